From an optimization exercise on the open Yosys and OpenROAD flow, aimed at small area and a short achievable clock period; shortcuts taken in it are not production practice.
Only simulation tests tie the RTL to the original design; equivalence was not proved.
Order is by start time. A run may have started before the one above it ended, and the first run may already hold edits.
Not every run is shown, and edits may drop behaviour that the tests do not exercise.
Power is estimated from default activity; no workload was simulated.

--- flow/run.sh ---
#!/bin/bash
# synth_recipe.tcl (not shown) runs the flow's synth.tcl, then flattens the netlist and writes it again
# the make line also repeats each setting of config.mk as NAME=value (left out here)
make -C /OpenROAD-flow-scripts/flow DESIGN_CONFIG=/design/flow/config.mk WORK_HOME=/design/flow/orfs CLKGATE_MAP_FILE= SYNTH_SCRIPT=/design/flow/synth_recipe.tcl finish
--- flow/config.mk ---
export PLATFORM = sky130hd
export DESIGN_NAME = mips_pipe
export DESIGN_NICKNAME = mips_pipe
export VERILOG_FILES = /design/flow/design.v
export SDC_FILE = /design/flow/constraint.sdc
export NUM_CORES = 4
export LEC_CHECK = 0
export CAP_MARGIN = 20
export CORE_MARGIN = 2
export CORE_UTILIZATION = 40
export SLEW_MARGIN = 20
--- flow/constraint.sdc ---
create_clock -name core_clock -period 6.5 [get_ports {clk}]
set_input_delay 1.3000 -clock core_clock [delete_from_list [all_inputs] [get_ports {clk}]]
set_output_delay 1.3000 -clock core_clock [all_outputs]
set_load 0.01 [all_outputs]
--- flow/design.v ---
package mips_pkg;
  typedef union packed {
    struct packed {
      logic [5:0] op;
      logic [4:0] rs;
      logic [4:0] rt;
      logic [4:0] rd;
      logic [4:0] shamt;
      logic [5:0] funct;
    } r_fmt;
    struct packed {
      logic [5:0]  op;
      logic [4:0]  rs;
      logic [4:0]  rt;
      logic [15:0] imm;
    } i_fmt;
    struct packed {
      logic [5:0]  op;
      logic [25:0] target;
    } j_fmt;
  } mips_instr_u;
  typedef enum logic [2:0] {
    ALU_AND = 3'b000,
    ALU_OR  = 3'b001,
    ALU_ADD = 3'b010,
    ALU_SUB = 3'b110,
    ALU_SLT = 3'b111
  } alu_ctrl_e;
endpackage
`timescale 1ns/100ps
module mips_ctrl (
  input  mips_pkg::mips_instr_u instr_d,
  output logic                  memtoreg_d,
  output logic                  memwrite_d,
  output logic                  alusrc_d,
  output logic                  regdst_d,
  output logic                  regwrite_d,
  output logic                  branch_d,
  output logic                  jump_d,
  output logic                  jal_d,
  output logic                  jr_d,
  output mips_pkg::alu_ctrl_e   alucontrol_d
);
  mips_pkg::alu_ctrl_e rtype_alu;
  logic      rtype_ok;
  always_comb begin
    rtype_ok = 1'b1;
    case (instr_d.r_fmt.funct)
      6'b100000: rtype_alu = mips_pkg::ALU_ADD;
      6'b100010: rtype_alu = mips_pkg::ALU_SUB;
      6'b100100: rtype_alu = mips_pkg::ALU_AND;
      6'b100101:  rtype_alu = mips_pkg::ALU_OR;
      6'b101010: rtype_alu = mips_pkg::ALU_SLT;
      default: begin
        rtype_alu = mips_pkg::ALU_ADD;
        rtype_ok  = 1'b0;
      end
    endcase
  end
  always_comb begin
    memtoreg_d   = 1'b0;
    memwrite_d   = 1'b0;
    alusrc_d     = 1'b0;
    regdst_d     = 1'b0;
    regwrite_d   = 1'b0;
    branch_d     = 1'b0;
    jump_d       = 1'b0;
    jal_d        = 1'b0;
    jr_d         = 1'b0;
    alucontrol_d = mips_pkg::ALU_ADD;
    case (instr_d.r_fmt.op)
      6'b000000: begin
        if (rtype_ok) begin
          regwrite_d   = 1'b1;
          regdst_d     = 1'b1;
          alucontrol_d = rtype_alu;
        end else if (instr_d.r_fmt.funct == 6'b001000) begin
          jump_d = 1'b1;
          jr_d   = 1'b1;
        end
      end
      6'b100011: begin
        regwrite_d = 1'b1;
        alusrc_d   = 1'b1;
        memtoreg_d = 1'b1;
      end
      6'b101011: begin
        memwrite_d = 1'b1;
        alusrc_d   = 1'b1;
      end
      6'b001000: begin
        regwrite_d = 1'b1;
        alusrc_d   = 1'b1;
      end
      6'b000100: branch_d = 1'b1;
      6'b000010:   jump_d   = 1'b1;
      6'b000011: begin
        jump_d     = 1'b1;
        jal_d      = 1'b1;
        regwrite_d = 1'b1;
      end
      default: ;
    endcase
  end
endmodule
`timescale 1ns/100ps
module mips_regfile (
  input  logic        clk,
  input  logic        we,
  input  logic [4:0]  ra1,
  input  logic [4:0]  ra2,
  input  logic [4:0]  wa,
  input  logic [31:0] wd,
  output logic [31:0] rd1,
  output logic [31:0] rd2
);
  logic [31:0] rf [32];
  always_ff @(posedge clk) begin
    if (we && wa != 5'd0)
      rf[wa] <= wd;
  end
  assign rd1 = (ra1 == 5'd0)            ? 32'd0 :
               (we && wa == ra1)        ? wd    : rf[ra1];
  assign rd2 = (ra2 == 5'd0)            ? 32'd0 :
               (we && wa == ra2)        ? wd    : rf[ra2];
endmodule
`timescale 1ns/100ps
module mips_alu (
  input  logic [31:0]         a,
  input  logic [31:0]         b,
  input  mips_pkg::alu_ctrl_e f,
  output logic [31:0]         y
);
  always_comb begin
    case (f)
      mips_pkg::ALU_AND: y = a & b;
      mips_pkg::ALU_OR:  y = a | b;
      mips_pkg::ALU_ADD: y = a + b;
      mips_pkg::ALU_SUB: y = a - b;
      mips_pkg::ALU_SLT: y = {31'd0, $signed(a) < $signed(b)};
      default: y = a + b;
    endcase
  end
endmodule
`timescale 1ns/100ps
module mips_datapath (
  input  logic                  clk,
  input  logic                  rst_n,
  input  logic                  memtoreg_d,
  input  logic                  memwrite_d,
  input  logic                  alusrc_d,
  input  logic                  regdst_d,
  input  logic                  regwrite_d,
  input  logic                  branch_d,
  input  logic                  jump_d,
  input  logic                  jal_d,
  input  logic                  jr_d,
  input  mips_pkg::alu_ctrl_e   alucontrol_d,
  output mips_pkg::mips_instr_u instr_d,
  output logic [31:0]           pc_f,
  input  logic [31:0]           instr_f,
  output logic                  memwrite_m,
  output logic [31:0]           aluout_m,
  output logic [31:0]           writedata_m,
  input  logic [31:0]           readdata_m
);
  logic [31:0] pcplus4_f, pcnext_f;
  logic [31:0] pc_d, pcplus4_d, pcbranch_d, pcjump_d;
  logic [31:0] rd1_d, rd2_d, signimm_d;
  logic        pcsrc_d;
  logic        memtoreg_e, memwrite_e, alusrc_e, regdst_e, regwrite_e, jal_e;
  mips_pkg::alu_ctrl_e   alucontrol_e;
  logic [4:0]  rt_e, rd_e, writereg_e;
  logic [31:0] rd1_e, rd2_e, signimm_e, link_e, srcb_e, aluout_e;
  logic        memtoreg_m, regwrite_m, jal_m;
  logic [4:0]  writereg_m;
  logic [31:0] link_m;
  logic        memtoreg_w, regwrite_w, jal_w;
  logic [4:0]  writereg_w;
  logic [31:0] aluout_w, readdata_w, link_w, result_w;
  assign pcplus4_f = pc_f + 32'd4;
  assign pcnext_f = jump_d  ? (jr_d ? rd1_d : pcjump_d) :
                    pcsrc_d ? pcbranch_d : pcplus4_f;
  mips_regfile u_rf (
    .clk (clk),
    .we  (regwrite_w),
    .ra1 (instr_d.r_fmt.rs),
    .ra2 (instr_d.r_fmt.rt),
    .wa  (writereg_w),
    .wd  (result_w),
    .rd1 (rd1_d),
    .rd2 (rd2_d)
  );
  assign pcplus4_d = pc_d + 32'd4;
  assign signimm_d = {{16{instr_d.i_fmt.imm[15]}}, instr_d.i_fmt.imm};
  assign pcbranch_d = pcplus4_d + {signimm_d[29:0], 2'b00};
  assign pcjump_d   = {pcplus4_d[31:28], instr_d.j_fmt.target, 2'b00};
  assign pcsrc_d    = branch_d && (rd1_d == rd2_d);
  assign srcb_e = alusrc_e ? signimm_e : rd2_e;
  mips_alu u_alu (
    .a (rd1_e),
    .b (srcb_e),
    .f (alucontrol_e),
    .y (aluout_e)
  );
  assign writereg_e = jal_e    ? 5'd31 :
                      regdst_e ? rd_e : rt_e;
  assign result_w = jal_w      ? link_w     :
                    memtoreg_w ? readdata_w : aluout_w;
  always_ff @(posedge clk or negedge rst_n) begin
    if (!rst_n) begin
      pc_f         <= 32'h0000_0000;
      instr_d      <= '0;
      memtoreg_e   <= 1'b0;
      memwrite_e   <= 1'b0;
      alusrc_e     <= 1'b0;
      regdst_e     <= 1'b0;
      regwrite_e   <= 1'b0;
      jal_e        <= 1'b0;
      alucontrol_e <= mips_pkg::ALU_ADD;
      memtoreg_m   <= 1'b0;
      memwrite_m   <= 1'b0;
      regwrite_m   <= 1'b0;
      jal_m        <= 1'b0;
      memtoreg_w   <= 1'b0;
      regwrite_w   <= 1'b0;
      jal_w        <= 1'b0;
    end else begin
      pc_f         <= pcnext_f;
      instr_d      <= instr_f;
      memtoreg_e   <= memtoreg_d;
      memwrite_e   <= memwrite_d;
      alusrc_e     <= alusrc_d;
      regdst_e     <= regdst_d;
      regwrite_e   <= regwrite_d;
      jal_e        <= jal_d;
      alucontrol_e <= alucontrol_d;
      memtoreg_m   <= memtoreg_e;
      memwrite_m   <= memwrite_e;
      regwrite_m   <= regwrite_e;
      jal_m        <= jal_e;
      memtoreg_w   <= memtoreg_m;
      regwrite_w   <= regwrite_m;
      jal_w        <= jal_m;
    end
  end
  always_ff @(posedge clk) begin
    pc_d        <= pc_f;
    rd1_e       <= rd1_d;
    rd2_e       <= rd2_d;
    rt_e        <= instr_d.r_fmt.rt;
    rd_e        <= instr_d.r_fmt.rd;
    signimm_e   <= signimm_d;
    link_e      <= pc_d + 32'd8;
    aluout_m    <= aluout_e;
    writedata_m <= rd2_e;
    writereg_m  <= writereg_e;
    link_m      <= link_e;
    aluout_w    <= aluout_m;
    readdata_w  <= readdata_m;
    writereg_w  <= writereg_m;
    link_w      <= link_m;
  end
endmodule
`timescale 1ns/100ps
module mips_pipe (
  input  logic        clk,
  input  logic        rst_n,
  output logic [31:0] pc_f,
  input  logic [31:0] instr_f,
  output logic        memwrite_m,
  output logic [31:0] aluout_m,
  output logic [31:0] writedata_m,
  input  logic [31:0] readdata_m
);
  mips_pkg::mips_instr_u instr_d;
  logic        memtoreg_d, memwrite_d, alusrc_d, regdst_d, regwrite_d;
  logic        branch_d, jump_d, jal_d, jr_d;
  mips_pkg::alu_ctrl_e   alucontrol_d;
  mips_ctrl u_ctrl (
    .instr_d      (instr_d),
    .memtoreg_d   (memtoreg_d),
    .memwrite_d   (memwrite_d),
    .alusrc_d     (alusrc_d),
    .regdst_d     (regdst_d),
    .regwrite_d   (regwrite_d),
    .branch_d     (branch_d),
    .jump_d       (jump_d),
    .jal_d        (jal_d),
    .jr_d         (jr_d),
    .alucontrol_d (alucontrol_d)
  );
  mips_datapath u_dp (
    .clk          (clk),
    .rst_n        (rst_n),
    .memtoreg_d   (memtoreg_d),
    .memwrite_d   (memwrite_d),
    .alusrc_d     (alusrc_d),
    .regdst_d     (regdst_d),
    .regwrite_d   (regwrite_d),
    .branch_d     (branch_d),
    .jump_d       (jump_d),
    .jal_d        (jal_d),
    .jr_d         (jr_d),
    .alucontrol_d (alucontrol_d),
    .instr_d      (instr_d),
    .pc_f         (pc_f),
    .instr_f      (instr_f),
    .memwrite_m   (memwrite_m),
    .aluout_m     (aluout_m),
    .writedata_m  (writedata_m),
    .readdata_m   (readdata_m)
  );
endmodule
==> out/results.ini, run 1 <==
[power_and_ir_drop]
swShare_pct=29.5
comb_power_share_pct=19.3
intPower_mw=18.8
seq_power_share_pct=45.4
p_leak_nw=27.0
power.switching_mw=7.83
vdd_drop_max_v=0.000244
p_clk_share_pct=35.3
p_per_area_nw_per_um2=341
power_mw=26.6

[route]
via_count=44100
drtIter0Drc=6013
postRouteAntennaNets=0
vias_per_cell=6.28
drcViolationCount=0
firstDrtPassIters=6
drt-total-wl_mm=238
wire_per_inst_um=33.9

[yosys]
synth.distinct_cells=85
synth_edf_count=1024
synthesis.area_sq_um=67400
synth_flop_cell=edfxtp_1
yosysSeqAreaShare_pct=59.0
yosysWarnings=4
yosys-top-cells-count=edfxtp_1, mux4_2, dfxtp_1
synth_area_leader_cell=edfxtp_1
synth-async-reset-ratio_pct=5.50
synth.most_common_cell=edfxtp_1
ys_ff_latch=1455
syn-instance-count=4396
syn_avg_cell_area_sq_um=15.3
synth_top_cell_area_share_pct=45.6
ys_top_cells_by_area=edfxtp_1, mux4_2, dfxtp_1

[setup_path]
startpoint_type=flop
arrival_ns=6.53
r2r-start=u_dp.instr_d[23]
worstRegToRegCells=14
end_kind=flop
crit_type=reg -> reg
rr_endpoint=u_dp.pc_f[18]
critPathRequiredTime_ns=7.15
crit_fanout=44
crit_path_start=u_dp.instr_d[23]
critPathCapture=u_dp.pc_f[18]
regToRegSetupSlack_ns=0.62

[global_route]
grt_util_all_layers_pct=27.1
grt_pass1_vias=43300
grt.overflow.total=0
grt_pass1_wl_mm=330
antenna_found_initial=10
grt_max_degree=73

[cells_and_area]
seqCellArea_sq_um=39800
multi_input_area_sq_um=26300
syn2layout_area_growth_pct=15.8
layout.nets=4895
layoutNonFillerInstCount=7017
n_fill_cell=14300
design_area_sq_um=78100
drive_gt1_share_pct=22.3

[timing]
slew_headroom_pct=8.24
tns_ns=0
setup_viol=0
setup_ws_ns=0.616
tightest_slew_ns=1.38
fin_crit_sh_pct=90.5
maxSlewViolCount=0
clock.fmax_ghz=0.170
hold_viol=0
fin_skew_ns=0.0410
rsz0062_at_grt=no
fin_crit_ns=5.88

[clock_network]
htree_levels=4
postCtsSetupRepairBufs=0
clock_latency_ns=0.83
clk_pin_slew_ns=0.06
cts_buffer_depth=3
cts_resized=0
cts.sinks=1455
numCtsBuffers=155
cts_tree=done
root_buffer=clkbuf_16
cts_hold_repair.buffers=0

[status]
status=no timing/DRC/antenna violations

[place]
io_buffers=162
dp_hpwl_mm=157
place_area_sq_um=72600
gp_congestion=0.943
dp.cells=6719
place_ws_ns=0.864

[die]
pin_count=163
dieWidth_um=415
num_rows=150
core_area_sq_um=167000
initial_core_util_pct=40.3
dieArea_sq_um=172000
die_h_um=415

[run]
maxCapViolCount=0

[worst_hold_path]
min_path_type=reg -> reg
min_path_cells=0

[final cells by class]
class	instances	area share, %
timing repair buffer	351	4.10
tap	2204	3.53
multi-input combinational	2570	33.7
clock inverter	92	1.44
sequential	1455	51.0
clock buffer	198	5.53
inverter	140	0.673
antenna	7	0.0224
[layout by cell type, fill, tap and decap left out, drive strengths merged, types with 35 or more instances in the layout]
master,instances
dfxtp,351
mux2i,193
ha,153
dfrtp,79
xnor2,115
nand3,93
inv,150
a211oi,36
clkbuf,198
a21o,42
nor2,217
xor2,69
a22oi,75
mux4,520
edfxtp,1024
nor2b,35
a21oi,160
nand2,184
o22ai,67
nor3,52
o21ai,146
buf,190
clkinv,58
clkdlybuf4s50,161
[critical path: stages, from the launching register on]
cell and delay [ns]:
dfrtp_4 1.03, xnor2_1 0.20, nand2_1 0.15, o21ai_2 0.63, buf_4 0.51, o22ai_1 0.25
nor2_1 0.72, nor2_1 0.12, nor4_1 0.56, nand4_1 0.27, nor4_2 0.37, buf_4 0.25
buf_4 0.26, mux2i_1 0.24, o21ai_1 0.08
[worst min path at each step]
stage                         start         endpoint  slack, ns
floorplan            u_dp.link_e[0]   u_dp.link_m[0]       0.31
global placement    u_dp.link_e[11]  u_dp.link_m[11]       0.31
detailed placement  u_dp.link_e[25]  u_dp.link_m[25]       0.31
CTS                 u_dp.link_m[28]  u_dp.link_w[28]       0.30
global route        u_dp.link_m[28]  u_dp.link_w[28]       0.30
finish              u_dp.link_m[28]  u_dp.link_w[28]       0.30
[registers in the layout, indices dropped and copies added (netlist names), 5 cells and up]
name,flops
u_dp.writereg_w,5
u_dp.aluout_m,32
u_dp.instr_d,32
u_dp.rt_e,5
u_dp.writedata_m,32
u_dp.rd2_e,32
u_dp.rd_e,5
u_dp.link_m,32
u_dp.signimm_e,11
u_dp.link_w,32
u_dp.readdata_w,32
u_dp.rd1_e,32
u_dp.link_e,32
u_dp.aluout_w,32
u_dp.u_rf.rf,1024
u_dp.pc_f,32
u_dp.pc_d,32
u_dp.writereg_m,5
[through the flow]
stage	utilization, %	hold WS (ns)
2_1_floorplan	-	0.310
3_3_place_gp	43.3	0.310
3_5_place_dp	43.4	0.312
4_1_cts	46.6	0.297
5_1_grt	46.6	0.298
6_report	46.7	0.296
[kinds of logic (layout without fill, tap and decap cells)]
logic type | after synthesis | count (layout) | synth area share (%)
and+or+nand+nor | 721 | 721 | 4.98
buffers and inverters | 402 | 781 | 2.84
muxes | 729 | 729 | 20.5
DFF | 1455 | 1455 | 59.0
other | 1 | 39 | 0.00556
adders and majority gates | 156 | 156 | 2.93
AOI/OAI and AO/OA | 748 | 748 | 7.39
xor gates and xnor gates | 184 | 184 | 2.39
[power by group through the flow]
stage | Clock [mW] | Combinational [mW] | Sequential [mW]
4_1_cts | 9.49 | 5.03 | 12.1
3_3_place_gp | 0 | 4.97 | 12.2
5_1_grt | 9.84 | 5.46 | 12.1
6_report | 9.39 | 5.15 | 12.1
2_1_floorplan | 0 | 2.87 | 12.0
3_5_place_dp | 0 | 5.01 | 12.2
[layer usage]
layer / GRT usage, % / vias up / wire (um)
met3: 6.43 / 615 / 24100
li1: - / 18000 / -
met5: 0 / - / 0
met2: 43.4 / 2693 / 111000
met1: 33.5 / 22800 / 86200
met4: 16.5 / 0 / 16000
==> run 2, diff against run 1 <==
==> flow/design.v (replaced) <==
package mips_pkg;
  typedef union packed {
    struct packed {
      logic [5:0] op;
      logic [4:0] rs;
      logic [4:0] rt;
      logic [4:0] rd;
      logic [4:0] shamt;
      logic [5:0] funct;
    } r_fmt;
    struct packed {
      logic [5:0]  op;
      logic [4:0]  rs;
      logic [4:0]  rt;
      logic [15:0] imm;
    } i_fmt;
    struct packed {
      logic [5:0]  op;
      logic [25:0] target;
    } j_fmt;
  } mips_instr_u;
  typedef enum logic [2:0] {
    ALU_AND = 3'b000,
    ALU_OR  = 3'b001,
    ALU_ADD = 3'b010,
    ALU_SUB = 3'b110,
    ALU_SLT = 3'b111
  } alu_ctrl_e;
endpackage
`timescale 1ns/100ps
module mips_ctrl (
  input  logic [31:0] instr,
  output logic        regwrite,    
  output logic [4:0]  writereg,    
  output logic        memwrite,
  output logic        memtoreg,
  output logic        alusrc,      
  output logic        jal,
  output logic        branch,
  output logic        jump,        
  output logic        jr,
  output logic [1:0]  alusel,      
  output logic        sub          
);
  logic [5:0] op, fn;
  logic       rtype, r_add, r_sub, r_and, r_or, r_slt, r_alu;
  logic       is_lw, is_sw, is_addi, is_beq, is_j, is_jal;
  logic       wr_en;
  assign op = instr[31:26];
  assign fn = instr[5:0];
  assign rtype   = (op == 6'b000000);
  assign r_add   = rtype && (fn == 6'b100000);
  assign r_sub   = rtype && (fn == 6'b100010);
  assign r_and   = rtype && (fn == 6'b100100);
  assign r_or    = rtype && (fn == 6'b100101);
  assign r_slt   = rtype && (fn == 6'b101010);
  assign r_alu   = r_add || r_sub || r_and || r_or || r_slt;
  assign jr      = rtype && (fn == 6'b001000);
  assign is_lw   = (op == 6'b100011);
  assign is_sw   = (op == 6'b101011);
  assign is_addi = (op == 6'b001000);
  assign is_beq  = (op == 6'b000100);
  assign is_j    = (op == 6'b000010);
  assign is_jal  = (op == 6'b000011);
  assign writereg = is_jal ? 5'd31 :
                    rtype  ? instr[15:11] : instr[20:16];
  assign wr_en    = r_alu || is_lw || is_addi || is_jal;
  assign regwrite = wr_en && (writereg != 5'd0);
  assign memwrite = is_sw;
  assign memtoreg = is_lw;
  assign alusrc   = is_lw || is_sw || is_addi || is_jal;
  assign jal      = is_jal;
  assign branch   = is_beq;
  assign jump     = is_j || is_jal;
  assign alusel   = r_and ? 2'd1 : r_or ? 2'd2 : r_slt ? 2'd3 : 2'd0;
  assign sub      = r_sub || r_slt;
endmodule
`timescale 1ns/100ps
module mips_regfile (
  input  logic        clk,
  input  logic        we,
  input  logic [4:0]  ra1,
  input  logic [4:0]  ra2,
  input  logic [4:0]  wa,
  input  logic [31:0] wd,
  output logic [31:0] rd1,
  output logic [31:0] rd2
);
  logic [31:0] rf [32];
  assign rf[0] = 32'd0;
  for (genvar i = 1; i < 32; i++) begin : g_reg
    always_ff @(posedge clk) begin
      if (we && wa == i)
        rf[i] <= wd;
    end
  end
  assign rd1 = rf[ra1];
  assign rd2 = rf[ra2];
endmodule
`timescale 1ns/100ps
module mips_alu (
  input  logic [31:0] a,
  input  logic [31:0] b,
  input  logic [1:0]  sel,    
  input  logic        sub,
  output logic [31:0] y
);
  logic [31:0] bx, sum;
  logic        lt;
  assign bx  = b ^ {32{sub}};
  assign sum = a + bx + {31'd0, sub};
  assign lt  = (a[31] == bx[31]) ? a[31] : sum[31];
  always_comb begin
    case (sel)
      2'd1:    y = a & b;
      2'd2:    y = a | b;
      2'd3:    y = {31'd0, lt};
      default: y = sum;
    endcase
  end
endmodule
`timescale 1ns/100ps
module mips_datapath (
  input  logic        clk,
  input  logic        rst_n,
  output logic [31:0] pc_f,
  input  logic [31:0] instr_f,
  output logic        memwrite_m,
  output logic [31:0] aluout_m,
  output logic [31:0] writedata_m,
  input  logic [31:0] readdata_m
);
  logic        regwrite_f, memwrite_f, memtoreg_f, alusrc_f, jal_f;
  logic        branch_f, jump_f, jr_f, sub_f;
  logic [1:0]  alusel_f;
  logic [4:0]  writereg_f;
  logic        regwrite_d, memwrite_d, memtoreg_d, alusrc_d, jal_d;
  logic        branch_d, jump_d, jr_d, sub_d;
  logic [1:0]  alusel_d;
  logic [4:0]  writereg_d;
  logic [25:0] field_d;             
  logic [31:0] rd1_d, rd2_d, pcplus4_f, pcbranch_d, pcjump_d, pcother_d, pcnext_f;
  logic        taken_d;
  logic        regwrite_e, memwrite_e, memtoreg_e, alusrc_e, sub_e;
  logic [1:0]  alusel_e;
  logic [4:0]  writereg_e;
  logic [31:0] a_e, rd2_e, srcb_e, aluout_e;
  logic [15:0] imm_e;
  logic        regwrite_m, memtoreg_m;
  logic [4:0]  writereg_m;
  logic [31:0] result_m;
  mips_ctrl u_ctrl (
    .instr    (instr_f),
    .regwrite (regwrite_f),
    .writereg (writereg_f),
    .memwrite (memwrite_f),
    .memtoreg (memtoreg_f),
    .alusrc   (alusrc_f),
    .jal      (jal_f),
    .branch   (branch_f),
    .jump     (jump_f),
    .jr       (jr_f),
    .alusel   (alusel_f),
    .sub      (sub_f)
  );
  mips_regfile u_rf (
    .clk (clk),
    .we  (regwrite_m),
    .ra1 (field_d[25:21]),
    .ra2 (field_d[20:16]),
    .wa  (writereg_m),
    .wd  (result_m),
    .rd1 (rd1_d),
    .rd2 (rd2_d)
  );
  assign pcplus4_f  = pc_f + 32'd4;
  assign pcbranch_d = pc_f + {{14{field_d[15]}}, field_d[15:0], 2'b00};
  assign pcjump_d   = {pc_f[31:28], field_d, 2'b00};
  assign pcother_d  = jr_d ? rd1_d : jump_d ? pcjump_d : pcplus4_f;
  assign taken_d    = branch_d && (rd1_d == rd2_d);
  assign pcnext_f   = taken_d ? pcbranch_d : pcother_d;
  assign srcb_e = alusrc_e ? {{16{imm_e[15]}}, imm_e} : rd2_e;
  mips_alu u_alu (
    .a   (a_e),
    .b   (srcb_e),
    .sel (alusel_e),
    .sub (sub_e),
    .y   (aluout_e)
  );
  assign result_m = memtoreg_m ? readdata_m : aluout_m;
  always_ff @(posedge clk or negedge rst_n) begin
    if (!rst_n) begin
      pc_f       <= 32'h0000_0000;
      regwrite_d <= 1'b0;
      memwrite_d <= 1'b0;
      branch_d   <= 1'b0;
      jump_d     <= 1'b0;
      jr_d       <= 1'b0;
      regwrite_e <= 1'b0;
      memwrite_e <= 1'b0;
      regwrite_m <= 1'b0;
      memwrite_m <= 1'b0;
    end else begin
      pc_f       <= pcnext_f;
      regwrite_d <= regwrite_f;
      memwrite_d <= memwrite_f;
      branch_d   <= branch_f;
      jump_d     <= jump_f;
      jr_d       <= jr_f;
      regwrite_e <= regwrite_d;
      memwrite_e <= memwrite_d;
      regwrite_m <= regwrite_e;
      memwrite_m <= memwrite_e;
    end
  end
  always_ff @(posedge clk) begin
    memtoreg_d  <= memtoreg_f;
    alusrc_d    <= alusrc_f;
    jal_d       <= jal_f;
    alusel_d    <= alusel_f;
    sub_d       <= sub_f;
    writereg_d  <= writereg_f;
    field_d     <= instr_f[25:0];
    a_e         <= jal_d ? pcplus4_f : rd1_d;
    rd2_e       <= rd2_d;
    imm_e       <= jal_d ? 16'd0 : field_d[15:0];
    memtoreg_e  <= memtoreg_d;
    alusrc_e    <= alusrc_d;
    alusel_e    <= alusel_d;
    sub_e       <= sub_d;
    writereg_e  <= writereg_d;
    aluout_m    <= aluout_e;
    writedata_m <= rd2_e;
    memtoreg_m  <= memtoreg_e;
    writereg_m  <= writereg_e;
  end
endmodule
`timescale 1ns/100ps
module mips_pipe (
  input  logic        clk,
  input  logic        rst_n,
  output logic [31:0] pc_f,
  input  logic [31:0] instr_f,
  output logic        memwrite_m,
  output logic [31:0] aluout_m,
  output logic [31:0] writedata_m,
  input  logic [31:0] readdata_m
);
  mips_datapath u_dp (
    .clk         (clk),
    .rst_n       (rst_n),
    .pc_f        (pc_f),
    .instr_f     (instr_f),
    .memwrite_m  (memwrite_m),
    .aluout_m    (aluout_m),
    .writedata_m (writedata_m),
    .readdata_m  (readdata_m)
  );
endmodule
==> run 2 against run 1 <==
Effect of this change: non-clock buffer count grew 60; first-iteration DRC count up 100%; maximum frequency shrank 3.2%; sequential share of layout area rose by 2.6 points; synthesized cell count decreased by 2.2%; global-route usage up 15 points; critical path depth shrank 2; die area is 18% lower; power fell by 16%; core utilization rose by 1.1 points; largest cell class unchanged; largest power group unchanged; highest routed layer is now met5.
==> out/results.ini, run 2 <==
[power_and_ir_drop]
p_leak_nw=22.9  ; -15%
swShare_pct=30.4  ; +0.97 points
vdd_drop_max_v=0.000275  ; +13%
p_clk_share_pct=35.5  ; +0.2 points
intPower_mw=15.5  ; -18%
power.switching_mw=6.76  ; -14%
p_per_area_nw_per_um2=342  ; +0.58%
comb_power_share_pct=19.0  ; -0.3 points
seq_power_share_pct=45.5  ; about the same

[global_route]
grt_max_degree=62  ; -15%
antenna_found_initial=35  ; +25
grt_pass1_wl_mm=398  ; +20%
grt.overflow.total=0  ; unchanged
grt_util_all_layers_pct=42.0  ; +15 points
grt_pass1_vias=45000  ; +3.9%

[yosys]
syn-instance-count=4298  ; -2.2%
ys_top_cells_by_area=edfxtp_1, a22oi_1, dfxtp_1
synth.distinct_cells=91  ; +7.1%
synth_area_leader_cell=edfxtp_1
synth_flop_cell=edfxtp_1
ys_ff_latch=1230  ; -15%
yosysSeqAreaShare_pct=63.3  ; +4.3 points
synth_edf_count=992  ; -3.1%
syn_avg_cell_area_sq_um=12.8  ; -17%
synthesis.area_sq_um=54900  ; -19%
yosys-top-cells-count=edfxtp_1, a22oi_1, and3_1
synth-async-reset-ratio_pct=3.33  ; -2.2 points
synth.most_common_cell=edfxtp_1
yosysWarnings=4  ; unchanged
synth_top_cell_area_share_pct=54.3  ; +8.7 points

[clock_network]
cts_tree=done
root_buffer=clkbuf_16
cts_hold_repair.buffers=0  ; unchanged
htree_levels=4  ; unchanged
cts_buffer_depth=3  ; unchanged
clock_latency_ns=0.84  ; about the same
cts.sinks=1230  ; -15%
clk_pin_slew_ns=0.06  ; about the same
numCtsBuffers=134  ; -14%
cts_resized=0  ; unchanged
postCtsSetupRepairBufs=0  ; unchanged

[cells_and_area]
seqCellArea_sq_um=34800  ; -13%
n_fill_cell=12000  ; -16%
largest_reg_flops=992  ; -3.1%
design_area_sq_um=64900  ; -17%
multi_input_area_sq_um=19600  ; -26%
final_cell_mix=edfxtp_1, a22oi_1, and3_1, buf_4, dfxtp_1
final_common_cell=edfxtp_1
drive_gt1_share_pct=14.3  ; -8.0 points
fin_util_pct=47.8  ; +1.1 points
syn2layout_area_growth_pct=18.2
regMostFlops=u_dp.u_rf.rf
layout.nets=4690  ; -4.2%

[die]
dieArea_sq_um=140000  ; -18%
initial_core_util_pct=40.4  ; +0.14 points
core_area_sq_um=136000  ; -19%
num_rows=135  ; -10%
die_h_um=374  ; -9.7%
pin_count=163  ; unchanged
dieWidth_um=374  ; -9.7%

[place]
dp_hpwl_mm=193  ; +22%
place_ws_ns=0.990  ; +0.126 ns
place_area_sq_um=60300  ; -17%
gp_congestion=1.06  ; +13%
io_buffers=162  ; unchanged

[worst_hold_path]
min_from=u_dp.sub_d
min_path_cells=0  ; unchanged
min_path_type=reg -> reg
holdPathEnd=u_dp.sub_e

[timing]
hold_viol=0  ; unchanged
tightest_slew_ns=1.32  ; -0.0602 ns
maxSlewViolCount=0  ; unchanged
fin_hold_ws_ns=0.324  ; +0.0284 ns
clock.fmax_ghz=0.165  ; -3.2%
setup_viol=0  ; unchanged
fin_skew_ns=0.0470  ; +0.00603 ns
rsz0062_at_grt=no
fin_crit_ns=6.07  ; +0.191 ns
tns_ns=0  ; unchanged
setup_ws_ns=0.425  ; -0.191 ns
slew_headroom_pct=12.0  ; +3.8 points
fin_crit_sh_pct=93.5  ; +2.9 points

[setup_path]
critPathRequiredTime_ns=7.21  ; +0.06 ns
slowest_stage=nor2_4
slowest_delay_ns=1.16  ; +0.13 ns
crit_type=reg -> reg
regToRegSetupSlack_ns=0.43  ; -0.19 ns
r2r-start=u_dp.field_d[17]
crit_path_start=u_dp.field_d[17]
cp_cell_sequence=nand3b_1 -> nor2_4 -> buf_4 -> a22oi_1 -> nand4_1 -> or4_1 -> xor2_1 -> nor4_1 -> nand3_1 -> nor4_4 -> buf_12 -> mux2_2
startpoint_type=flop
end_kind=flop
crit_fanout=61  ; +39%
worstRegToRegCells=12  ; -2
arrival_ns=6.78  ; +0.25 ns
rr_endpoint=u_dp.pc_f[26]

[route]
wire_per_inst_um=46.7  ; +38%
firstDrtPassIters=10  ; +4
postRouteAntennaNets=0  ; unchanged
drt-total-wl_mm=303  ; +28%
drtIter0Drc=12000  ; +100%
vias_per_cell=7.61  ; +21%
via_count=49300  ; +12%
drcViolationCount=0  ; unchanged

[status]
status=no timing/DRC/antenna violations

[run]
maxCapViolCount=0  ; unchanged

-- run 2: cell count changes after synthesis, sizes merged, moves of 90 or more --
cell | previous run | this run
nand4 | 30 | 120
inv | 135 | 25
dfxtp | 351 | 197
mux4 | 520 | 0
and3 | 14 | 316
ha | 153 | 60
a22oi | 75 | 651
mux2i | 193 | 47
-- run 2: power by group through the flow --
stage	Combinational [mW]	Clock, mW	Sequential, mW
after global routing	4.35	8.20	10.1
after CTS	4.02	7.87	10.1
final	4.23	7.89	10.1
after global placement	4.00	0	10.3
after detailed placement	4.01	0	10.3
after floorplan	2.02	0	10.1
-- run 2: layer usage --
layer,vias up,track usage (%),wire length [um]
met4,26,31.4,30100
li1,17900,-,-
met5,-,0.446,353
met3,1849,20.6,52400
met1,23700,49.9,99800
met2,5901,58.1,120000
-- run 2: final cells by class --
| cell class | count | share of cell area (%) |
|---|---|---|
| tap | 1781 | 3.43 |
| timing repair buffer | 411 | 5.56 |
| sequential | 1230 | 53.6 |
| inverter | 27 | 0.156 |
| antenna | 34 | 0.131 |
| clock inverter | 77 | 1.43 |
| multi-input combinational | 2758 | 30.2 |
| clock buffer | 169 | 5.50 |
-- run 2: cell families after synthesis --
kind of cell,count (synthesis),synth area share (%)
AO/OA/AOI/OAI,1185,15.8
flip-flops,1230,63.3
AND/OR/NAND/NOR,1243,12.4
multiplexers,117,2.29
adder cells (fa/ha/maj),63,1.46
XOR/XNOR,150,2.39
buffers and inverters,310,2.36
-- run 2: worst max-delay path by stage --
stage | depth (start not counted) | end
floorplan | 16 | u_dp.aluout_m[31]
global placement | 12 | u_dp.pc_f[26]
detailed placement | 12 | u_dp.pc_f[26]
CTS | 12 | u_dp.pc_f[26]
global route | 12 | u_dp.pc_f[26]
finish | 12 | u_dp.pc_f[26]
-- run 2: through the flow --
step	instances	total power, mW
after floorplan	4298	12.2
after detailed placement	6206	14.3
after global routing	6457	22.7
after CTS	6452	22.0
final	6487	22.2
after global placement	6204	14.3
-- run 2: worst max-delay path: cells and delay by family, from the launching register on --
| kind | cells | cell delay [ns] |
|---|---|---|
| multiplexers | 1 | 0.37 |
| buffers and inverters | 2 | 0.69 |
| AND/OR/NAND/NOR | 7 | 3.62 |
| XOR/XNOR | 1 | 0.14 |
| flip-flops | 1 | 0.93 |
| AO/OA/AOI/OAI | 1 | 0.11 |
==> run 3, diff against run 2 <==
--- a/flow/design.v
+++ b/flow/design.v
@@ -40,5 +40,5 @@
   output logic        jump,        
   output logic        jr,
-  output logic [1:0]  alusel,      
+  output logic [4:0]  alusel,      
   output logic        sub          
 );
@@ -69,9 +69,9 @@
   assign memwrite = is_sw;
   assign memtoreg = is_lw;
-  assign alusrc   = is_lw || is_sw || is_addi || is_jal;
+  assign alusrc   = is_lw || is_sw || is_addi;
   assign jal      = is_jal;
   assign branch   = is_beq;
   assign jump     = is_j || is_jal;
-  assign alusel   = r_and ? 2'd1 : r_or ? 2'd2 : r_slt ? 2'd3 : 2'd0;
+  assign alusel   = {is_jal, r_slt, r_or, r_and, !(r_and || r_or || r_slt || is_jal)};
   assign sub      = r_sub || r_slt;
 endmodule
@@ -79,22 +79,35 @@
 module mips_regfile (
   input  logic        clk,
-  input  logic        we,
+  input  logic        we,     
+  input  logic [4:0]  wa,
+  input  logic [31:0] wd,
   input  logic [4:0]  ra1,
   input  logic [4:0]  ra2,
-  input  logic [4:0]  wa,
-  input  logic [31:0] wd,
+  input  logic        rz,
   output logic [31:0] rd1,
   output logic [31:0] rd2
 );
-  logic [31:0] rf [32];
-  assign rf[0] = 32'd0;
+  logic [31:0] rf [1:31];
+  logic [31:1] wsel, sel1, sel2;
+  logic        hit1, hit2;
   for (genvar i = 1; i < 32; i++) begin : g_reg
+    assign wsel[i] = we && (wa == i);
     always_ff @(posedge clk) begin
-      if (we && wa == i)
+      if (wsel[i])
         rf[i] <= wd;
     end
-  end
-  assign rd1 = rf[ra1];
-  assign rd2 = rf[ra2];
+    assign sel1[i] = !rz && (ra1 == i) && !wsel[i];
+    assign sel2[i] = !rz && (ra2 == i) && !wsel[i];
+  end
+  assign hit1 = !rz && we && (wa == ra1);
+  assign hit2 = !rz && we && (wa == ra2);
+  always_comb begin
+    rd1 = {32{hit1}} & wd;
+    rd2 = {32{hit2}} & wd;
+    for (int i = 1; i < 32; i++) begin
+      rd1 = rd1 | ({32{sel1[i]}} & rf[i]);
+      rd2 = rd2 | ({32{sel2[i]}} & rf[i]);
+    end
+  end
 endmodule
 `timescale 1ns/100ps
@@ -102,21 +115,54 @@
   input  logic [31:0] a,
   input  logic [31:0] b,
-  input  logic [1:0]  sel,    
-  input  logic        sub,
+  input  logic [31:0] link,
+  input  logic        sub,      
+  input  logic        op_add,   
+  input  logic        op_and,
+  input  logic        op_or,
+  input  logic        op_slt,
+  input  logic        op_link,
   output logic [31:0] y
 );
   logic [31:0] bx, sum;
   logic        lt;
-  assign bx  = b ^ {32{sub}};
-  assign sum = a + bx + {31'd0, sub};
+  assign bx = b ^ {32{sub}};
+  mips_add #(.W(32)) u_add (
+    .a   (a),
+    .b   (bx),
+    .cin (sub),
+    .s   (sum)
+  );
   assign lt  = (a[31] == bx[31]) ? a[31] : sum[31];
-  always_comb begin
-    case (sel)
-      2'd1:    y = a & b;
-      2'd2:    y = a | b;
-      2'd3:    y = {31'd0, lt};
-      default: y = sum;
-    endcase
-  end
+  assign y = ({32{op_add}}  & sum) |
+             ({32{op_and}}  & (a & b)) |
+             ({32{op_or}}   & (a | b)) |
+             ({32{op_link}} & link) |
+             {31'd0, op_slt & lt};
+endmodule
+module mips_add #(
+  parameter int W = 32
+) (
+  input  logic [W-1:0] a,
+  input  logic [W-1:0] b,
+  input  logic         cin,
+  output logic [W-1:0] s
+);
+  localparam int L = (W > 16) ? 5 : (W > 8) ? 4 : (W > 4) ? 3 : (W > 2) ? 2 : 1;
+  logic [W-1:0] g [L+1];
+  logic [W-1:0] p [L+1];
+  assign g[0] = (a & b) | {{(W-1){1'b0}}, (a[0] ^ b[0]) & cin};
+  assign p[0] = a ^ b;
+  for (genvar l = 0; l < L; l++) begin : g_lvl
+    for (genvar i = 0; i < W; i++) begin : g_bit
+      if (i >= (1 << l)) begin : g_op
+        assign g[l+1][i] = g[l][i] | (p[l][i] & g[l][i - (1 << l)]);
+        assign p[l+1][i] = p[l][i] & p[l][i - (1 << l)];
+      end else begin : g_pass
+        assign g[l+1][i] = g[l][i];
+        assign p[l+1][i] = p[l][i];
+      end
+    end
+  end
+  assign s = p[0] ^ {g[L][W-2:0], cin};
 endmodule
 `timescale 1ns/100ps
@@ -133,18 +179,18 @@
   logic        regwrite_f, memwrite_f, memtoreg_f, alusrc_f, jal_f;
   logic        branch_f, jump_f, jr_f, sub_f;
-  logic [1:0]  alusel_f;
+  logic [4:0]  alusel_f;
   logic [4:0]  writereg_f;
-  logic        regwrite_d, memwrite_d, memtoreg_d, alusrc_d, jal_d;
+  logic [31:0] rd1_f, rd2_f;
+  logic        regwrite_d, memwrite_d, memtoreg_d, alusrc_d;
   logic        branch_d, jump_d, jr_d, sub_d;
-  logic [1:0]  alusel_d;
+  logic [4:0]  alusel_d;
   logic [4:0]  writereg_d;
   logic [25:0] field_d;             
-  logic [31:0] rd1_d, rd2_d, pcplus4_f, pcbranch_d, pcjump_d, pcother_d, pcnext_f;
+  logic [31:0] rd1_d, rd2_d, srcb_d, aluout_d;
+  logic [31:0] pcplus4_f, pcbranch_d, pcjump_d, pcother_d, pcnext_f;
   logic        taken_d;
-  logic        regwrite_e, memwrite_e, memtoreg_e, alusrc_e, sub_e;
-  logic [1:0]  alusel_e;
+  logic        regwrite_e, memwrite_e, memtoreg_e;
   logic [4:0]  writereg_e;
-  logic [31:0] a_e, rd2_e, srcb_e, aluout_e;
-  logic [15:0] imm_e;
+  logic [31:0] aluout_e, writedata_e;
   logic        regwrite_m, memtoreg_m;
   logic [4:0]  writereg_m;
@@ -167,24 +213,39 @@
     .clk (clk),
     .we  (regwrite_m),
-    .ra1 (field_d[25:21]),
-    .ra2 (field_d[20:16]),
     .wa  (writereg_m),
     .wd  (result_m),
-    .rd1 (rd1_d),
-    .rd2 (rd2_d)
-  );
-  assign pcplus4_f  = pc_f + 32'd4;
-  assign pcbranch_d = pc_f + {{14{field_d[15]}}, field_d[15:0], 2'b00};
+    .ra1 (instr_f[25:21]),
+    .ra2 (instr_f[20:16]),
+    .rz  (jal_f),
+    .rd1 (rd1_f),
+    .rd2 (rd2_f)
+  );
+  assign pcplus4_f[1:0] = pc_f[1:0];
+  for (genvar i = 2; i < 32; i++) begin : g_inc
+    assign pcplus4_f[i] = pc_f[i] ^ (&pc_f[i-1:2] | (i == 2));
+  end
+  mips_add #(.W(30)) u_bradd (
+    .a   (pc_f[31:2]),
+    .b   ({{14{field_d[15]}}, field_d[15:0]}),
+    .cin (1'b0),
+    .s   (pcbranch_d[31:2])
+  );
+  assign pcbranch_d[1:0] = pc_f[1:0];
   assign pcjump_d   = {pc_f[31:28], field_d, 2'b00};
   assign pcother_d  = jr_d ? rd1_d : jump_d ? pcjump_d : pcplus4_f;
   assign taken_d    = branch_d && (rd1_d == rd2_d);
   assign pcnext_f   = taken_d ? pcbranch_d : pcother_d;
-  assign srcb_e = alusrc_e ? {{16{imm_e[15]}}, imm_e} : rd2_e;
+  assign srcb_d = alusrc_d ? {{16{field_d[15]}}, field_d[15:0]} : rd2_d;
   mips_alu u_alu (
-    .a   (a_e),
-    .b   (srcb_e),
-    .sel (alusel_e),
-    .sub (sub_e),
-    .y   (aluout_e)
+    .a       (rd1_d),
+    .b       (srcb_d),
+    .link    (pcplus4_f),
+    .sub     (sub_d),
+    .op_add  (alusel_d[0]),
+    .op_and  (alusel_d[1]),
+    .op_or   (alusel_d[2]),
+    .op_slt  (alusel_d[3]),
+    .op_link (alusel_d[4]),
+    .y       (aluout_d)
   );
   assign result_m = memtoreg_m ? readdata_m : aluout_m;
@@ -217,19 +278,16 @@
     memtoreg_d  <= memtoreg_f;
     alusrc_d    <= alusrc_f;
-    jal_d       <= jal_f;
     alusel_d    <= alusel_f;
     sub_d       <= sub_f;
     writereg_d  <= writereg_f;
     field_d     <= instr_f[25:0];
-    a_e         <= jal_d ? pcplus4_f : rd1_d;
-    rd2_e       <= rd2_d;
-    imm_e       <= jal_d ? 16'd0 : field_d[15:0];
+    rd1_d       <= rd1_f;
+    rd2_d       <= rd2_f;
+    aluout_e    <= aluout_d;
+    writedata_e <= rd2_d;
     memtoreg_e  <= memtoreg_d;
-    alusrc_e    <= alusrc_d;
-    alusel_e    <= alusel_d;
-    sub_e       <= sub_d;
     writereg_e  <= writereg_d;
     aluout_m    <= aluout_e;
-    writedata_m <= rd2_e;
+    writedata_m <= writedata_e;
     memtoreg_m  <= memtoreg_e;
     writereg_m  <= writereg_e;
--- a/flow/config.mk
+++ b/flow/config.mk
@@ -9,3 +9,5 @@
 export CORE_MARGIN = 2
 export CORE_UTILIZATION = 40
+export SETUP_SLACK_MARGIN = 3.7
 export SLEW_MARGIN = 20
+export TNS_END_PERCENT = 0
==> run 3 against run 2 <==
Effect of this change: global-route usage fell by 6.1 points; first-iteration DRC count fell by 5.2%; routed wire length fell by 14%; critical path depth fell by 2; via count fell by 6.6%; count of clock-buffer cells in the layout rose by 9; sequential power rose by 6%; largest cell class unchanged.
==> out/results.ini, run 3 <==
[status]
status=no timing/DRC/antenna violations

[power_and_ir_drop]
seq_power_share_pct=47.9  ; +2.4 points
swShare_pct=28.9  ; -1.5 points
p_clk_share_pct=34.4  ; -1.1 points
power.switching_mw=6.46  ; -4.5%
intPower_mw=15.9  ; +2.8%
comb_power_share_pct=17.7  ; -1.3 points
p_per_area_nw_per_um2=342  ; -0.18%
vdd_drop_max_v=0.000309  ; +12%
p_leak_nw=22.0  ; -3.8%

[setup_path]
crit_fanout=32  ; -48%
critPathRequiredTime_ns=7.07  ; -0.14 ns
cp_cell_sequence=nor2b_2 -> nand2_2 -> nor2_4 -> buf_8 -> nor3_2 -> buf_6 -> a22oi_1 -> nand4_1 -> a2111oi_0 -> nand4_1
regToRegSetupSlack_ns=2.96  ; +2.53 ns
arrival_ns=4.11  ; -2.67 ns
crit_type=reg -> reg
end_kind=flop
startpoint_type=flop
slowest_delay_ns=0.53  ; -0.63 ns
path_common_cell=nand4_1
slowest_stage=dfrtp_1

[global_route]
antenna_found_initial=10  ; -71%
grt_util_all_layers_pct=35.8  ; -6.1 points
grt_max_degree=68  ; +9.7%
grt_pass1_vias=42000  ; -6.6%
grt.overflow.total=0  ; unchanged
grt_pass1_wl_mm=341  ; -14%

[cells_and_area]
layoutNonFillerInstCount=6137  ; -5.4%
layout.nets=4375  ; -6.7%
multi_input_area_sq_um=18700  ; -4.7%
n_fill_cell=11600  ; -3.7%
final_common_cell=edfxtp_1
regMostFlops=u_dp.u_rf.rf
largest_reg_flops=992  ; unchanged
final_cell_mix=edfxtp_1, a22oi_1, dfxtp_1, buf_4, nand4_1
syn2layout_area_growth_pct=20.3
fin_util_pct=48.4  ; +0.60 points
drive_gt1_share_pct=17.4  ; +3.1 points
seqCellArea_sq_um=35700  ; +2.7%

[route]
wire_per_inst_um=42.2  ; -9.6%
via_count=46100  ; -6.6%
firstDrtPassIters=14  ; +4
postRouteAntennaNets=0  ; unchanged
vias_per_cell=7.51  ; -1.3%
drt-total-wl_mm=259  ; -14%
drcViolationCount=0  ; unchanged
drtIter0Drc=11400  ; -5.2%

[yosys]
yosysWarnings=9  ; +5
synthesis.area_sq_um=54300  ; -1.0%
synth_flop_cell=edfxtp_1
synth_edf_count=992  ; unchanged
synth.most_common_cell=edfxtp_1
synth_area_leader_cell=edfxtp_1
synth_top_cell_area_share_pct=54.8  ; +0.56 points
syn-instance-count=3942  ; -8.3%
yosysSeqAreaShare_pct=65.7  ; +2.3 points
syn_avg_cell_area_sq_um=13.8  ; +7.9%
synth-async-reset-ratio_pct=3.21  ; -0.12 points
yosys-top-cells-count=edfxtp_1, a22oi_1, dfxtp_1
synth.distinct_cells=86  ; -5.5%
ys_top_cells_by_area=edfxtp_1, dfxtp_1, a22oi_1
ys_ff_latch=1276  ; +3.7%

[clock_network]
numCtsBuffers=135  ; +0.75%
clock_latency_ns=0.80  ; -0.04 ns
cts_buffer_depth=3  ; unchanged
cts.sinks=1276  ; +3.7%
htree_levels=4  ; unchanged
root_buffer=clkbuf_16
clk_pin_slew_ns=0.06  ; about the same
cts_hold_repair.buffers=0  ; unchanged
cts_tree=done

[die]
dieWidth_um=373  ; -0.50%
core_area_sq_um=135000  ; -0.50%
num_rows=135  ; unchanged
die_h_um=373  ; -0.50%
dieArea_sq_um=139000  ; -1.0%
pin_count=163  ; unchanged
initial_core_util_pct=40.2  ; -0.21 points

[run]
maxCapViolCount=0  ; unchanged

[timing]
tightest_slew_ns=1.18  ; -0.137 ns
fin_hold_ws_ns=0.317  ; -0.00785 ns
fin_skew_ns=0.0462  ; -0.000849 ns
fin_crit_ns=3.54  ; -2.53 ns
hold_viol=0  ; unchanged
rsz0062_at_grt=yes
fin_crit_sh_pct=54.5  ; -39 points
tns_ns=0  ; unchanged
maxSlewViolCount=0  ; unchanged
setup_viol=0  ; unchanged
slew_headroom_pct=21.4  ; +9.4 points
clock.fmax_ghz=0.282  ; +71%

[place]
gp_congestion=0.979  ; -7.8%
dp.cells=5772  ; -7.0%
dp_hpwl_mm=142  ; -26%
io_buffers=162  ; unchanged

[worst_hold_path]
min_path_type=reg -> reg

[run 3: area by class of cell]
type	instances	share of cell area [%]
Sequential cell	1276	54.6
Multi-Input combinational cell	2348	28.6
Timing Repair Buffer	425	6.42
Clock buffer	178	5.64
Tap cell	1781	3.41
Clock inverter	64	0.970
Inverter	57	0.331
Antenna cell	8	0.0306
[run 3: logic make-up (layout without fill, tap and decap cells)]
| kind of cell | count (synthesis) | count (layout) | synth area share [%] |
|---|---|---|---|
| compound gates | 1337 | 1337 | 19.4 |
| xor+xnor | 136 | 136 | 2.19 |
| fa+ha+maj | 66 | 66 | 1.55 |
| buf+inv | 318 | 724 | 2.42 |
| flops | 1276 | 1276 | 65.7 |
| mux | 83 | 83 | 1.67 |
| other cells | 0 | 8 | 0 |
| simple gates | 726 | 726 | 7.12 |
[run 3: timing repair]
action / in CTS / in global routing
pin swaps: 61 / 47
setup buffers: 63 / 46
endpoints found under the setup margin: 379 / 479
gates cloned: 2 / 4
resized for setup: 202 / 91
[run 3: metal layers]
metal  track usage, %  vias to the layer above  wire, um
met5            0.629                        -       312
met4             22.3                       16     22000
met3             17.9                     1463     46500
met2             49.7                     5288    103000
met1             44.1                    22300     87500
li1                 -                    17000         -
[run 3: worst paths after layout]
kind                            cells after the start             endpoint           startpoint
min in group asynchronous                           1        u_dp.pc_f[28]                rst_n
worst max-delay path                               10        u_dp.rd1_d[2]      u_dp.regwrite_m
max in group asynchronous                           1         u_dp.pc_f[2]                rst_n
worst max register to register                     10        u_dp.rd1_d[2]      u_dp.regwrite_m
worst min-delay path                                0  u_dp.writedata_m[5]  u_dp.writedata_e[5]
worst min register to register                      0  u_dp.writedata_m[5]  u_dp.writedata_e[5]
[run 3: metrics by stage]
step	worst slack (ns)	cell area, sq um	total power, mW
floorplan	3.26	54600	12.5
global placement	1.63	58900	14.3
detailed placement	1.44	59000	14.4
CTS	3.12	64600	22.1
global route	3.02	65400	22.9
finish	2.96	65400	22.4
[run 3: power by group through the flow]
stage               registers, mW  clock network [mW]  logic [mW]
floorplan                    10.6                   0        1.95
global placement             10.8                   0        3.51
detailed placement           10.8                   0        3.57
CTS                          10.7                7.68        3.73
global route                 10.7                8.01        4.17
finish                       10.7                7.69        3.96
[run 3: critical path: cells and delay by family, from the launching register on]
kind | cells | cell delay (ns)
compound gates | 2 | 0.71
simple gates | 6 | 1.30
buf+inv | 2 | 0.77
flops | 1 | 0.53
==> run 4, diff against run 3 <==
--- a/flow/design.v
+++ b/flow/design.v
@@ -84,5 +84,4 @@
   input  logic [4:0]  ra1,
   input  logic [4:0]  ra2,
-  input  logic        rz,
   output logic [31:0] rd1,
   output logic [31:0] rd2
@@ -97,9 +96,9 @@
         rf[i] <= wd;
     end
-    assign sel1[i] = !rz && (ra1 == i) && !wsel[i];
-    assign sel2[i] = !rz && (ra2 == i) && !wsel[i];
+    assign sel1[i] = (ra1 == i) && !wsel[i];
+    assign sel2[i] = (ra2 == i) && !wsel[i];
   end
-  assign hit1 = !rz && we && (wa == ra1);
-  assign hit2 = !rz && we && (wa == ra2);
+  assign hit1 = we && (wa == ra1);
+  assign hit2 = we && (wa == ra2);
   always_comb begin
     rd1 = {32{hit1}} & wd;
@@ -181,12 +180,15 @@
   logic [4:0]  alusel_f;
   logic [4:0]  writereg_f;
-  logic [31:0] rd1_f, rd2_f;
-  logic        regwrite_d, memwrite_d, memtoreg_d, alusrc_d;
+  logic [31:0] rd1_f, rd2_f, srcb_f, simm_f;
+  logic [31:2] pcbranch_f, target_f;
+  logic [16:0] brlo_f;
+  logic [13:0] brhi_f, brinc_f, brdec_f;
+  logic        regwrite_d, memwrite_d, memtoreg_d;
   logic        branch_d, jump_d, jr_d, sub_d;
   logic [4:0]  alusel_d;
   logic [4:0]  writereg_d;
-  logic [25:0] field_d;             
   logic [31:0] rd1_d, rd2_d, srcb_d, aluout_d;
-  logic [31:0] pcplus4_f, pcbranch_d, pcjump_d, pcother_d, pcnext_f;
+  logic [31:2] target_d;
+  logic [31:0] pcplus4_f, pcother_d, pcnext_f;
   logic        taken_d;
   logic        regwrite_e, memwrite_e, memtoreg_e;
@@ -217,24 +219,36 @@
     .ra1 (instr_f[25:21]),
     .ra2 (instr_f[20:16]),
-    .rz  (jal_f),
     .rd1 (rd1_f),
     .rd2 (rd2_f)
   );
+  assign simm_f = {{16{instr_f[15]}}, instr_f[15:0]};
+  mips_add #(.W(17)) u_bradd (
+    .a   ({1'b0, pcplus4_f[17:2]}),
+    .b   ({1'b0, instr_f[15:0]}),
+    .cin (1'b0),
+    .s   (brlo_f)
+  );
+  assign brhi_f = pcplus4_f[31:18];
+  for (genvar i = 0; i < 14; i++) begin : g_brhi
+    if (i == 0) begin : g_lsb
+      assign brinc_f[i] = !brhi_f[i];
+      assign brdec_f[i] = !brhi_f[i];
+    end else begin : g_bit
+      assign brinc_f[i] = brhi_f[i] ^ (&brhi_f[i-1:0]);
+      assign brdec_f[i] = brhi_f[i] ^ !(|brhi_f[i-1:0]);
+    end
+  end
+  assign pcbranch_f[17:2]  = brlo_f[15:0];
+  assign pcbranch_f[31:18] = (brlo_f[16] == instr_f[15]) ? brhi_f :
+                             brlo_f[16] ? brinc_f : brdec_f;
+  assign target_f = jump_f ? {pcplus4_f[31:28], instr_f[25:0]} : pcbranch_f;
+  assign srcb_f = alusrc_f ? simm_f : rd2_f;
   assign pcplus4_f[1:0] = pc_f[1:0];
   for (genvar i = 2; i < 32; i++) begin : g_inc
     assign pcplus4_f[i] = pc_f[i] ^ (&pc_f[i-1:2] | (i == 2));
   end
-  mips_add #(.W(30)) u_bradd (
-    .a   (pc_f[31:2]),
-    .b   ({{14{field_d[15]}}, field_d[15:0]}),
-    .cin (1'b0),
-    .s   (pcbranch_d[31:2])
-  );
-  assign pcbranch_d[1:0] = pc_f[1:0];
-  assign pcjump_d   = {pc_f[31:28], field_d, 2'b00};
-  assign pcother_d  = jr_d ? rd1_d : jump_d ? pcjump_d : pcplus4_f;
-  assign taken_d    = branch_d && (rd1_d == rd2_d);
-  assign pcnext_f   = taken_d ? pcbranch_d : pcother_d;
-  assign srcb_d = alusrc_d ? {{16{field_d[15]}}, field_d[15:0]} : rd2_d;
+  assign pcother_d  = jr_d ? rd1_d : pcplus4_f;
+  assign taken_d    = jump_d || (branch_d && (rd1_d == rd2_d));
+  assign pcnext_f   = taken_d ? {target_d, jump_d ? 2'b00 : pc_f[1:0]} : pcother_d;
   mips_alu u_alu (
     .a       (rd1_d),
@@ -277,11 +291,11 @@
   always_ff @(posedge clk) begin
     memtoreg_d  <= memtoreg_f;
-    alusrc_d    <= alusrc_f;
     alusel_d    <= alusel_f;
     sub_d       <= sub_f;
     writereg_d  <= writereg_f;
-    field_d     <= instr_f[25:0];
     rd1_d       <= rd1_f;
     rd2_d       <= rd2_f;
+    srcb_d      <= srcb_f;
+    target_d    <= target_f;
     aluout_e    <= aluout_d;
     writedata_e <= rd2_d;
==> flow/flow/run.sh (new file) <==
#!/bin/bash
# Standard layout (standard synthesis included) with these changes:
#  - port buffers are buf_2 cells instead of the delay-cell default,
#  - timing repair may resize a cell to any cell of the same function
#    (not only one with the same footprint),
#  - clock tree synthesis adds no dummy loads and clusters up to 25 sinks
#    (within 80 um) per clkbuf_16 leaf buffer.
# The make output goes to flow.log here; each ORFS step keeps its own log
# under orfs/logs.
set -euo pipefail
bash standard.sh \
  "BUFFER_PORTS_ARGS=-buffer_cell sky130_fd_sc_hd__buf_2" \
  MATCH_CELL_FOOTPRINT=0 \
  "CTS_ARGS=-sink_clustering_enable -repair_clock_nets -dont_use_dummy_load -buf_list sky130_fd_sc_hd__clkbuf_16 -sink_clustering_size 25 -sink_clustering_max_diameter 80" \
  finish > flow.log 2>&1
==> flow/standard.sh (new file) <==
#!/bin/bash
# synth_recipe.tcl (not shown) runs the flow's synth.tcl, then flattens the netlist and writes it again
# the make line also repeats each setting of config.mk as NAME=value (left out here)
make -C /OpenROAD-flow-scripts/flow DESIGN_CONFIG=/design/flow/config.mk WORK_HOME=/design/flow/orfs CLKGATE_MAP_FILE= SYNTH_SCRIPT=/design/flow/synth_recipe.tcl "${@:-finish}"
removed: flow/run.sh
==> run 4 against run 3 <==
Effect of this change: routed wire length up 0.81%; largest cell class unchanged; die area up 1.1%; clock skew up 0.033 ns; critical path depth up 1; worst setup slack worse by 0.038 ns; synthesized area up 1.1%; power down 11%; sequential power up 4%; largest power group unchanged; clock power down 42%; synthesized cell count up 0.53%; combinational power up about 10%.
==> out/results.ini, run 4 <==
[yosys]
synth_area_leader_cell=edfxtp_1
yosysWarnings=9  ; unchanged
synth_flop_cell=edfxtp_1
yosys-top-cells-count=edfxtp_1, a22oi_1, dfxtp_1
ys_ff_latch=1311  ; +2.7%
synth.most_common_cell=edfxtp_1
ys_top_cells_by_area=edfxtp_1, dfxtp_1, a22oi_1
syn_avg_cell_area_sq_um=13.9  ; +0.55%
synth_top_cell_area_share_pct=54.2  ; -0.59 points
synth-async-reset-ratio_pct=3.13  ; -0.086 points
synthesis.area_sq_um=54900  ; +1.1%
synth.distinct_cells=84  ; -2.3%
synth_edf_count=992  ; unchanged
yosysSeqAreaShare_pct=66.2  ; +0.57 points
syn-instance-count=3963  ; +0.53%

[die]
die_h_um=375  ; +0.54%
dieWidth_um=375  ; +0.54%
dieArea_sq_um=140000  ; +1.1%
pin_count=163  ; unchanged
num_rows=135  ; unchanged
core_area_sq_um=136000  ; +0.50%
initial_core_util_pct=40.5  ; +0.23 points

[cells_and_area]
final_common_cell=edfxtp_1
layout.nets=4262  ; -2.6%
drive_gt1_share_pct=17.7  ; +0.24 points
largest_reg_flops=992  ; unchanged
design_area_sq_um=62000  ; -5.1%
n_fill_cell=11900  ; +3.1%
regMostFlops=u_dp.u_rf.rf
final_cell_mix=edfxtp_1, a22oi_1, dfxtp_1, buf_4, a22o_1
fin_util_pct=45.7  ; -2.7 points
syn2layout_area_growth_pct=12.9

[place]
place_ws_ns=1.89  ; +0.455 ns
gp_congestion=0.984  ; +0.58%
dp_hpwl_mm=149  ; +4.4%
place_area_sq_um=59100  ; +0.18%
io_buffers=162  ; unchanged

[power_and_ir_drop]
p_per_area_nw_per_um2=321  ; -6.1%
p_leak_nw=20.5  ; -7.1%
vdd_drop_max_v=0.000157  ; -49%
power_mw=19.9  ; -11%

[setup_path]
r2r-start=u_dp.regwrite_m
critPathRequiredTime_ns=7.11  ; +0.04 ns
path_common_cell=buf_4
crit_family=buffers and inverters
worstRegToRegCells=9  ; -1
cp.buffers_inverters=4  ; +2
rr_endpoint=u_dp.rd1_d[18]
crit_fanout=20  ; -38%
cp_cell_sequence=buf_2 -> nand3b_1 -> buf_4 -> a211oi_4 -> buf_4 -> buf_4 -> a22oi_1 -> nand4_1 -> nor3_1 -> nand3_1 -> o21a_1
crit_type=in -> reg
slowest_delay_ns=0.65  ; +0.12 ns
arrival_ns=4.19  ; +0.08 ns
startpoint_type=input port
cp.depth=11  ; +1
regToRegSetupSlack_ns=3.04  ; +0.08 ns
slowest_stage=buf_4
end_kind=flop

[worst_hold_path]
holdPathEnd=u_dp.aluout_m[0]
min_path_cells=0  ; unchanged
min_path_type=reg -> reg
min_from=u_dp.aluout_e[0]

[route]
via_count=45400  ; -1.5%
wire_per_inst_um=44.0  ; +4.3%
vias_per_cell=7.65  ; +1.9%
firstDrtPassIters=12  ; -2
drtIter0Drc=11100  ; -2.6%
postRouteAntennaNets=0  ; unchanged
drcViolationCount=0  ; unchanged
drt-total-wl_mm=261  ; +0.81%

[clock_network]
root_buffer=clkbuf_16
cts.sinks=1311  ; +2.7%
cts_buffer_depth=3  ; unchanged
clk_pin_slew_ns=0.10  ; +0.04 ns
numCtsBuffers=66  ; -51%
cts_hold_repair.buffers=0  ; unchanged
cts_tree=done
clock_latency_ns=0.71  ; -0.09 ns
htree_levels=3  ; -1

[global_route]
grt_pass1_vias=41900  ; -0.30%
grt_max_degree=63  ; -7.4%
grt.overflow.total=0  ; unchanged
grt_pass1_wl_mm=350  ; +2.6%
grt_util_all_layers_pct=36.0  ; +0.17 points
antenna_found_initial=7  ; -3

[timing]
slew_headroom_pct=23.0  ; +1.6 points
fin_crit_ns=3.58  ; +0.0384 ns
fin_skew_ns=0.0796  ; +0.0334 ns
hold_viol=0  ; unchanged
setup_viol=0  ; unchanged
fin_crit_sh_pct=55.1  ; +0.59 points
tns_ns=0  ; unchanged
clock.fmax_ghz=0.279  ; -1.1%
rsz0062_at_grt=yes
setup_ws_ns=2.92  ; -0.0384 ns
maxSlewViolCount=0  ; unchanged
tightest_slew_ns=1.12  ; -0.0558 ns

[run]
maxCapViolCount=0  ; unchanged

[status]
status=no timing/DRC/antenna violations

## run 4: changes by cell type in the layout (fill, tap and decap cells not counted), moves of 35 or more
cell             delta
o2111ai_1          +50
dfxtp_1            +35
buf_2             +162
clkbuf_16          -73
a221oi_1           +37
nand3_1            -87
clkdlybuf4s50_1   -151
a222oi_1           -39
## run 4: report_power, final
part | switching, mW | internal [mW] | leakage [nW]
Sequential | 0.594 | 10.5 | 11.8
Combinational | 2.97 | 1.39 | 7.89
Clock | 2.61 | 1.82 | 0.813
Total | 6.17 | 13.7 | 20.5
## run 4: repair_timing
action / 4_1_cts / 5_1_grt
pin swaps: 39 / 13
gates resized for setup: 115 / 34
setup endpoints to repair: 1311 / 737
setup buffers: 58 / 1
## run 4: layout make-up
| type | count | area [sq um] | share of cell area (%) |
|---|---|---|---|
| Clock buffer | 66 | 1650 | 2.66 |
| Sequential cell | 1311 | 36400 | 58.7 |
| Tap cell | 1781 | 2230 | 3.59 |
| Antenna cell | 11 | 27.5 | 0.0444 |
| Inverter | 50 | 188 | 0.303 |
| Multi-Input combinational cell | 2333 | 18800 | 30.2 |
| Timing Repair Buffer | 381 | 2780 | 4.47 |
## run 4: per-layer routing
metal / wire length (um) / part of all wire, % / track usage [%]
met1: 87000 / 33 / 43.8
met2: 106000 / 41 / 51.5
met3: 45600 / 17 / 16.6
met4: 22100 / 8.5 / 22.6
met5: 114 / 0.044 / 0.240
## run 4: worst reg2reg max path: stages (launching register included)
cell and delay (ns):
dfrtp_4 0.57, or4b_2 0.75, nor2_4 0.28, nor3_2 0.09, buf_4 0.42, a22o_1 0.33
a221oi_1 0.43, o2111ai_1 0.21, nor3_1 0.23, nand2_1 0.09
## run 4: how the worst max path moves through the flow
stage	from	endpoint	slack, ns
after floorplan	instr_f[0]	u_dp.target_d[22]	3.03
after global placement	instr_f[16]	u_dp.srcb_d[10]	1.88
after detailed placement	instr_f[20]	u_dp.srcb_d[16]	1.89
after CTS	u_dp.pc_f[2]	u_dp.target_d[31]	3.20
after global routing	u_dp.pc_f[2]	u_dp.target_d[25]	3.01
final	instr_f[18]	u_dp.srcb_d[28]	2.92
## run 4: cells by family after synthesis
| kind of cell | Yosys count | synth area share [%] |
|---|---|---|
| AO/OA/AOI/OAI | 1371 | 19.6 |
| XOR/XNOR | 134 | 2.14 |
| flip-flops | 1311 | 66.2 |
| AND/OR/NAND/NOR | 670 | 6.58 |
| adder cells (fa/ha/maj) | 54 | 1.25 |
| multiplexers | 104 | 2.03 |
| buffers and inverters | 319 | 2.22 |
## run 4: through the flow
stage	std cells	hold slack (ns)
6_report	5933	0.295
3_3_place_gp	5795	0.311
3_5_place_dp	5796	0.312
2_1_floorplan	3963	0.310
5_1_grt	5923	0.301
4_1_cts	5920	0.296
==> run 5, diff against run 4 <==
==> flow/run.sh (new file) <==
#!/bin/bash
# synth_recipe.tcl (not shown) runs the flow's synth.tcl, then flattens the netlist and writes it again
# the make line also repeats each setting of config.mk as NAME=value (left out here)
make -C /OpenROAD-flow-scripts/flow DESIGN_CONFIG=/design/flow/config.mk WORK_HOME=/design/flow/orfs CLKGATE_MAP_FILE= SYNTH_SCRIPT=/design/flow/synth_recipe.tcl finish
--- a/flow/config.mk
+++ b/flow/config.mk
@@ -9,4 +9,7 @@
 export CORE_MARGIN = 2
 export CORE_UTILIZATION = 40
+export CTS_BUF_LIST = sky130_fd_sc_hd__clkbuf_16
+export CTS_CLUSTER_DIAMETER = 80
+export CTS_CLUSTER_SIZE = 25
 export SETUP_SLACK_MARGIN = 3.7
 export SLEW_MARGIN = 20
removed: flow/flow/run.sh
removed: flow/standard.sh
==> run 5 against run 4 <==
Effect of this change: register-to-register slack worse by 0.04 ns; clock skew shrank 0.044 ns; clock power up 12%; core utilization rose by 1.2 points; sequential power barely moved; routed wire length up 0.47%; synthesized area unchanged; maximum frequency is essentially flat; critical endpoint is now u_dp.rd1_d[24]; power rose by 4.8%; critical path depth fell by 1; highest routed layer unchanged; final cell count rose by 1.3%.
==> out/results.ini, run 5 <==
[status]
status=no timing/DRC/antenna violations

[route]
drt-total-wl_mm=263  ; +0.47%
drcViolationCount=0  ; unchanged
met2_length_mm=106  ; -0.33%
drtIter0Drc=11800  ; +6.4%
top_layer_used=met5
wire_per_inst_um=43.7  ; -0.81%
vias_per_cell=7.57  ; -1.1%
via_count=45500  ; +0.23%
postRouteAntennaNets=0  ; unchanged
wl_met1_mm=87.8  ; +0.97%
wl_met3_mm=47.1  ; +3.3%
firstDrtPassIters=13  ; +1

[timing]
tns_ns=0  ; unchanged
setup_ws_ns=2.92  ; -0.000150 ns
rsz0062_at_grt=yes
fin_crit_ns=3.58  ; +0.000150 ns
tightest_slew_ns=1.10  ; -0.0184 ns
setup_viol=0  ; unchanged
clock.fmax_ghz=0.279  ; about the same
hold_viol=0  ; unchanged
fin_crit_sh_pct=55.1  ; about the same
slew_headroom_pct=24.3  ; +1.3 points
fin_skew_ns=0.0352  ; -0.0444 ns
maxSlewViolCount=0  ; unchanged

[die]
dieArea_sq_um=140000  ; unchanged
initial_core_util_pct=40.5  ; unchanged
num_rows=135  ; unchanged
dieWidth_um=375  ; unchanged
pin_count=163  ; unchanged
core_area_sq_um=136000  ; unchanged
die_h_um=375  ; unchanged

[cells_and_area]
final_common_cell=edfxtp_1
regMostFlops=u_dp.u_rf.rf
largest_reg_flops=992  ; unchanged
multi_input_area_sq_um=18800  ; +0.19%
drive_gt1_share_pct=14.8  ; -2.8 points
layout.nets=4289  ; +0.63%
syn2layout_area_growth_pct=15.9
seqCellArea_sq_um=36400  ; about the same
final_cell_mix=edfxtp_1, a22oi_1, dfxtp_1, buf_4, a22o_1
n_fill_cell=11900  ; -0.42%

[yosys]
synth_top_cell_area_share_pct=54.2  ; unchanged
synth_area_leader_cell=edfxtp_1
synth_flop_cell=edfxtp_1
synthesis.area_sq_um=54900  ; unchanged
yosysWarnings=9  ; unchanged
synth.most_common_cell=edfxtp_1
ys_top_cells_by_area=edfxtp_1, dfxtp_1, a22oi_1
ys_ff_latch=1311  ; unchanged
syn-instance-count=3963  ; unchanged
synth-async-reset-ratio_pct=3.13  ; unchanged
synth_edf_count=992  ; unchanged
synth.distinct_cells=84  ; unchanged
syn_avg_cell_area_sq_um=13.9  ; unchanged
yosysSeqAreaShare_pct=66.2  ; unchanged
yosys-top-cells-count=edfxtp_1, a22oi_1, dfxtp_1

[setup_path]
arrival_ns=4.19  ; about the same
crit_family=buffers and inverters
crit_type=in -> reg
slowest_delay_ns=0.59  ; -0.06 ns
end_kind=flop
critPathRequiredTime_ns=7.10  ; about the same
worstRegToRegCells=11  ; +2
startpoint_type=input port
cp.depth=10  ; -1
crit_fanout=23  ; +15%
slowest_stage=or3b_2
cp.buffers_inverters=3  ; -1
cp_cell_sequence=dlygate4sd2_1 -> or3b_2 -> nor3_2 -> buf_6 -> buf_4 -> a22o_1 -> a221oi_1 -> o2111ai_1 -> nor3_1 -> nand2_1

[global_route]
grt_pass1_vias=42300  ; +1.1%
grt.overflow.total=0  ; unchanged
grt_pass1_wl_mm=350  ; +0.13%
grt_max_degree=63  ; unchanged
grt_util_all_layers_pct=36.1  ; +0.078 points
antenna_found_initial=16  ; +9

[place]
place_ws_ns=1.48  ; -0.411 ns
gp_congestion=0.995  ; +1.1%
io_buffers=162  ; unchanged
dp_hpwl_mm=147  ; -1.1%

[clock_network]
clock_latency_ns=0.73  ; +0.02 ns
clk_pin_slew_ns=0.10  ; about the same
htree_levels=3  ; unchanged
root_buffer=clkbuf_16
numCtsBuffers=66  ; unchanged
cts_buffer_depth=3  ; unchanged
cts.sinks=1311  ; unchanged
cts_tree=done

[power_and_ir_drop]
p_per_area_nw_per_um2=328  ; +2.1%
power_mw=20.9  ; +4.8%
vdd_drop_max_v=0.000196  ; +24%
p_leak_nw=20.9  ; +2.2%

[worst_hold_path]
min_path_type=reg -> reg
min_path_cells=0  ; unchanged

[run]
maxCapViolCount=0  ; unchanged

[run 5: routing by layer]
metal | track usage [%] | vias to the layer above
met4 | 21.3 | 10
met1 | 43.8 | 22100
met3 | 18.0 | 1433
met2 | 51.4 | 5161
met5 | 0.240 | -
li1 | - | 16800
[run 5: worst reg2reg max path: stages, from the launching register on]
cell,delay (ns)
dfxtp_2,0.57
nand4b_1,0.15
buf_4,0.17
nor2_4,0.08
buf_6,0.39
nor3_2,0.11
buf_4,0.40
a22o_1,0.39
a221oi_1,0.25
o2111ai_1,0.16
nor3_1,0.33
nand2_1,0.32
[run 5: final timing paths]
| check | startpoint | slack (ns) | endpoint |
|---|---|---|---|
| hold / removal | u_dp.memtoreg_e | 0.33 | u_dp.memtoreg_m |
| hold reg to reg | u_dp.memtoreg_e | 0.33 | u_dp.memtoreg_m |
| min in group asynchronous | rst_n | 0.70 | u_dp.pc_f[13] |
| setup reg to reg | u_dp.writereg_m[2] | 3.00 | u_dp.rd1_d[31] |
| max in group asynchronous | rst_n | 5.27 | u_dp.regwrite_m |
| setup / recovery | instr_f[21] | 2.92 | u_dp.rd1_d[24] |
[run 5: logic make-up (layout without fill, tap and decap cells)]
| family | after synthesis | count (layout) | share of synthesized area [%] |
|---|---|---|---|
| AO/OA/AOI/OAI | 1371 | 1371 | 19.6 |
| flip-flops | 1311 | 1311 | 66.2 |
| AND/OR/NAND/NOR | 670 | 670 | 6.58 |
| buffers and inverters | 319 | 576 | 2.22 |
| XOR/XNOR | 134 | 134 | 2.14 |
| multiplexers | 104 | 104 | 2.03 |
| adder cells (fa/ha/maj) | 54 | 54 | 1.25 |
| other | 0 | 9 | 0 |
[run 5: power by group]
part / switching (mW) / total [mW] / internal (mW)
clock network: 2.84 / 4.94 / 2.10
registers: 0.571 / 11.1 / 10.5
logic: 3.06 / 4.82 / 1.76
[run 5: area by class of cell]
| type | count | share of cell area, % |
|---|---|---|
| Clock buffer | 72 | 2.83 |
| Sequential cell | 1311 | 57.2 |
| Tap cell | 1781 | 3.50 |
| Antenna cell | 9 | 0.0354 |
| Inverter | 50 | 0.295 |
| Clock inverter | 46 | 0.452 |
| Multi-Input combinational cell | 2333 | 29.5 |
| Timing Repair Buffer | 408 | 6.19 |
[run 5: timing repair]
| item | in CTS | in global routing |
|---|---|---|
| setup buffers | 77 | 13 |
| endpoints found under the setup margin | 844 | 719 |
| gates resized for setup | 155 | 29 |
| hold buffers | 0 | 0 |
| pin swaps | 44 | 15 |
[run 5: metrics by stage]
step	cells	cell area [sq um]	util, %	hold slack [ns]
CTS	5988	63400	46.7	0.330
floorplan	3963	55100	-	0.310
detailed placement	5793	60100	44.2	0.312
finish	6010	63700	46.9	0.330
global route	6002	63600	46.9	0.338
global placement	5792	60000	44.2	0.311
==> run 6, diff against run 5 <==
--- a/flow/design.v
+++ b/flow/design.v
@@ -181,5 +181,6 @@
   logic [4:0]  writereg_f;
   logic [31:0] rd1_f, rd2_f, srcb_f, simm_f;
-  logic [31:2] pcbranch_f, target_f;
+  logic [31:2] pcbranch_f;
+  logic [31:0] target_f;
   logic [16:0] brlo_f;
   logic [13:0] brhi_f, brinc_f, brdec_f;
@@ -188,6 +189,5 @@
   logic [4:0]  alusel_d;
   logic [4:0]  writereg_d;
-  logic [31:0] rd1_d, rd2_d, srcb_d, aluout_d;
-  logic [31:2] target_d;
+  logic [31:0] rd1_d, srcb_d, target_d, aluout_d;
   logic [31:0] pcplus4_f, pcother_d, pcnext_f;
   logic        taken_d;
@@ -224,10 +224,10 @@
   assign simm_f = {{16{instr_f[15]}}, instr_f[15:0]};
   mips_add #(.W(17)) u_bradd (
-    .a   ({1'b0, pcplus4_f[17:2]}),
+    .a   ({1'b0, pc_f[17:2]}),
     .b   ({1'b0, instr_f[15:0]}),
-    .cin (1'b0),
+    .cin (1'b1),
     .s   (brlo_f)
   );
-  assign brhi_f = pcplus4_f[31:18];
+  assign brhi_f = pc_f[31:18];
   for (genvar i = 0; i < 14; i++) begin : g_brhi
     if (i == 0) begin : g_lsb
@@ -242,5 +242,7 @@
   assign pcbranch_f[31:18] = (brlo_f[16] == instr_f[15]) ? brhi_f :
                              brlo_f[16] ? brinc_f : brdec_f;
-  assign target_f = jump_f ? {pcplus4_f[31:28], instr_f[25:0]} : pcbranch_f;
+  assign target_f = memwrite_f ? rd2_f :
+                    jump_f     ? {pcplus4_f[31:28], instr_f[25:0], 2'b00} :
+                                 {pcbranch_f, pc_f[1:0]};
   assign srcb_f = alusrc_f ? simm_f : rd2_f;
   assign pcplus4_f[1:0] = pc_f[1:0];
@@ -249,6 +251,6 @@
   end
   assign pcother_d  = jr_d ? rd1_d : pcplus4_f;
-  assign taken_d    = jump_d || (branch_d && (rd1_d == rd2_d));
-  assign pcnext_f   = taken_d ? {target_d, jump_d ? 2'b00 : pc_f[1:0]} : pcother_d;
+  assign taken_d    = jump_d || (branch_d && (rd1_d == srcb_d));
+  assign pcnext_f   = taken_d ? target_d : pcother_d;
   mips_alu u_alu (
     .a       (rd1_d),
@@ -295,9 +297,8 @@
     writereg_d  <= writereg_f;
     rd1_d       <= rd1_f;
-    rd2_d       <= rd2_f;
     srcb_d      <= srcb_f;
     target_d    <= target_f;
     aluout_e    <= aluout_d;
-    writedata_e <= rd2_d;
+    writedata_e <= target_d;
     memtoreg_e  <= memtoreg_d;
     writereg_e  <= writereg_d;
==> flow/flow/run.sh (new file) <==
#!/bin/bash
# Standard layout (standard synthesis included) with these changes:
#  - port buffers are buf_2 cells instead of the delay-cell default,
#  - timing repair may resize a cell to any cell of the same function
#    (not only one with the same footprint),
#  - clock tree synthesis adds no dummy loads and clusters up to 25 sinks
#    (within 80 um) per clkbuf_16 leaf buffer.
# The make output goes to flow.log here; each ORFS step keeps its own log
# under orfs/logs.
set -euo pipefail
bash standard.sh \
  "BUFFER_PORTS_ARGS=-buffer_cell sky130_fd_sc_hd__buf_2" \
  MATCH_CELL_FOOTPRINT=0 \
  "CTS_ARGS=-sink_clustering_enable -repair_clock_nets -dont_use_dummy_load -buf_list sky130_fd_sc_hd__clkbuf_16 -sink_clustering_size 25 -sink_clustering_max_diameter 80" \
  finish > flow.log 2>&1
==> flow/standard.sh (new file) <==
#!/bin/bash
# synth_recipe.tcl (not shown) runs the flow's synth.tcl, then flattens the netlist and writes it again
# the make line also repeats each setting of config.mk as NAME=value (left out here)
make -C /OpenROAD-flow-scripts/flow DESIGN_CONFIG=/design/flow/config.mk WORK_HOME=/design/flow/orfs CLKGATE_MAP_FILE= SYNTH_SCRIPT=/design/flow/synth_recipe.tcl "${@:-finish}"
--- a/flow/config.mk
+++ b/flow/config.mk
@@ -9,7 +9,4 @@
 export CORE_MARGIN = 2
 export CORE_UTILIZATION = 40
-export CTS_BUF_LIST = sky130_fd_sc_hd__clkbuf_16
-export CTS_CLUSTER_DIAMETER = 80
-export CTS_CLUSTER_SIZE = 25
 export SETUP_SLACK_MARGIN = 3.7
 export SLEW_MARGIN = 20
removed: flow/run.sh
==> run 6 against run 5 <==
Effect of this change: sequential power is essentially flat; worst setup slack gained 0.051 ns; worst hold slack lost 0.037 ns; sequential share of layout area grew 0.97 points; critical path depth is the same; global-route usage grew 0.28 points; still clean; synthesized cell count grew 3.5%; clock skew grew 0.062 ns.
==> out/results.ini, run 6 <==
[die]
initial_core_util_pct=40.3  ; -0.10 points
core_area_sq_um=136000  ; -0.12%
dieArea_sq_um=140000  ; -0.37%
dieWidth_um=374  ; -0.19%
pin_count=163  ; unchanged
num_rows=135  ; unchanged
die_h_um=374  ; -0.19%

[timing]
hold_viol=0  ; unchanged
rsz0062_at_grt=yes
fin_crit_sh_pct=54.3  ; -0.78 points
tns_ns=0  ; unchanged
tightest_slew_ns=1.08  ; -0.0196 ns
fin_skew_ns=0.0969  ; +0.0617 ns
maxSlewViolCount=0  ; unchanged
fin_hold_ws_ns=0.292  ; -0.0374 ns
clock.fmax_ghz=0.283  ; +1.4%
fin_crit_ns=3.53  ; -0.0505 ns
slew_headroom_pct=27.7  ; +3.4 points
setup_viol=0  ; unchanged

[global_route]
grt_max_degree=65  ; +3.2%
grt_pass1_vias=42500  ; +0.56%
antenna_found_initial=9  ; -7
grt.overflow.total=0  ; unchanged
grt_pass1_wl_mm=353  ; +0.74%
grt_util_all_layers_pct=36.4  ; +0.28 points

[route]
vias_per_cell=7.55  ; -0.23%
wire_per_inst_um=43.4  ; -0.60%
top_layer_used=met5
via_count=45900  ; +0.90%
drtIter0Drc=11800  ; +0.26%
drcViolationCount=0  ; unchanged
wl_met1_mm=86.6  ; -1.4%
met2_length_mm=107  ; +0.47%
firstDrtPassIters=14  ; +1
wl_met3_mm=46.6  ; -1.1%
drt-total-wl_mm=264  ; +0.53%
postRouteAntennaNets=0  ; unchanged

[power_and_ir_drop]
p_leak_nw=20.4  ; -2.3%
comb_power_share_pct=21.5  ; -1.6 points
p_clk_share_pct=21.8  ; -1.9 points
vdd_drop_max_v=0.000230  ; +17%
swShare_pct=31.5  ; +0.46 points
p_per_area_nw_per_um2=316  ; -3.6%
intPower_mw=13.3  ; -7.4%
seq_power_share_pct=56.7  ; +3.5 points
power.switching_mw=6.12  ; -5.4%

[setup_path]
slowest_delay_ns=0.69  ; +0.10 ns
arrival_ns=4.16  ; -0.03 ns
cp_cell_sequence=buf_2 -> nand3b_1 -> nor3_4 -> buf_6 -> a22oi_1 -> nand4_1 -> nor4_1 -> nand2_1 -> o22ai_1 -> nor2_1
critPathRequiredTime_ns=7.13  ; +0.03 ns
cp.buffers_inverters=2  ; -1
end_kind=flop
crit_type=in -> reg
crit_fanout=26  ; +13%
rr_endpoint=u_dp.rd1_d[12]
slowest_stage=nor3_4
r2r-start=u_dp.writereg_m[0]
startpoint_type=input port
crit_family=simple AND/OR/NAND/NOR gates
regToRegSetupSlack_ns=3.01  ; about the same
worstRegToRegCells=10  ; -1

[yosys]
yosys-top-cells-count=edfxtp_1, a22oi_1, dfxtp_1
synth_area_leader_cell=edfxtp_1
yosysSeqAreaShare_pct=65.4  ; -0.85 points
ys_top_cells_by_area=edfxtp_1, a22oi_1, dfxtp_1
yosysWarnings=9  ; unchanged
syn_avg_cell_area_sq_um=13.3  ; -3.8%
synth.distinct_cells=80  ; -4.8%
syn-instance-count=4102  ; +3.5%
synth_edf_count=992  ; unchanged
synth_top_cell_area_share_pct=54.4  ; +0.21 points
synth-async-reset-ratio_pct=3.20  ; +0.073 points
synth_flop_cell=edfxtp_1
ys_ff_latch=1281  ; -2.3%
synthesis.area_sq_um=54700  ; -0.38%
synth.most_common_cell=edfxtp_1

[clock_network]
cts_hold_repair.buffers=0  ; unchanged
htree_levels=2  ; -1
cts_buffer_depth=3  ; unchanged
clk_pin_slew_ns=0.09  ; about the same
cts_tree=done
clock_latency_ns=0.77  ; +0.04 ns
root_buffer=clkbuf_16
cts.sinks=1281  ; -2.3%
numCtsBuffers=61  ; -7.6%

[cells_and_area]
final_common_cell=edfxtp_1
regMostFlops=u_dp.u_rf.rf
fin_util_pct=45.4  ; -1.5 points
final_cell_mix=edfxtp_1, a22oi_1, dfxtp_1, nand2_1, buf_4
layout.nets=4472  ; +4.3%
largest_reg_flops=992  ; unchanged
layoutNonFillerInstCount=6078  ; +1.1%
syn2layout_area_growth_pct=12.5
drive_gt1_share_pct=15.6  ; +0.79 points

[worst_hold_path]
min_from=u_dp.writedata_e[0]
min_path_type=reg -> reg
holdPathEnd=u_dp.writedata_m[0]
min_path_cells=0  ; unchanged

[place]
gp_congestion=1.01  ; +1.5%
io_buffers=162  ; unchanged
dp_hpwl_mm=154  ; +4.7%
dp.cells=5950  ; +2.7%

[status]
status=no timing/DRC/antenna violations

[run]
maxCapViolCount=0  ; unchanged

run 6: cell types whose count changed in the layout (fill, tap and decap cells not counted), sizes merged, moves of 34 or more:
cell,delta
clkdlybuf4s50,-143
ha,+64
buf,+144
a211oi,-36
a21o,-34
a22o,-82
a22oi,+152
mux2,-43
nor2,+36
a221oi,-79
nand2,+78
run 6: power groups by stage:
stage               Clock (mW)  Sequential (mW)  Combinational (mW)
floorplan                    0             11.0                2.14
CTS                       4.20             11.0                3.99
detailed placement           0             11.2                3.83
global placement             0             11.2                3.80
finish                    4.23             11.0                4.19
global route              4.46             11.1                4.45
run 6: worst max-delay path by stage:
| stage | from | to | slack [ns] | cells past startpoint |
|---|---|---|---|---|
| finish | instr_f[19] | u_dp.target_d[27] | 2.97 | 10 |
| global route | instr_f[0] | u_dp.target_d[31] | 3.06 | 14 |
| CTS | instr_f[0] | u_dp.target_d[31] | 3.21 | 14 |
| detailed placement | instr_f[16] | u_dp.target_d[27] | 1.99 | 10 |
| global placement | instr_f[16] | u_dp.target_d[27] | 2.00 | 10 |
| floorplan | instr_f[0] | u_dp.target_d[31] | 2.76 | 13 |
run 6: cells by family after synthesis:
logic type | after synthesis | synth area share [%]
and+or+nand+nor | 772 | 7.23
adders and majority gates | 118 | 2.72
xor gates and xnor gates | 109 | 1.74
buffers and inverters | 389 | 2.78
AOI/OAI and AO/OA | 1351 | 18.6
DFF | 1281 | 65.4
muxes | 82 | 1.54
run 6: metrics by stage:
stage,instance area (sq um),power [mW],setup slack (ns)
2_1_floorplan,54900,13.1,2.76
3_3_place_gp,58800,15.0,2.00
3_5_place_dp,58800,15.0,1.99
4_1_cts,61400,19.2,3.21
5_1_grt,61600,20.0,3.06
6_report,61600,19.4,2.97
run 6: timing repair:
action | 4_1_cts | 5_1_grt
resized for setup | 155 | 28
cloned | 1 | 0
setup buffers | 56 | 0
endpoints found under the hold margin | 0 | 0
endpoints found under the setup margin | 768 | 602
pin swaps | 40 | 6
run 6: worst reg2reg max path, cell delays in order (launching register included):
cell	delay, ns
dfxtp_2	0.51
or2_2	0.43
nor2_4	0.09
buf_8	0.20
nor3_2	0.86
buf_6	0.62
a22o_1	0.26
a221oi_1	0.05
o2111ai_1	0.12
nor3_1	0.10
nand2_1	0.17
run 6: routing by layer:
layer	up-vias	track usage [%]
met4	10	23.9
met5	-	0.583
met1	22100	44.0
met3	1569	16.8
met2	5263	51.8
li1	17000	-
run 6: cell type report:
class / count / area [sq um]
Tap cell: 1781 / 2230
Timing Repair Buffer: 394 / 2870
Antenna cell: 10 / 25.0
Inverter: 119 / 473
Fill cell: 12100 / 74100
Multi-Input combinational cell: 2432 / 18700
Sequential cell: 1281 / 35800
Clock buffer: 61 / 1530
==> run 7, diff against run 6 <==
--- a/flow/config.mk
+++ b/flow/config.mk
@@ -9,5 +9,5 @@
 export CORE_MARGIN = 2
 export CORE_UTILIZATION = 40
-export SETUP_SLACK_MARGIN = 3.7
+export SETUP_SLACK_MARGIN = 3.4
 export SLEW_MARGIN = 20
-export TNS_END_PERCENT = 0
+export TNS_END_PERCENT = 100
==> run 7 against run 6 <==
Effect of this change: routed wire length rose by 0.63%; combinational power rose by 8.1%; clock skew fell by 0.016 ns; register-to-register slack improved by 0.22 ns; worst hold slack improved by 0.037 ns; highest routed layer unchanged.
==> out/results.ini, run 7 <==
[power_and_ir_drop]
power_mw=19.7  ; +1.3%
p_clk_share_pct=21.2  ; -0.6 points
p_per_area_nw_per_um2=310  ; -1.7%
power.switching_mw=6.25  ; +2.1%
comb_power_share_pct=23.0  ; +1.5 points
p_leak_nw=21.1  ; +3.3%
vdd_drop_max_v=0.000238  ; +3.7%
seq_power_share_pct=55.8  ; -0.9 points
intPower_mw=13.5  ; +1.0%
swShare_pct=31.7  ; +0.23 points

[setup_path]
arrival_ns=3.89  ; -0.27 ns
slowest_stage=or3_4
crit_family=compound AO/OA/AOI/OAI gates
end_kind=flop
critPathRequiredTime_ns=7.12  ; about the same
cp_cell_sequence=buf_12 -> clkinv_16 -> ha_4 -> inv_2 -> fa_2 -> a211oi_2 -> o21ai_2 -> a21oi_2 -> a21oi_4 -> a2bb2oi_4 -> or3_4 -> o41ai_4 -> mux2i_1 -> a221o_1
crit_type=in -> reg
crit_fanout=3  ; -88%
slowest_delay_ns=0.36  ; -0.33 ns
cp.buffers_inverters=3  ; +1
regToRegSetupSlack_ns=3.23  ; +0.22 ns
startpoint_type=input port

[timing]
tns_ns=0  ; unchanged
clock.fmax_ghz=0.305  ; +7.7%
setup_ws_ns=3.22  ; +0.253 ns
fin_hold_ws_ns=0.329  ; +0.0367 ns
setup_viol=0  ; unchanged
fin_skew_ns=0.0804  ; -0.0165 ns
slew_headroom_pct=26.8  ; -0.85 points
fin_crit_ns=3.28  ; -0.253 ns
hold_viol=0  ; unchanged
tightest_slew_ns=1.07  ; -0.0177 ns
rsz0062_at_grt=yes
maxSlewViolCount=0  ; unchanged
fin_crit_sh_pct=50.4  ; -3.9 points

[yosys]
syn_avg_cell_area_sq_um=13.3  ; unchanged
synth_top_cell_area_share_pct=54.4  ; unchanged
ys_ff_latch=1281  ; unchanged
synth.distinct_cells=80  ; unchanged
synth_flop_cell=edfxtp_1
yosysWarnings=9  ; unchanged
synth.most_common_cell=edfxtp_1
synth-async-reset-ratio_pct=3.20  ; unchanged
ys_top_cells_by_area=edfxtp_1, a22oi_1, dfxtp_1
yosys-top-cells-count=edfxtp_1, a22oi_1, dfxtp_1
yosysSeqAreaShare_pct=65.4  ; unchanged
synth_area_leader_cell=edfxtp_1
synth_edf_count=992  ; unchanged
syn-instance-count=4102  ; unchanged
synthesis.area_sq_um=54700  ; unchanged

[cells_and_area]
n_fill_cell=11900  ; -1.8%
regMostFlops=u_dp.u_rf.rf
largest_reg_flops=992  ; unchanged
layout.nets=4562  ; +2.0%
design_area_sq_um=63500  ; +3.1%
final_common_cell=edfxtp_1
drive_gt1_share_pct=20.0  ; +4.3 points
final_cell_mix=edfxtp_1, a22oi_1, dfxtp_1, buf_4, nand2_1
syn2layout_area_growth_pct=16.0

[die]
num_rows=135  ; unchanged
dieWidth_um=374  ; unchanged
dieArea_sq_um=140000  ; unchanged
pin_count=163  ; unchanged
initial_core_util_pct=40.3  ; unchanged
die_h_um=374  ; unchanged
core_area_sq_um=136000  ; unchanged

[clock_network]
root_buffer=clkbuf_16
cts_buffer_depth=3  ; unchanged
clock_latency_ns=0.77  ; about the same
numCtsBuffers=59  ; -3.3%
cts_tree=done
cts.sinks=1281  ; unchanged
clk_pin_slew_ns=0.09  ; about the same
htree_levels=2  ; unchanged

[status]
status=no timing/DRC/antenna violations

[place]
gp_congestion=0.972  ; -3.8%
place_ws_ns=2.08  ; +0.0915 ns
place_area_sq_um=58800  ; about the same
io_buffers=162  ; unchanged
dp_hpwl_mm=147  ; -4.4%

[route]
top_layer_used=met5
wl_met1_mm=86.2  ; -0.45%
drt-total-wl_mm=266  ; +0.63%
wl_met3_mm=48.8  ; +4.6%
vias_per_cell=7.54  ; -0.22%
wire_per_inst_um=43.0  ; -0.95%
firstDrtPassIters=13  ; -1
via_count=46500  ; +1.4%
drtIter0Drc=11400  ; -3.5%
met2_length_mm=107  ; +0.15%
drcViolationCount=0  ; unchanged
postRouteAntennaNets=0  ; unchanged

[worst_hold_path]
min_path_type=reg -> reg

[global_route]
grt_max_degree=47  ; -28%
grt_pass1_vias=42600  ; +0.20%
grt_pass1_wl_mm=350  ; -0.75%
grt.overflow.total=0  ; unchanged
antenna_found_initial=17  ; +8
grt_util_all_layers_pct=36.1  ; -0.27 points

[run]
maxCapViolCount=0  ; unchanged

==> run 7: routing by layer <==
layer,global-route usage [%],vias to the layer above
met1,43.4,22400
met4,22.5,24
met2,51.3,5358
met3,18.0,1616
met5,0.446,-
li1,-,17200
==> run 7: layout make-up <==
| cell class | instances | area, sq um | share of cell area [%] |
|---|---|---|---|
| timing repair buffer | 483 | 4020 | 6.34 |
| multi-input combinational | 2435 | 19400 | 30.6 |
| clock buffer | 59 | 1480 | 2.33 |
| sequential | 1281 | 35800 | 56.4 |
| antenna | 17 | 42.5 | 0.0670 |
| inverter | 119 | 480 | 0.757 |
| tap | 1781 | 2230 | 3.51 |
==> run 7: per-stage QoR <==
step / utilization (%) / instances
after floorplan: - / 4102
after global placement: 43.3 / 5936
after detailed placement: 43.3 / 5937
after CTS: 45.8 / 6117
after global routing: 46.8 / 6162
final: 46.8 / 6175
==> run 7: worst paths after layout <==
check | startpoint | end | cells after the start
max in group asynchronous | rst_n | u_dp.pc_f[18] | 2
min in group asynchronous | rst_n | u_dp.memwrite_e | 2
setup reg to reg | u_dp.rd1_d[29] | u_dp.pc_f[23] | 7
setup / recovery | instr_f[0] | u_dp.target_d[30] | 14
hold / removal | u_dp.writedata_e[5] | u_dp.writedata_m[5] | 0
hold reg to reg | u_dp.writedata_e[5] | u_dp.writedata_m[5] | 0
==> run 7: worst register-to-register path, stage by stage, from the launching register on <==
cell and delay [ns]:
dfxtp_1 0.64, inv_1 0.10, ha_1 0.35, nor4_2 0.51
nand4_1 0.25, nor4_4 0.55, a21o_2 0.53, o21ai_0 0.17
==> run 7: power groups by stage <==
stage	clock [mW]	sequential, mW	combinational (mW)
6_report	4.17	11.0	4.53
4_1_cts	4.14	11.0	4.08
2_1_floorplan	0	11.0	2.15
3_3_place_gp	0	11.1	3.83
3_5_place_dp	0	11.1	3.87
5_1_grt	4.41	11.1	4.76
==> run 7: cell families (layout without fill, tap and decap cells) <==
family          Yosys count  after routing  synth area share (%)
compound gates         1351           1354                  18.6
xor+xnor                109            109                  1.74
fa+ha+maj               118            118                  2.72
buf+inv                 389            661                  2.78
flops                  1281           1281                  65.4
mux                      82             82                  1.54
other cells               0             17                     0
simple gates            772            772                  7.23
==> run 7: what timing repair did <==
item,CTS,global route
gates cloned,6,4
setup buffers,115,37
pin swaps,69,69
setup endpoints to repair,243,142
hold buffers,0,0
resized for setup,207,220
==> run 8, diff against run 7 <==
--- a/flow/config.mk
+++ b/flow/config.mk
@@ -9,5 +9,5 @@
 export CORE_MARGIN = 2
 export CORE_UTILIZATION = 40
-export SETUP_SLACK_MARGIN = 3.4
+export SETUP_SLACK_MARGIN = 3.3
 export SLEW_MARGIN = 20
 export TNS_END_PERCENT = 100
==> run 8 against run 7 <==
Effect of this change: still clean on timing, DRC and antenna; final area down 1.5%; sequential share of layout area up 0.83 points; routed wire length down 1.9%; synthesized area unchanged; global-route usage down 0.78 points; die area unchanged; sequential power about the same.
==> out/results.ini, run 8 <==
[status]
status=no timing/DRC/antenna violations

[power_and_ir_drop]
swShare_pct=31.4  ; -0.29 points
seq_power_share_pct=56.3  ; +0.5 points
p_per_area_nw_per_um2=312  ; +0.55%
intPower_mw=13.4  ; -0.49%
comb_power_share_pct=22.2  ; -0.8 points
p_leak_nw=20.8  ; -1.5%
p_clk_share_pct=21.5  ; +0.3 points
power_mw=19.5  ; -0.92%
vdd_drop_max_v=0.000214  ; -10%
power.switching_mw=6.13  ; -1.8%

[clock_network]
clock_latency_ns=0.76  ; about the same
cts.sinks=1281  ; unchanged
root_buffer=clkbuf_16
numCtsBuffers=60  ; +1.7%
cts_buffer_depth=3  ; unchanged
cts_tree=done
htree_levels=2  ; unchanged
clk_pin_slew_ns=0.11  ; +0.02 ns

[cells_and_area]
final_common_cell=edfxtp_1
fin_util_pct=46.1  ; -0.68 points
regMostFlops=u_dp.u_rf.rf
final_cell_mix=edfxtp_1, a22oi_1, dfxtp_1, buf_4, nand2_1
n_fill_cell=11900  ; +0.017%
drive_gt1_share_pct=18.0  ; -2.0 points
design_area_sq_um=62600  ; -1.5%
layout.nets=4517  ; -0.99%
largest_reg_flops=992  ; unchanged
syn2layout_area_growth_pct=14.3

[yosys]
synth.most_common_cell=edfxtp_1
syn_avg_cell_area_sq_um=13.3  ; unchanged
ys_top_cells_by_area=edfxtp_1, a22oi_1, dfxtp_1
synthesis.area_sq_um=54700  ; unchanged
yosysWarnings=9  ; unchanged
synth.distinct_cells=80  ; unchanged
yosysSeqAreaShare_pct=65.4  ; unchanged
synth_edf_count=992  ; unchanged
synth_top_cell_area_share_pct=54.4  ; unchanged
synth-async-reset-ratio_pct=3.20  ; unchanged
synth_area_leader_cell=edfxtp_1
yosys-top-cells-count=edfxtp_1, a22oi_1, dfxtp_1
syn-instance-count=4102  ; unchanged
synth_flop_cell=edfxtp_1
ys_ff_latch=1281  ; unchanged

[setup_path]
crit_fanout=21  ; +18
startpoint_type=flop
regToRegSetupSlack_ns=3.10  ; -0.13 ns
critPathRequiredTime_ns=7.10  ; -0.02 ns
crit_type=reg -> reg
r2r-start=u_dp.regwrite_m
rr_endpoint=u_dp.srcb_d[10]
arrival_ns=3.99  ; +0.10 ns
end_kind=flop
worstRegToRegCells=11  ; +4

[global_route]
grt_util_all_layers_pct=35.3  ; -0.78 points
grtUsageMet3_pct=17.4  ; -0.57 points
grt_pass1_vias=42100  ; -1.2%
grt_max_degree=47  ; unchanged
busiest_layer=met2
grt_pass1_wl_mm=345  ; -1.5%
use_met1_pct=43.4  ; about the same
grt.overflow.total=0  ; unchanged
use_met2_pct=50.1  ; -1.2 points
antenna_found_initial=7  ; -10

[die]
num_rows=135  ; unchanged
dieArea_sq_um=140000  ; unchanged
die_h_um=374  ; unchanged
dieWidth_um=374  ; unchanged
core_area_sq_um=136000  ; unchanged
initial_core_util_pct=40.3  ; unchanged
pin_count=163  ; unchanged

[timing]
maxSlewViolCount=0  ; unchanged
slew_headroom_pct=22.4  ; -4.4 points
hold_viol=0  ; unchanged
tns_ns=0  ; unchanged
fin_hold_ws_ns=0.317  ; -0.0121 ns
setup_viol=0  ; unchanged
fin_crit_ns=3.40  ; +0.120 ns
tightest_slew_ns=1.16  ; +0.0969 ns
fin_crit_sh_pct=52.3  ; +1.8 points
fin_skew_ns=0.0952  ; +0.0148 ns
rsz0062_at_grt=yes
clock.fmax_ghz=0.294  ; -3.5%

[place]
dp_hpwl_mm=139  ; -5.3%
gp_congestion=0.959  ; -1.3%
io_buffers=162  ; unchanged
place_area_sq_um=58500  ; -0.37%

[run]
maxCapViolCount=0  ; unchanged

[route]
wire_per_inst_um=42.6  ; -1.1%
firstDrtPassIters=13  ; unchanged
postRouteAntennaNets=0  ; unchanged
drt-total-wl_mm=261  ; -1.9%
drtIter0Drc=11400  ; -0.43%
vias_per_cell=7.50  ; -0.43%
via_count=46000  ; -1.2%
drcViolationCount=0  ; unchanged

[worst_hold_path]
min_path_cells=0  ; unchanged
min_path_type=reg -> reg
min_from=u_dp.writereg_e[3]
holdPathEnd=u_dp.writereg_m[3]

[run 8: cell counts after synthesis]
Identical to the previous run, type by type.
[run 8: what timing repair did]
action / in CTS / in global routing
hold buffers: 0 / 0
pin swaps: 45 / 50
resized for setup: 154 / 146
setup endpoints to repair: 210 / 157
endpoints found under the hold margin: 0 / 0
setup buffers: 78 / 48
cloned: 5 / 9
[run 8: kinds of logic (layout without fill, tap and decap cells)]
group | count (synthesis) | after routing | share of synthesized area (%)
AOI/OAI and AO/OA | 1351 | 1352 | 18.6
xor gates and xnor gates | 109 | 109 | 1.74
adders and majority gates | 118 | 118 | 2.72
buffers and inverters | 389 | 618 | 2.78
DFF | 1281 | 1281 | 65.4
muxes | 82 | 82 | 1.54
other | 0 | 12 | 0
and+or+nand+nor | 772 | 772 | 7.23
[run 8: how the worst max path moves through the flow]
| stage | startpoint | end | slack (ns) |
|---|---|---|---|
| floorplan | instr_f[0] | u_dp.target_d[31] | 2.76 |
| CTS | instr_f[0] | u_dp.target_d[30] | 3.17 |
| finish | u_dp.regwrite_m | u_dp.srcb_d[10] | 3.10 |
| global route | instr_f[19] | u_dp.target_d[30] | 3.11 |
| global placement | instr_f[0] | u_dp.target_d[31] | 2.14 |
| detailed placement | instr_f[0] | u_dp.target_d[31] | 2.09 |
[run 8: routing by layer]
layer	vias to the layer above	share of wire [%]	routed length, um
met5	-	0.12	317
met1	22100	33	85800
li1	17000	-	-
met2	5380	40	104000
met3	1448	19	49200
met4	11	8.2	21400
[run 8: cell type report]
class	count	area, sq um	share of cell area, %
timing repair inverter	1	5.00	0.00800
sequential	1281	35800	57.2
timing repair buffer	438	3530	5.65
inverter	119	480	0.768
antenna	12	30.0	0.0480
multi-input combinational	2433	19000	30.3
clock buffer	60	1500	2.40
tap	1781	2230	3.56
[run 8: power groups by stage]
stage | clock, mW | combinational [mW] | sequential (mW)
2_1_floorplan | 0 | 2.15 | 11.0
3_3_place_gp | 0 | 3.78 | 11.1
3_5_place_dp | 0 | 3.82 | 11.1
4_1_cts | 4.15 | 3.97 | 11.0
5_1_grt | 4.42 | 4.58 | 11.1
6_report | 4.19 | 4.33 | 11.0
[run 8: per-stage QoR]
stage | setup WS [ns] | instances
4_1_cts | 3.17 | 6056
3_3_place_gp | 2.14 | 5913
2_1_floorplan | 2.76 | 4102
6_report | 3.10 | 6125
5_1_grt | 3.11 | 6114
3_5_place_dp | 2.09 | 5913
[run 8: worst max-delay path, stage by stage, from the launching register on]
cell and delay, ns:
dfrtp_4 0.52, buf_4 0.16, buf_4 0.12, nand4bb_4 0.21, nor2_4 0.25, nor4_2 0.09
buf_4 0.37, a22oi_1 0.35, o211ai_1 0.13, nor4_1 0.47, nand2_1 0.24, mux2_2 0.32
==> run 9, diff against run 8 <==
--- a/flow/config.mk
+++ b/flow/config.mk
@@ -6,8 +6,8 @@
 export NUM_CORES = 4
 export LEC_CHECK = 0
-export CAP_MARGIN = 20
+export CAP_MARGIN = 10
 export CORE_MARGIN = 2
 export CORE_UTILIZATION = 40
-export SETUP_SLACK_MARGIN = 3.3
-export SLEW_MARGIN = 20
+export SETUP_SLACK_MARGIN = 3.4
+export SLEW_MARGIN = 10
 export TNS_END_PERCENT = 100
==> run 9 against run 8 <==
Effect of this change: sequential share of layout area down 1.0 points; core utilization is 0.85 points higher; routed wire length is 1.7% higher; via count increased by 1.8%; critical path depth up 3; die area unchanged; register-to-register slack better by 0.16 ns; combinational power is 4% higher; synthesized area did not move; count of clock-buffer cells in the layout unchanged; clock power about the same.
==> out/results.ini, run 9 <==
[run]
maxCapViolCount=0  ; unchanged

[cells_and_area]
largest_reg_flops=992  ; unchanged
syn2layout_area_growth_pct=16.4
final_cell_mix=edfxtp_1, a22oi_1, buf_4, dfxtp_1, nand2_1
fin_util_pct=47.0  ; +0.85 points
drive_gt1_share_pct=20.4  ; +2.4 points
multi_input_area_sq_um=19400  ; +2.2%
regMostFlops=u_dp.u_rf.rf
seqCellArea_sq_um=35800  ; about the same
final_common_cell=edfxtp_1
n_fill_cell=11900  ; -0.0084%
layout.nets=4587  ; +1.5%
layoutNonFillerInstCount=6190  ; +1.1%

[setup_path]
path_common_cell=a21oi_4
crit_fanout=4  ; -81%
cp.buffers_inverters=3  ; unchanged
end_kind=flop
cp_cell_sequence=buf_12 -> clkinv_16 -> ha_4 -> inv_2 -> fa_2 -> a211oi_4 -> o21ai_2 -> a21oi_4 -> a21oi_4 -> a2bb2oi_4 -> or4_4 -> o41ai_4 -> xnor2_1 -> o221ai_2
worstRegToRegCells=14  ; +3
r2r-start=u_dp.sub_d
regToRegSetupSlack_ns=3.26  ; +0.16 ns
critPathRequiredTime_ns=7.09  ; about the same
arrival_ns=3.91  ; -0.08 ns
slowest_delay_ns=0.48  ; -0.04 ns
crit_type=in -> reg
rr_endpoint=u_dp.aluout_e[0]
startpoint_type=input port
crit_family=compound AO/OA/AOI/OAI gates
slowest_stage=or4_4

[place]
place_ws_ns=2.05  ; -0.0353 ns
dp_hpwl_mm=147  ; +5.7%
gp_congestion=0.972  ; +1.4%
dp.cells=5936  ; +0.39%
io_buffers=162  ; unchanged

[route]
met2_length_mm=107  ; +3.3%
firstDrtPassIters=12  ; -1
postRouteAntennaNets=0  ; unchanged
wire_per_inst_um=42.8  ; +0.63%
wl_met1_mm=86.0  ; +0.33%
drt-total-wl_mm=265  ; +1.7%
vias_per_cell=7.56  ; +0.71%
drtIter0Drc=11300  ; -0.74%
via_count=46800  ; +1.8%
top_layer_used=met5
drcViolationCount=0  ; unchanged
wl_met3_mm=48.5  ; -1.5%

[power_and_ir_drop]
p_clk_share_pct=21.3  ; -0.2 points
swShare_pct=31.6  ; +0.20 points
vdd_drop_max_v=0.000235  ; +9.7%
comb_power_share_pct=22.8  ; +0.6 points
seq_power_share_pct=55.9  ; -0.4 points
power.switching_mw=6.22  ; +1.5%
intPower_mw=13.5  ; +0.54%
p_per_area_nw_per_um2=309  ; -0.98%
p_leak_nw=21.3  ; +2.2%
power_mw=19.7  ; +0.84%

[timing]
clock.fmax_ghz=0.302  ; +2.5%
fin_skew_ns=0.0864  ; -0.00878 ns
setup_viol=0  ; unchanged
fin_crit_sh_pct=51.0  ; -1.3 points
tightest_slew_ns=1.19  ; +0.0281 ns
setup_ws_ns=3.18  ; +0.0819 ns
hold_viol=0  ; unchanged
slew_headroom_pct=20.5  ; -1.9 points
fin_crit_ns=3.32  ; -0.0819 ns
maxSlewViolCount=0  ; unchanged
rsz0062_at_grt=yes
tns_ns=0  ; unchanged

[yosys]
synthesis.area_sq_um=54700  ; unchanged
synth_area_leader_cell=edfxtp_1
synth_flop_cell=edfxtp_1
yosysWarnings=9  ; unchanged
yosysSeqAreaShare_pct=65.4  ; unchanged
synth_edf_count=992  ; unchanged
ys_ff_latch=1281  ; unchanged
ys_top_cells_by_area=edfxtp_1, a22oi_1, dfxtp_1
syn_avg_cell_area_sq_um=13.3  ; unchanged
synth_top_cell_area_share_pct=54.4  ; unchanged
synth.most_common_cell=edfxtp_1
yosys-top-cells-count=edfxtp_1, a22oi_1, dfxtp_1
synth.distinct_cells=80  ; unchanged
syn-instance-count=4102  ; unchanged
synth-async-reset-ratio_pct=3.20  ; unchanged

[global_route]
antenna_found_initial=15  ; +8
grt.overflow.total=0  ; unchanged
grt_pass1_wl_mm=351  ; +1.8%
grt_pass1_vias=42800  ; +1.6%
grt_max_degree=47  ; unchanged
grt_util_all_layers_pct=36.2  ; +0.86 points

[die]
dieWidth_um=374  ; unchanged
core_area_sq_um=136000  ; unchanged
num_rows=135  ; unchanged
pin_count=163  ; unchanged
initial_core_util_pct=40.3  ; unchanged
die_h_um=374  ; unchanged
dieArea_sq_um=140000  ; unchanged

[clock_network]
root_buffer=clkbuf_16
cts_buffer_depth=3  ; unchanged
clock_latency_ns=0.76  ; about the same
cts.sinks=1281  ; unchanged
cts_tree=done
htree_levels=2  ; unchanged
clk_pin_slew_ns=0.09  ; -0.02 ns
numCtsBuffers=60  ; unchanged

[status]
status=no timing/DRC/antenna violations

[worst_hold_path]
min_from=u_dp.aluout_e[13]
min_path_type=reg -> reg
min_path_cells=0  ; unchanged
holdPathEnd=u_dp.aluout_m[13]

==> run 9: what timing repair did <==
item | 4_1_cts | 5_1_grt
gates cloned | 7 | 3
endpoints found under the setup margin | 305 | 144
pin swaps | 69 | 72
setup buffers | 122 | 55
hold buffers | 0 | 0
resized for setup | 219 | 215
==> run 9: cell families (layout without fill, tap and decap cells) <==
kind of cell               count (synthesis)  count (layout)  share of synthesized area, %
AOI/OAI and AO/OA                       1351            1354                          18.6
DFF                                     1281            1281                          65.4
and+or+nand+nor                          772             772                          7.23
buffers and inverters                    389             686                          2.78
adders and majority gates                118             118                          2.72
xor gates and xnor gates                 109             109                          1.74
muxes                                     82              82                          1.54
other                                      0               7                             0
==> run 9: area by class of cell <==
cell class	instances	area share [%]
antenna	7	0.0275
clock buffer	60	2.36
inverter	119	0.754
multi-input combinational	2435	30.4
sequential	1281	56.2
tap	1781	3.50
timing repair buffer	507	6.73
==> run 9: how the worst max path moves through the flow <==
stage / startpoint / to / depth (start not counted)
after floorplan: instr_f[0] / u_dp.target_d[31] / 13
after global placement: instr_f[0] / u_dp.target_d[31] / 14
after detailed placement: instr_f[16] / u_dp.target_d[17] / 10
after CTS: instr_f[0] / u_dp.target_d[30] / 14
after global routing: instr_f[0] / u_dp.target_d[30] / 14
final: instr_f[0] / u_dp.target_d[31] / 14
==> run 9: routing by layer <==
layer / vias to the layer above / GRT usage, %
met1: 22400 / 43.5
li1: 17200 / -
met3: 1576 / 17.9
met2: 5533 / 51.6
met5: - / 0
met4: 14 / 22.4
==> run 9: metrics by stage <==
stage,hold slack [ns],cell area (sq um)
after floorplan,0.310,55200
after global placement,0.310,58700
after detailed placement,0.312,58700
after CTS,0.312,62300
after global routing,0.329,63700
final,0.318,63700
==> run 9: power by group through the flow <==
stage                     clock network (mW)  registers, mW  logic (mW)
after global routing                    4.43           11.1        4.73
after CTS                               4.17           11.0        4.09
final                                   4.20           11.0        4.49
after detailed placement                   0           11.1        3.87
after global placement                     0           11.1        3.83
after floorplan                            0           11.0        2.15
==> run 10, diff against run 9 <==
--- a/flow/config.mk
+++ b/flow/config.mk
@@ -6,8 +6,9 @@
 export NUM_CORES = 4
 export LEC_CHECK = 0
-export CAP_MARGIN = 10
+export CAP_MARGIN = 20
 export CORE_MARGIN = 2
 export CORE_UTILIZATION = 40
+export PLACE_DENSITY = 0.55
 export SETUP_SLACK_MARGIN = 3.4
-export SLEW_MARGIN = 10
+export SLEW_MARGIN = 20
 export TNS_END_PERCENT = 100
==> run 10 against run 9 <==
Effect of this change: register-to-register slack improved by 0.02 ns; still clean; final cell count is 0.44% lower; clock power about the same; maximum frequency increased by 1.5%; critical path type unchanged; critical endpoint is now u_dp.rd1_d[13]; final area fell by 0.70%; via count fell by 1.9%; routed wire length is 1.6% higher; sequential cell count stayed put; global-route usage is 0.87 points higher; critical path depth is 4 lower; count of clock-buffer cells in the layout rose by 1; die area unchanged.
==> out/results.ini, run 10 <==
[global_route]
use_met2_pct=53.4  ; +1.8 points
grt_max_degree=47  ; unchanged
grt_pass1_wl_mm=357  ; +1.8%
grt_util_all_layers_pct=37.0  ; +0.87 points
grtUsageMet3_pct=15.2  ; -2.7 points
antenna_found_initial=15  ; unchanged
grt.overflow.total=0  ; unchanged
grt_pass1_vias=42500  ; -0.80%
busiest_layer=met2
use_met1_pct=46.2  ; +2.7 points

[timing]
fin_crit_sh_pct=50.2  ; -0.78 points
tightest_slew_ns=1.21  ; +0.0192 ns
clock.fmax_ghz=0.306  ; +1.5%
setup_ws_ns=3.23  ; +0.0505 ns
slew_headroom_pct=16.9  ; -3.6 points
tns_ns=0  ; unchanged
fin_skew_ns=0.0617  ; -0.0247 ns
rsz0062_at_grt=yes
hold_viol=0  ; unchanged
fin_hold_ws_ns=0.307  ; -0.0102 ns
setup_viol=0  ; unchanged
fin_crit_ns=3.27  ; -0.0505 ns
maxSlewViolCount=0  ; unchanged

[cells_and_area]
final_cell_mix=edfxtp_1, a22oi_1, dfxtp_1, buf_4, nand2_1
n_fill_cell=11900  ; +0.17%
syn2layout_area_growth_pct=15.6
design_area_sq_um=63300  ; -0.70%
layout.nets=4556  ; -0.68%
largest_reg_flops=992  ; unchanged
fin_util_pct=46.6  ; -0.33 points
layoutNonFillerInstCount=6163  ; -0.44%
drive_gt1_share_pct=19.5  ; -0.89 points
regMostFlops=u_dp.u_rf.rf
final_common_cell=edfxtp_1

[yosys]
synthesis.area_sq_um=54700  ; unchanged
ys_top_cells_by_area=edfxtp_1, a22oi_1, dfxtp_1
syn-instance-count=4102  ; unchanged
yosysSeqAreaShare_pct=65.4  ; unchanged
yosysWarnings=9  ; unchanged
synth_flop_cell=edfxtp_1
synth.most_common_cell=edfxtp_1
synth.distinct_cells=80  ; unchanged
synth_area_leader_cell=edfxtp_1
yosys-top-cells-count=edfxtp_1, a22oi_1, dfxtp_1
synth-async-reset-ratio_pct=3.20  ; unchanged
ys_ff_latch=1281  ; unchanged
synth_top_cell_area_share_pct=54.4  ; unchanged
syn_avg_cell_area_sq_um=13.3  ; unchanged
synth_edf_count=992  ; unchanged

[run]
maxCapViolCount=0  ; unchanged

[clock_network]
root_buffer=clkbuf_16
cts_buffer_depth=3  ; unchanged
cts.sinks=1281  ; unchanged
clock_latency_ns=0.76  ; about the same
numCtsBuffers=61  ; +1.7%
cts_tree=done
htree_levels=2  ; unchanged
clk_pin_slew_ns=0.10  ; about the same

[power_and_ir_drop]
power_mw=19.7  ; +0.25%
vdd_drop_max_v=0.000175  ; -25%
p_leak_nw=21.0  ; -0.96%
p_per_area_nw_per_um2=312  ; +0.95%

[setup_path]
path_common_cell=buf_6
r2r-start=u_dp.regwrite_m
slowest_delay_ns=0.48  ; about the same
crit_path_start=instr_f[22]
end_kind=flop
startpoint_type=input port
worstRegToRegCells=13  ; -1
rr_endpoint=u_dp.rd1_d[13]
slowest_stage=buf_6
crit_fanout=19  ; +15
arrival_ns=3.85  ; -0.06 ns
critPathRequiredTime_ns=7.08  ; about the same
critPathCapture=u_dp.rd1_d[13]
regToRegSetupSlack_ns=3.28  ; +0.02 ns
crit_type=in -> reg
cp_cell_sequence=buf_2 -> nand2_2 -> nor3_2 -> buf_6 -> buf_6 -> a22o_1 -> a221oi_1 -> o2111ai_1 -> nor3_1 -> nand2_1

[route]
postRouteAntennaNets=0  ; unchanged
drcViolationCount=0  ; unchanged
drt-total-wl_mm=269  ; +1.6%
vias_per_cell=7.44  ; -1.5%
drtIter0Drc=10800  ; -4.7%
firstDrtPassIters=10  ; -2
wire_per_inst_um=43.7  ; +2.1%
via_count=45900  ; -1.9%

[place]
place_ws_ns=1.85  ; -0.204 ns
dp_hpwl_mm=153  ; +3.7%
place_area_sq_um=58900  ; +0.24%
dp.cells=5939  ; +0.051%
gp_congestion=0.978  ; +0.64%
io_buffers=162  ; unchanged

[status]
status=no timing/DRC/antenna violations

[die]
dieWidth_um=374  ; unchanged
die_h_um=374  ; unchanged
initial_core_util_pct=40.3  ; unchanged
core_area_sq_um=136000  ; unchanged
dieArea_sq_um=140000  ; unchanged
pin_count=163  ; unchanged
num_rows=135  ; unchanged

[worst_hold_path]
min_path_type=reg -> reg

run 10: cell types whose count changed in the layout (fill, tap and decap cells not counted), moves of 6 or more:
| cell | previous run | this run |
|---|---|---|
| mux2i_1 | 53 | 60 |
| o21ai_0 | 81 | 89 |
| nand2_2 | 31 | 24 |
| ha_1 | 105 | 98 |
| buf_4 | 242 | 230 |
| nand2_1 | 175 | 182 |
| buf_6 | 49 | 36 |
| mux2i_4 | 7 | 1 |
run 10: kinds of logic (layout without fill, tap and decap cells):
kind of cell	after synthesis	count (layout)	share of synthesized area, %
other	0	11	0
muxes	82	82	1.54
adders and majority gates	118	118	2.72
and+or+nand+nor	772	772	7.23
AOI/OAI and AO/OA	1351	1352	18.6
DFF	1281	1281	65.4
xor gates and xnor gates	109	109	1.74
buffers and inverters	389	657	2.78
run 10: where the power goes:
| part | switching [mW] | leakage (nW) | internal (mW) |
|---|---|---|---|
| combinational | 3.07 | 8.76 | 1.41 |
| clock | 2.56 | 0.752 | 1.67 |
| sequential | 0.602 | 11.5 | 10.4 |
| total | 6.23 | 21.0 | 13.5 |
run 10: how the worst min path moves through the flow:
stage,start,to,slack (ns),cells after the start
after detailed placement,u_dp.aluout_e[17],u_dp.aluout_m[17],0.31,0
final,u_dp.aluout_e[17],u_dp.aluout_m[17],0.31,0
after global placement,u_dp.writedata_e[26],u_dp.writedata_m[26],0.31,0
after CTS,u_dp.aluout_e[17],u_dp.aluout_m[17],0.31,0
after floorplan,u_dp.aluout_e[0],u_dp.aluout_m[0],0.31,0
after global routing,u_dp.aluout_e[17],u_dp.aluout_m[17],0.31,0
run 10: worst max-delay path: cells and delay by family:
family                 cells  cell delay [ns]
buffers and inverters      3             1.11
AND/OR/NAND/NOR            4             1.02
AO/OA/AOI/OAI              3             0.38
run 10: area by class of cell:
cell class,instances,area [sq um],share of cell area (%)
flip-flops and latches,1281,35800,56.6
multi-input cells,2433,19300,30.5
repair buffers,477,3900,6.16
well taps,1781,2230,3.52
clock buffers,61,1530,2.41
inverters,119,477,0.753
diodes,11,27.5,0.0435
run 10: per-layer routing:
| layer | wire length [um] | vias to the layer above |
|---|---|---|
| met5 | 215 | - |
| met4 | 22700 | 20 |
| met3 | 44300 | 1363 |
| met2 | 110000 | 4928 |
| met1 | 92200 | 22400 |
| li1 | - | 17100 |
run 10: timing repair:
| action | CTS | global route |
|---|---|---|
| gates resized for setup | 182 | 170 |
| gates cloned | 1 | 3 |
| setup endpoints to repair | 203 | 140 |
| setup buffers | 110 | 38 |
| hold buffers | 0 | 0 |
| pin swaps | 69 | 49 |

==> re-timing with driven ports <==
The flow's constraints put no driver on any port. The routed layouts listed below were extracted and timed again, unchanged, in two steps.
Step 1 (the two cells are an assumption about what drives the block):
set clk [get_ports {clk}]
set_driving_cell -lib_cell sky130_fd_sc_hd__clkbuf_16 $clk
set_driving_cell -lib_cell sky130_fd_sc_hd__buf_2 [delete_from_list [all_inputs] $clk]
Step 2 also shifts input and output timing later by t, the mid clock arrival at the registers, as if the neighbouring blocks saw the same clock.
Slacks: ideal / step 1 / step 2; pairs: ideal / step 1.
run | t (ns) | setup slack, ns | worst setup path at the end | worst register clock-pin slew, ns | worst slew at a driven data input, ns
run 1 | 0.902 | 0.616 / 0.616 / 0.616 | register to register | 0.07 / 0.07 | 0.09
run 2 | 0.895 | 0.425 / 0.425 / 0.425 | register to register | 0.07 / 0.07 | 0.07
run 3 | 0.857 | 2.957 / 2.957 / 2.167 | input to register | 0.07 / 0.07 | 0.07
run 4 | 0.748 | 2.919 / 2.950 / 2.201 | input to register | 0.11 / 0.11 | 0.07
run 5 | 0.784 | 2.919 / 2.963 / 2.180 | input to register | 0.11 / 0.11 | 0.05
run 6 | 0.797 | 2.969 / 2.878 / 2.080 | input to register | 0.11 / 0.11 | 0.21
run 7 | 0.814 | 3.222 / 3.206 / 2.392 | input to register | 0.11 / 0.11 | 0.23
run 8 | 0.799 | 3.103 / 3.102 / 2.390 | input to register | 0.11 / 0.11 | 0.07
run 9 | 0.813 | 3.184 / 3.217 / 2.404 | input to register | 0.11 / 0.11 | 0.21
run 10 | 0.816 | 3.235 / 3.244 / 2.429 | input to register | 0.11 / 0.11 | 0.16
After both steps setup and hold are still met in every run listed. For run 6, which loses most, drivers alone change the setup slack by -0.091 ns; drivers and shift together by -0.889 ns.
